Background: an optimization exercise with open tools, aiming at a short achievable clock period and few clock cycles. Do not read the settings as production practice. The RTL was checked by simulation tests, not by an equivalence proof against the original design. The runs stand in the order in which they began. Some may have run side by side, so a run need not build on the results above it, and the first need not be the original design. Some runs may be left out. An edit can pass the tests and still lose a function that they never use. No activity file was given, so power comes from the tool's default toggle rates.

`design/flow/run.sh`:
```
#!/bin/bash
# synth_recipe.tcl (not shown) runs the flow's synth.tcl, then flattens the netlist and writes it again
# the make line also repeats each setting of config.mk as NAME=value (left out here)
make -C /OpenROAD-flow-scripts/flow DESIGN_CONFIG=/design/flow/config.mk WORK_HOME=/design/flow/orfs CLKGATE_MAP_FILE= SYNTH_SCRIPT=/design/flow/synth_recipe.tcl finish
```
`design/flow/config.mk`:
```
export PLATFORM = sky130hd
export DESIGN_NAME = dcache_top
export DESIGN_NICKNAME = dcache_top
export VERILOG_FILES = /design/flow/design.v
export SDC_FILE = /design/flow/constraint.sdc
export NUM_CORES = 4
export LEC_CHECK = 0
export CAP_MARGIN = 20
export CORE_MARGIN = 2
export CORE_UTILIZATION = 40
export SLEW_MARGIN = 20
```
`design/flow/constraint.sdc`:
```
create_clock -name core_clock -period 7.0 [get_ports {cs}]
set_input_delay 1.4000 -clock core_clock [delete_from_list [all_inputs] [get_ports {cs}]]
set_output_delay 1.4000 -clock core_clock [all_outputs]
set_load 0.01 [all_outputs]
```
`design/flow/design.v`:
```
`default_nettype none
package dcache_pkg;
  localparam int ADDR_W = 32;
  localparam int WORD_W = 32;
  localparam int BYTES_PER_WORD = WORD_W / 8;
  localparam int LINE_WORDS = 8;
  localparam int LINE_W = LINE_WORDS * WORD_W;   
  localparam int OFFSET_BITS = 5;                
  localparam int BYTE_BITS = 2;                  
  localparam int WORD_LSB = BYTE_BITS;           
  localparam int WORD_SEL_BITS = OFFSET_BITS - BYTE_BITS;
  localparam int INDEX_LSB = OFFSET_BITS;        
  typedef logic [ADDR_W-1:0] addr_t;
  typedef logic [WORD_W-1:0] word_t;
  typedef logic [LINE_W-1:0] line_t;
  typedef logic [BYTES_PER_WORD-1:0] sel_t;
  typedef logic [WORD_SEL_BITS-1:0] word_idx_t;
endpackage
`default_nettype wire
`timescale 1ns/1ps
`default_nettype none
module dcache_tag_store #(
  parameter int SET_BITS = 3
) (
  input  wire               cs,
  input  wire               reset,
  input  dcache_pkg::addr_t cpu_adr,
  input  wire               lookup,
  input  wire               tag_fill,
  output logic              hit
);
  localparam int SETS = 2 ** SET_BITS;
  localparam int TAG_W = dcache_pkg::ADDR_W - SET_BITS - dcache_pkg::OFFSET_BITS;
  localparam int TAG_LSB = dcache_pkg::INDEX_LSB + SET_BITS;
  typedef logic [TAG_W-1:0] tag_t;
  typedef logic [SET_BITS-1:0] set_idx_t;
  tag_t     tags  [SETS];   
  logic     valid [SETS];
  set_idx_t set_idx;
  tag_t     tag;
  always_comb begin
    set_idx = cpu_adr[dcache_pkg::INDEX_LSB +: SET_BITS];
    tag     = cpu_adr[TAG_LSB +: TAG_W];
  end
  always_ff @(posedge cs) begin
    if (reset) begin
      for (int i = 0; i < SETS; i++) begin
        valid[i] <= 1'b0;
      end
    end else if (tag_fill) begin
      valid[set_idx] <= 1'b1;
    end
  end
  always_ff @(posedge cs) begin
    if (tag_fill) begin
      tags[set_idx] <= tag;
    end
  end
  always_ff @(posedge cs) begin
    if (reset) begin
      hit <= 1'b0;
    end else if (lookup) begin
      hit <= valid[set_idx] && (tags[set_idx] == tag);
    end
  end
endmodule
`default_nettype wire
`timescale 1ns/1ps
`default_nettype none
module dcache_line_store #(
  parameter int SET_BITS = 3
) (
  input  wire                 cs,
  input  wire                 reset,
  input  dcache_pkg::addr_t   cpu_adr,
  input  wire                 line_fill,
  input  wire                 word_merge,
  input  dcache_pkg::line_t   mem_dat_r,
  input  dcache_pkg::word_t   cpu_dat_w,
  input  dcache_pkg::sel_t    cpu_sel,
  output dcache_pkg::word_t   rd_word,
  output dcache_pkg::line_t   line
);
  localparam int SETS = 2 ** SET_BITS;
  localparam int WORD_W = dcache_pkg::WORD_W;
  typedef logic [SET_BITS-1:0] set_idx_t;
  dcache_pkg::line_t     lines [SETS];
  set_idx_t              set_idx;
  dcache_pkg::word_idx_t word_idx;
  always_comb begin
    set_idx  = cpu_adr[dcache_pkg::INDEX_LSB +: SET_BITS];
    word_idx = cpu_adr[dcache_pkg::WORD_LSB +: dcache_pkg::WORD_SEL_BITS];
  end
  always_ff @(posedge cs) begin
    if (!reset) begin   
      if (line_fill) begin
        lines[set_idx] <= mem_dat_r;
      end else if (word_merge) begin
        for (int b = 0; b < dcache_pkg::BYTES_PER_WORD; b++) begin
          if (cpu_sel[b]) begin
            lines[set_idx][word_idx*WORD_W + b*8 +: 8] <= cpu_dat_w[b*8 +: 8];
          end
        end
      end
    end
  end
  assign line = lines[set_idx];
  assign rd_word = line[word_idx*WORD_W +: WORD_W];
endmodule
`default_nettype wire
`timescale 1ns/1ps
`default_nettype none
module dcache_ctrl (
  input  wire               cs,
  input  wire               reset,
  input  wire               cpu_cyc,
  input  wire               cpu_stb,
  input  wire               cpu_we,
  input  dcache_pkg::addr_t cpu_adr,
  output logic              cpu_ack,
  input  wire               hit,
  output logic              lookup,
  output logic              tag_fill,
  output logic              line_fill,
  output logic              word_merge,
  input  dcache_pkg::line_t line,
  output logic              mem_cyc,
  output logic              mem_stb,
  output logic              mem_we,
  output dcache_pkg::addr_t mem_adr,
  output dcache_pkg::line_t mem_dat_w,
  input  wire               mem_ack
);
  typedef enum logic [2:0] {
    IDLE,
    LOOKUP,
    REFILL,
    MERGE,
    WRITE_THROUGH,
    RESPOND
  } state_t;
  state_t state;
  state_t state_next;
  logic   req;
  assign req = cpu_cyc && cpu_stb;
  always_ff @(posedge cs) begin
    if (reset) begin
      state <= IDLE;
    end else begin
      state <= state_next;
    end
  end
  always_comb begin
    state_next = state;
    case (state)
      IDLE: begin
        if (req) begin
          state_next = LOOKUP;
        end
      end
      LOOKUP: begin
        if (!hit) begin
          state_next = REFILL;
        end else if (cpu_we) begin
          state_next = MERGE;
        end else begin
          state_next = RESPOND;
        end
      end
      REFILL: begin
        if (mem_ack) begin
          state_next = cpu_we ? MERGE : RESPOND;   
        end
      end
      MERGE: begin
        state_next = WRITE_THROUGH;
      end
      WRITE_THROUGH: begin
        if (mem_ack) begin
          state_next = RESPOND;
        end
      end
      RESPOND: begin
        state_next = IDLE;
      end
      default: begin
        state_next = IDLE;
      end
    endcase
  end
  always_comb begin
    lookup     = (state == IDLE) && req;
    tag_fill   = (state == REFILL) && mem_ack;
    line_fill  = (state == REFILL) && mem_ack;
    word_merge = (state == MERGE);
  end
  assign cpu_ack = (state == RESPOND);
  always_comb begin
    mem_cyc = (state == REFILL) || (state == WRITE_THROUGH);
    mem_stb = mem_cyc;
    mem_we  = (state == WRITE_THROUGH);
  end
  assign mem_adr = {cpu_adr[dcache_pkg::ADDR_W-1:dcache_pkg::OFFSET_BITS],
                    {dcache_pkg::OFFSET_BITS{1'b0}}};
  assign mem_dat_w = line;
endmodule
`default_nettype wire
`timescale 1ns/1ps
`default_nettype none
module dcache_top #(
  parameter int SET_BITS = 3
) (
  input  wire               cs,
  input  wire               reset,
  input  wire               cpu_cyc,
  input  wire               cpu_stb,
  input  wire               cpu_we,
  input  dcache_pkg::addr_t cpu_adr,
  input  dcache_pkg::sel_t  cpu_sel,
  input  dcache_pkg::word_t cpu_dat_w,
  output logic              cpu_ack,
  output dcache_pkg::word_t cpu_dat_r,
  output logic              mem_cyc,
  output logic              mem_stb,
  output logic              mem_we,
  output dcache_pkg::addr_t mem_adr,
  output dcache_pkg::line_t mem_dat_w,
  input  wire               mem_ack,
  input  dcache_pkg::line_t mem_dat_r
);
  logic              hit;
  logic              lookup;
  logic              tag_fill;
  logic              line_fill;
  logic              word_merge;
  dcache_pkg::line_t line;
  dcache_tag_store #(
    .SET_BITS (SET_BITS)
  ) i_tag_store (
    .cs       (cs),
    .reset    (reset),
    .cpu_adr  (cpu_adr),
    .lookup   (lookup),
    .tag_fill (tag_fill),
    .hit      (hit)
  );
  dcache_line_store #(
    .SET_BITS (SET_BITS)
  ) i_line_store (
    .cs         (cs),
    .reset      (reset),
    .cpu_adr    (cpu_adr),
    .line_fill  (line_fill),
    .word_merge (word_merge),
    .mem_dat_r  (mem_dat_r),
    .cpu_dat_w  (cpu_dat_w),
    .cpu_sel    (cpu_sel),
    .rd_word    (cpu_dat_r),   
    .line       (line)
  );
  dcache_ctrl i_ctrl (
    .cs         (cs),
    .reset      (reset),
    .cpu_cyc    (cpu_cyc),
    .cpu_stb    (cpu_stb),
    .cpu_we     (cpu_we),
    .cpu_adr    (cpu_adr),
    .cpu_ack    (cpu_ack),
    .hit        (hit),
    .lookup     (lookup),
    .tag_fill   (tag_fill),
    .line_fill  (line_fill),
    .word_merge (word_merge),
    .line       (line),
    .mem_cyc    (mem_cyc),
    .mem_stb    (mem_stb),
    .mem_we     (mem_we),
    .mem_adr    (mem_adr),
    .mem_dat_w  (mem_dat_w),
    .mem_ack    (mem_ack)
  );
endmodule
`default_nettype wire
```
==> summary.md, run 1 <==
| Metric | Value |
|---|---|
| Max-slew violations | 0 |
| Gate Count Post-Synth | 5012 |
| First-pass GRT wire length | 437100 µm |
| Post-synthesis cell area | 88900 µm² |
| Share of cells above drive strength 1 | 18.89% |
| Kind of critical path | in2out |
| Worst-margin pin slew | 1.239 ns |
| Final period util | 92.07% |
| Run status | complete, no violations |
| # hold bufs at CTS | 0 |
| Unique masters post-synth | 71 |
| Yosys warning count | 3 |
| Fill count | 18690 |
| Num CTS Buffers | 224 |
| Clock power share | 40.8% |
| Post-CTS Resized | 0 |
| Syn Area/Cell | 17.74 µm² |
| Routability Congestion | 0.8861 |
| Starting density of the core | 40.11% |
| Die X | 475.4 µm |
| Clk latency of the worst-skew pair | 0.90 ns |
| Via count | 55090 |
| Setup TNS | 0 ns |
| Most frequent cells in the layout | edfxtp_1 (2240), clkdlybuf4s50_1 (640), a22oi_1 (585) |
| Setup bufs post-CTS | 0 |
| Share of total power in combinational logic | 8.8% |
| Setup-failing EPs final | 0 |
| I/O Buffers | 646 |
| Htree depth | 4 |
| Clock buffer depth | 3 |
| Leak pwr | 0.03349 µW |
| Top_reg_cell synth | edfxtp_1 |
| Gr ovfl total | 0 |
| Area Growth Syn to Fin | 20.10% |
| Flops & latches, synth | 2252 |
| Slew HR | 17.14% |
| Nets@finish | 6063 |
| Clk root buf | clkbuf_16 |
| Pin count of the biggest net entering global routing | 82 |
| Iter 0 DRT Violations | 7570 |
| Vias per std cell | 6.173 |
| Pint | 22640 µW |
| Psw | 6899 µW |
| DIE HEIGHT | 475.4 µm |
| Die area | 226000 µm² |
| Critical Path Source Type | primary input |
| CORE AREA | 221700 µm² |
| CTS clk-pin slew, worst paths | 0.06 ns |
| Design Power | 29530 µW |
| Ports | 654 |
| Max Cap Viol | 0 |
| Hold crit path type | reg2reg |
| Pre-antenna DRT Iters | 6 |
| Initial antenna violation count | 54 |
| Drt wl/cell | 36.44 µm |
| RSZ-0062 raised after global routing | false |
| CTS tree | built |
| Final ANT Viol Nets | 0 |
| Area of the multi-input gates | 19820 µm² |
| Critical-path maximum fanout | 68 |
| Post-synth EDFFs | 2240 |
| Crit path required time | 5.60 ns |
| Slack of the worst reg-to-reg path | 3.28 ns |
| Vias in the first global route | 52250 |
| Critical Path Sink Type | output port |
| Sw frac | 23.36% |
| Routed WL | 325200 µm |
| DRC Markers | 0 |
| Most common library cell in the layout ignoring fill and taps | edfxtp_1 |
| Post-synthesis sequential area ratio | 75.93% |
| VDD IR-drop max | 267.8 µV |
| Total power per unit cell area | 276.6 nW/µm² |
| Detailed Place HPWL | 211300 µm |
| Peak Freq | 155.2 MHz |
| Sequential power share | 50.4% |
| Row cnt | 173 |
| FF/Latch Area | 67500 µm² |
| Fraction of registers with async set/reset | 0% |
| Fin. Hold Viols | 0 |
| Hold path cells | 1 |
| Worst Clk Skew | 0.03501 ns |
| CP arrival | 5.04 ns |
| GR Util All Layers | 28.09% |
| Final min period | 6.445 ns |
| Worst reg2reg path depth | 7 |
| TritonCTS Sinks | 2252 |
[sequential cells by signal, summed over array words and instances, names as in the netlist]
register and cells:
i_tag_store.valid 8, i_ctrl.state 3, i_line_store.lines 2048, i_tag_store.tags 192, i_tag_store.hit 1
[synthesized netlist by cell type (4+ instances only)]
| cell type | n | share of area [%] |
|---|---|---|
| o211ai_1 | 6 | 0.051 |
| buf_2 | 81 | 0.46 |
| nor3_1 | 7 | 0.039 |
| nor2_1 | 366 | 1.5 |
| a221o_1 | 39 | 0.44 |
| a22oi_1 | 585 | 4.9 |
| or2_2 | 4 | 0.028 |
| o221ai_1 | 14 | 0.14 |
| nor2b_1 | 24 | 0.17 |
| edfxtp_1 | 2240 | 76 |
| a211oi_1 | 21 | 0.18 |
| dfxtp_1 | 12 | 0.27 |
| mux2i_1 | 97 | 1.1 |
| a31oi_1 | 7 | 0.049 |
| o31a_1 | 7 | 0.069 |
| nand2b_1 | 6 | 0.042 |
| a221oi_1 | 140 | 1.4 |
| nand4_1 | 111 | 0.78 |
| o21ai_1 | 4 | 0.023 |
| nand3b_1 | 4 | 0.034 |
| buf_6 | 21 | 0.27 |
| mux4_2 | 112 | 2.8 |
| o2bb2ai_1 | 10 | 0.099 |
| nand2_1 | 106 | 0.45 |
| mux2_2 | 420 | 5.3 |
| nor4_1 | 15 | 0.11 |
| nand3_1 | 39 | 0.22 |
| buf_1 | 49 | 0.21 |
| clkbuf_1 | 157 | 0.66 |
| o22ai_1 | 27 | 0.19 |
| buf_4 | 45 | 0.38 |
| o21a_1 | 9 | 0.076 |
| a22o_1 | 48 | 0.47 |
| and2_1 | 6 | 0.042 |
| xnor2_1 | 10 | 0.099 |
| a222oi_1 | 9 | 0.10 |
| a21oi_1 | 48 | 0.27 |
| inv_1 | 14 | 0.059 |
| o21ai_0 | 40 | 0.23 |
[routing by layer]
layer | routed length (µm) | global-route usage, %
met1 | 124900 | 37.73
met2 | 146900 | 42.37
met3 | 37050 | 7.731
met4 | 16210 | 13.34
met5 | 119 | 0
[cell type report]
cell class                      instances  share of cell area [%]
Multi-Input combinational cell       2394                   18.57
Sequential cell                      2252                   63.22
Clock inverter                        144                   1.392
Antenna cell                           32                 0.07500
Timing Repair Buffer                  845                   7.755
Tap cell                             2975                   3.486
Clock buffer                          266                   5.437
Inverter                               16                 0.06328
[logic make-up (layout without fill, tap and decap cells)]
family                 Yosys count  after routing  synth area share (%)
XOR/XNOR                        11             11                0.1084
other                            1             37              0.004218
flip-flops                    2252           2252                 75.93
AND/OR/NAND/NOR                710            710                 3.666
multiplexers                   633            633                 9.304
buffers and inverters          370           1271                 2.056
AO/OA/AOI/OAI                 1035           1035                 8.931
[final timing paths]
kind,start,end
max,cpu_adr[5],cpu_dat_r[8]
min reg2reg,i_tag_store.valid[3],i_tag_store.valid[3]
max reg2reg,i_ctrl.state[1],i_line_store.lines[2][64]
min,i_tag_store.valid[3],i_tag_store.valid[3]
[per-stage QoR]
stage	hold slack, ns	instances	setup WS, ns	cell area (µm²)	util [%]
final	0.4679	8924	0.5553	106800	48.17
after global routing	0.4783	8905	0.5995	106700	48.15
after CTS	0.4686	8892	0.6568	106700	48.13
after detailed placement	0.4538	8482	0.6627	99400	44.84
after global placement	0.4472	8482	0.6721	99400	44.84
after floorplan	0.4409	5016	2.193	88920	-
[worst max-delay path: stages]
cell and delay (ns):
buf_8 0.32, buf_12 0.39, or2_2 0.68, o221ai_1 0.38, mux4_2 0.64, mux2_2 0.30
clkdlybuf4s50_1 0.65
[power by group through the flow]
| stage | clock network [µW] | logic, µW | registers (µW) |
|---|---|---|---|
| 3_3_place_gp | 0 | 2550 | 15200 |
| 5_1_grt | 12600 | 2670 | 14900 |
| 4_1_cts | 12100 | 2580 | 14900 |
| 2_1_floorplan | 0 | 1040 | 15200 |
| 6_report | 12000 | 2600 | 14900 |
| 3_5_place_dp | 0 | 2570 | 15200 |
Testbench counts, summed over its fixed seeds: cycles 19,032.
==> run 2: changes to the inputs <==
==> design/flow/design.v (replaced) <==
`default_nettype none
package dcache_pkg;
  localparam int ADDR_W = 32;
  localparam int WORD_W = 32;
  localparam int BYTES_PER_WORD = WORD_W / 8;
  localparam int LINE_WORDS = 8;
  localparam int LINE_W = LINE_WORDS * WORD_W;   
  localparam int OFFSET_BITS = 5;                
  localparam int BYTE_BITS = 2;                  
  localparam int WORD_LSB = BYTE_BITS;           
  localparam int WORD_SEL_BITS = OFFSET_BITS - BYTE_BITS;
  localparam int INDEX_LSB = OFFSET_BITS;        
  typedef logic [ADDR_W-1:0] addr_t;
  typedef logic [WORD_W-1:0] word_t;
  typedef logic [LINE_W-1:0] line_t;
  typedef logic [BYTES_PER_WORD-1:0] sel_t;
  typedef logic [WORD_SEL_BITS-1:0] word_idx_t;
endpackage
`default_nettype wire
`timescale 1ns/1ps
`default_nettype none
module dcache_tag_store #(
  parameter int SET_BITS = 3
) (
  input  wire               cs,
  input  wire               reset,
  input  dcache_pkg::addr_t cpu_adr,
  input  wire               tag_fill,
  output logic              hit
);
  localparam int SETS = 2 ** SET_BITS;
  localparam int TAG_W = dcache_pkg::ADDR_W - SET_BITS - dcache_pkg::OFFSET_BITS;
  localparam int TAG_LSB = dcache_pkg::INDEX_LSB + SET_BITS;
  typedef logic [TAG_W-1:0] tag_t;
  typedef logic [SET_BITS-1:0] set_idx_t;
  tag_t     tags  [SETS];   
  logic     valid [SETS];
  set_idx_t set_idx;
  tag_t     tag;
  logic [SETS-1:0] set_hit;
  always_comb begin
    set_idx = cpu_adr[dcache_pkg::INDEX_LSB +: SET_BITS];
    tag     = cpu_adr[TAG_LSB +: TAG_W];
  end
  always_ff @(posedge cs) begin
    if (reset) begin
      for (int i = 0; i < SETS; i++) begin
        valid[i] <= 1'b0;
      end
    end else if (tag_fill) begin
      valid[set_idx] <= 1'b1;
    end
  end
  always_ff @(posedge cs) begin
    if (tag_fill) begin
      tags[set_idx] <= tag;
    end
  end
  always_comb begin
    for (int i = 0; i < SETS; i++) begin
      set_hit[i] = valid[i] && (tags[i] == tag);
    end
  end
  assign hit = set_hit[set_idx];
endmodule
`default_nettype wire
`timescale 1ns/1ps
`default_nettype none
module dcache_line_store #(
  parameter int SET_BITS = 3
) (
  input  wire                 cs,
  input  dcache_pkg::addr_t   cpu_adr,
  input  wire                 line_fill,
  input  wire                 word_merge,
  input  wire                 fill_merge,
  input  dcache_pkg::line_t   mem_dat_r,
  input  dcache_pkg::word_t   cpu_dat_w,
  input  dcache_pkg::sel_t    cpu_sel,
  output dcache_pkg::word_t   rd_word,
  output dcache_pkg::line_t   merged_line,
  output dcache_pkg::line_t   fill_line
);
  localparam int SETS = 2 ** SET_BITS;
  localparam int WORD_W = dcache_pkg::WORD_W;
  typedef logic [SET_BITS-1:0] set_idx_t;
  dcache_pkg::line_t     lines [SETS];
  set_idx_t              set_idx;
  dcache_pkg::word_idx_t word_idx;
  dcache_pkg::line_t     line;
  always_comb begin
    set_idx  = cpu_adr[dcache_pkg::INDEX_LSB +: SET_BITS];
    word_idx = cpu_adr[dcache_pkg::WORD_LSB +: dcache_pkg::WORD_SEL_BITS];
  end
  always_comb begin
    fill_line = mem_dat_r;
    if (fill_merge) begin
      for (int b = 0; b < dcache_pkg::BYTES_PER_WORD; b++) begin
        if (cpu_sel[b]) begin
          fill_line[word_idx*WORD_W + b*8 +: 8] = cpu_dat_w[b*8 +: 8];
        end
      end
    end
  end
  always_comb begin
    merged_line = line;
    for (int b = 0; b < dcache_pkg::BYTES_PER_WORD; b++) begin
      if (cpu_sel[b]) begin
        merged_line[word_idx*WORD_W + b*8 +: 8] = cpu_dat_w[b*8 +: 8];
      end
    end
  end
  always_ff @(posedge cs) begin
    if (line_fill) begin
      lines[set_idx] <= fill_line;
    end else if (word_merge) begin
      for (int b = 0; b < dcache_pkg::BYTES_PER_WORD; b++) begin
        if (cpu_sel[b]) begin
          lines[set_idx][word_idx*WORD_W + b*8 +: 8] <= cpu_dat_w[b*8 +: 8];
        end
      end
    end
  end
  assign line = lines[set_idx];
  assign rd_word = line[word_idx*WORD_W +: WORD_W];
endmodule
`default_nettype wire
`timescale 1ns/1ps
`default_nettype none
module dcache_ctrl (
  input  wire               cs,
  input  wire               reset,
  input  wire               cpu_cyc,
  input  wire               cpu_stb,
  input  wire               cpu_we,
  input  dcache_pkg::addr_t cpu_adr,
  output logic              cpu_ack,
  output dcache_pkg::word_t cpu_dat_r,
  input  wire               hit,
  output logic              tag_fill,
  output logic              line_fill,
  output logic              word_merge,
  output logic              fill_merge,
  input  dcache_pkg::word_t rd_word,
  input  dcache_pkg::line_t merged_line,
  input  dcache_pkg::line_t fill_line,
  output logic              mem_cyc,
  output logic              mem_stb,
  output logic              mem_we,
  output dcache_pkg::addr_t mem_adr,
  output dcache_pkg::line_t mem_dat_w,
  input  wire               mem_ack
);
  typedef enum logic [1:0] {
    IDLE,      
    RD_WAIT,   
    WR_FILL,   
    RESPOND    
  } state_t;
  state_t            state;
  logic              req;
  logic              mem_free;
  logic              start;
  logic              load_wdat;
  logic              ack_q;
  dcache_pkg::word_t dat_q;
  logic              cyc_q;
  logic              we_q;
  logic [dcache_pkg::ADDR_W-1:dcache_pkg::OFFSET_BITS] adr_q;
  dcache_pkg::line_t wdat_q;
  assign req = cpu_cyc && cpu_stb;
  assign mem_free = !cyc_q || mem_ack;
  assign start = (state == IDLE) && req && mem_free && (cpu_we || !hit);
  always_comb begin
    word_merge = (state == IDLE) && req && cpu_we && mem_free;
    line_fill  = ((state == RD_WAIT) || (state == WR_FILL)) && mem_ack;
    tag_fill   = line_fill;
    fill_merge = (state == WR_FILL);
    load_wdat  = word_merge || ((state == WR_FILL) && mem_ack);
  end
  always_ff @(posedge cs) begin
    if (reset) begin
      state <= IDLE;
      ack_q <= 1'b0;
      cyc_q <= 1'b0;
    end else begin
      ack_q <= 1'b0;
      if (mem_ack) begin
        cyc_q <= 1'b0;
      end
      case (state)
        IDLE: begin
          if (req) begin
            if (!cpu_we && hit) begin
              ack_q <= 1'b1;
              state <= RESPOND;
            end else if (mem_free) begin
              cyc_q <= 1'b1;
              if (cpu_we && hit) begin
                ack_q <= 1'b1;
                state <= RESPOND;
              end else if (cpu_we) begin
                state <= WR_FILL;
              end else begin
                state <= RD_WAIT;
              end
            end
          end
        end
        RD_WAIT: begin
          if (mem_ack) begin
            ack_q <= 1'b1;
            state <= RESPOND;
          end
        end
        WR_FILL: begin
          if (mem_ack) begin
            cyc_q <= 1'b1;   
            ack_q <= 1'b1;
            state <= RESPOND;
          end
        end
        default: begin
          state <= IDLE;
        end
      endcase
    end
  end
  always_ff @(posedge cs) begin
    if (start) begin
      we_q  <= cpu_we && hit;
      adr_q <= cpu_adr[dcache_pkg::ADDR_W-1:dcache_pkg::OFFSET_BITS];
    end else if ((state == WR_FILL) && mem_ack) begin
      we_q  <= 1'b1;
    end
  end
  always_ff @(posedge cs) begin
    if (load_wdat) begin
      wdat_q <= (state == WR_FILL) ? fill_line : merged_line;
    end
  end
  always_ff @(posedge cs) begin
    if (state != RESPOND) begin
      dat_q <= (state == RD_WAIT) ? fill_line[cpu_adr[dcache_pkg::WORD_LSB +: dcache_pkg::WORD_SEL_BITS]*dcache_pkg::WORD_W +: dcache_pkg::WORD_W]
                                  : rd_word;
    end
  end
  assign cpu_ack   = ack_q;
  assign cpu_dat_r = dat_q;
  assign mem_cyc   = cyc_q;
  assign mem_stb   = cyc_q;
  assign mem_we    = we_q;
  assign mem_adr   = {adr_q, {dcache_pkg::OFFSET_BITS{1'b0}}};
  assign mem_dat_w = wdat_q;
endmodule
`default_nettype wire
`timescale 1ns/1ps
`default_nettype none
module dcache_top #(
  parameter int SET_BITS = 3
) (
  input  wire               cs,
  input  wire               reset,
  input  wire               cpu_cyc,
  input  wire               cpu_stb,
  input  wire               cpu_we,
  input  dcache_pkg::addr_t cpu_adr,
  input  dcache_pkg::sel_t  cpu_sel,
  input  dcache_pkg::word_t cpu_dat_w,
  output logic              cpu_ack,
  output dcache_pkg::word_t cpu_dat_r,
  output logic              mem_cyc,
  output logic              mem_stb,
  output logic              mem_we,
  output dcache_pkg::addr_t mem_adr,
  output dcache_pkg::line_t mem_dat_w,
  input  wire               mem_ack,
  input  dcache_pkg::line_t mem_dat_r
);
  logic              hit;
  logic              tag_fill;
  logic              line_fill;
  logic              word_merge;
  logic              fill_merge;
  dcache_pkg::word_t rd_word;
  dcache_pkg::line_t merged_line;
  dcache_pkg::line_t fill_line;
  dcache_tag_store #(
    .SET_BITS (SET_BITS)
  ) i_tag_store (
    .cs       (cs),
    .reset    (reset),
    .cpu_adr  (cpu_adr),
    .tag_fill (tag_fill),
    .hit      (hit)
  );
  dcache_line_store #(
    .SET_BITS (SET_BITS)
  ) i_line_store (
    .cs          (cs),
    .cpu_adr     (cpu_adr),
    .line_fill   (line_fill),
    .word_merge  (word_merge),
    .fill_merge  (fill_merge),
    .mem_dat_r   (mem_dat_r),
    .cpu_dat_w   (cpu_dat_w),
    .cpu_sel     (cpu_sel),
    .rd_word     (rd_word),
    .merged_line (merged_line),
    .fill_line   (fill_line)
  );
  dcache_ctrl i_ctrl (
    .cs          (cs),
    .reset       (reset),
    .cpu_cyc     (cpu_cyc),
    .cpu_stb     (cpu_stb),
    .cpu_we      (cpu_we),
    .cpu_adr     (cpu_adr),
    .cpu_ack     (cpu_ack),
    .cpu_dat_r   (cpu_dat_r),
    .hit         (hit),
    .tag_fill    (tag_fill),
    .line_fill   (line_fill),
    .word_merge  (word_merge),
    .fill_merge  (fill_merge),
    .rd_word     (rd_word),
    .merged_line (merged_line),
    .fill_line   (fill_line),
    .mem_cyc     (mem_cyc),
    .mem_stb     (mem_stb),
    .mem_we      (mem_we),
    .mem_adr     (mem_adr),
    .mem_dat_w   (mem_dat_w),
    .mem_ack     (mem_ack)
  );
endmodule
`default_nettype wire
==> run 2 against run 1 <==
Net effect: still clean on timing, DRC and antenna; clock power rose by 21%; flip-flop and latch count rose by 316; routed wire length rose by 30%; critical path depth rose by 5; global-route usage rose by 2.0 points; count of clock-buffer cells in the layout rose by 75.
==> summary.md, run 2 <==
| Metric | Value |
|---|---|
| Top-count cell post-synth | edfxtp_1 |
| Post-CTS Resized | 0 (unchanged) |
| Gate Count Post-Synth | 7350 (+47%) |
| CTS clk-pin slew, worst paths | 0.06 ns (about the same) |
| Crit path required time | 7.68 ns (+2.08 ns) |
| Ports | 654 (unchanged) |
| Share of cells above drive strength 1 | 9.593% (-9.3 points) |
| I/O Buffers | 646 (unchanged) |
| Final ANT Viol Nets | 0 (unchanged) |
| Peak Freq | 205.0 MHz (+32%) |
| Setup bufs post-CTS | 0 (unchanged) |
| CP arrival | 5.56 ns (+0.52 ns) |
| Final period util | 69.69% (-22 points) |
| Htree depth | 5 (+1) |
| Num CTS Buffers | 290 (+29%) |
| Count of buffer and inverter cells on the critical path | 5 (+2) |
| Most common library cells after synthesis | edfxtp_1 (2556), a22oi_1 (1169), nor2_1 (539) |
| Dominant cell type by area after synthesis | edfxtp_1 |
| Hold crit path type | reg2reg |
| Row cnt | 190 (+9.8%) |
| Fraction of registers with async set/reset | 0% (unchanged) |
| Routed WL | 423600 µm (+30%) |
| Vias in the first global route | 71740 (+37%) |
| Unique masters post-synth | 70 (-1.4%) |
| Critical-path maximum fanout | 28 (-59%) |
| Most flops, register | i_line_store.lines |
| Starting density of the core | 40.16% (+0.052 points) |
| Nets@finish | 8235 (+36%) |
| GR Util All Layers | 30.08% (+2.0 points) |
| Most common library cell in the layout ignoring fill and taps | edfxtp_1 |
| Die area | 272700 µm² (+21%) |
| Syn Area/Cell | 14.61 µm² (-18%) |
| TritonCTS Sinks | 2568 (+14%) |
| Top_reg_cell synth | edfxtp_1 |
| Slowest stage delay, CP | 0.56 ns (-0.12 ns) |
| Initial antenna violation count | 61 (+13%) |
| Via count | 76180 (+38%) |
| Kind of critical path | in2reg |
| Flops & latches, synth | 2568 (+14%) |
| DRC Markers | 0 (unchanged) |
| First-pass GRT wire length | 574200 µm (+31%) |
| Origin of the critical flop-to-flop path | i_ctrl.state[0] |
| DIE HEIGHT | 522.2 µm (+9.8%) |
| CTS tree | built |
| Pre-antenna DRT Iters | 9 (+3) |
| Largest register FFs | 2048 (unchanged) |
| Post-synthesis cell area | 107400 µm² (+21%) |
| Worst-margin pin slew | 1.269 ns (+0.02980 ns) |
| Synth top area cells | edfxtp_1 (71%), a22oi_1 (8.2%), a21oi_1 (1.9%) |
| Detailed Place HPWL | 287800 µm (+36%) |
| Slowest-stage cell, CP | o21ai_0 |
| Post-synthesis sequential area ratio | 71.68% (-4.2 points) |
| CP delay by family, top | buffers and inverters |
| Critical Path Source Type | primary input |
| VDD IR-drop max | 325.8 µV (+22%) |
| Max-slew violations | 0 (unchanged) |
| Fin. Hold Viols | 0 (unchanged) |
| CORE AREA | 267400 µm² (+21%) |
| Drt wl/cell | 36.25 µm (-0.51%) |
| Leak pwr | 0.04032 µW (+20%) |
| Clk root buf | clkbuf_16 |
| Clk latency of the worst-skew pair | 0.96 ns (+0.06 ns) |
| Total power per unit cell area | 316.0 nW/µm² (+14%) |
| Slew HR | 15.33% (-1.8 points) |
| Worst Clk Skew | 0.08262 ns (+0.04761 ns) |
| Design Power | 40120 µW (+36%) |
| Yosys warning count | 3 (unchanged) |
| Iter 0 DRT Violations | 12300 (+62%) |
| Crit-path most repeated cell | buf_4 |
| CP Cell Sequence | buf_4 > inv_4 > buf_4 > ha_1 > nor2b_2 > buf_4 > nand2_1 > a22oi_1 > inv_1 > mux4_2 > o21ai_0 > o21ai_0 |
| RSZ-0062 raised after global routing | false |
| Setup-failing EPs final | 0 (unchanged) |
| Area Growth Syn to Fin | 18.22% |
| Run status | complete, no violations |
| Gr ovfl total | 0 (unchanged) |
| Max Cap Viol | 0 (unchanged) |
| Most frequent cells in the layout | edfxtp_1 (2556), a22oi_1 (1169), clkdlybuf4s50_1 (637) |
| Vias per std cell | 6.520 (+5.6%) |
| Fill count | 22950 (+23%) |
| Final min period | 4.878 ns (-1.566 ns) |
| Setup TNS | 0 ns (unchanged) |
| Die X | 522.2 µm (+9.8%) |
| Critical Path Sink Type | flip-flop |
| Pin count of the biggest net entering global routing | 156 (+90%) |
| Clock buffer depth | 4 (+1) |
| Top flop regs | i_line_store.lines (2048), i_ctrl.wdat_q (256), i_tag_store.tags (192) |
| Top cell type's share of synthesized area | 71.46% (-4.2 points) |
| HP Start | i_tag_store.valid[3] |
| Post-synth EDFFs | 2556 (+14%) |
| Routability Congestion | 0.9931 (+12%) |
| Crit path from | cpu_adr[3] |
| # hold bufs at CTS | 0 (unchanged) |
-- run 2: cell types whose count changed after synthesis, sizes merged, moves of 171 or more --
cell / previous run / this run
a22oi: 585 / 1169
nor2: 366 / 541
clkbuf: 157 / 356
a21oi: 48 / 418
edfxtp: 2240 / 2556
mux2: 424 / 23
o21ai: 44 / 223
nand2: 106 / 277
-- run 2: kinds of logic (layout without fill, tap and decap cells) --
kind of cell / count (synthesis) / count (layout) / share of synthesized area (%)
mux: 265 / 265 / 3.277
compound gates: 2254 / 2254 / 14.55
other cells: 1 / 37 / 0.003491
fa+ha+maj: 12 / 12 / 0.1398
xor+xnor: 192 / 192 / 1.566
buf+inv: 647 / 1393 / 2.559
simple gates: 1411 / 1411 / 6.223
flops: 2568 / 2568 / 71.68
-- run 2: worst min-delay path, delay by kind of cell (launching register included) --
family | cells | cell delay, ns
flops | 1 | 0.32
simple gates | 2 | 0.12
-- run 2: final cells by class --
class,instances,area (µm²),area share (%)
tap,3552,4444,3.500
clock buffer,341,7533,5.933
multi-input combinational,4139,27950,22.02
clock inverter,158,1361,1.072
timing repair buffer,866,8488,6.685
inverter,28,121.4,0.09558
sequential,2568,76990,60.64
antenna,32,80.08,0.06306
-- run 2: path summary, 6_finish.rpt --
check / endpoint / slack, ns / cells after the start
worst max-delay path: i_ctrl.dat_q[15] / 2.12 / 12
worst min-delay path: i_tag_store.valid[3] / 0.47 / 2
worst max register to register: i_line_store.lines[4][225] / 2.55 / 7
worst min register to register: i_tag_store.valid[3] / 0.47 / 2
-- run 2: where the power goes --
part | internal, µW | leakage (µW) | switching [µW] | total, µW
clock | 8450 | 0.00432 | 6090 | 14500
sequential | 18200 | 0.0233 | 333 | 18500
combinational | 2080 | 0.0127 | 4990 | 7070
total | 28700 | 0.0403 | 11400 | 40100
-- run 2: per-layer routing --
layer	vias to the layer above	global-route usage, %	routed length, µm
met5	-	0	79
met4	10	19.18	29090
met3	1162	8.422	52840
met2	5848	44.52	187800
met1	38320	38.93	153800
li1	30840	-	-
-- run 2: metrics by stage --
stage	setup slack [ns]	hold slack, ns	instances	area (µm²)	util (%)
CTS	2.339	0.4737	11650	126900	47.45
global route	1.975	0.4887	11670	126900	47.46
finish	2.122	0.4702	11680	127000	47.48
floorplan	1.578	0.4402	7354	107400	-
global placement	1.443	0.4492	11150	118000	44.11
detailed placement	1.365	0.4609	11150	118000	44.12
Testbench counts for the RTL of run 2, summed over its fixed seeds: cycles 12,798.
==> run 3: changes to the inputs <==
--- a/design/flow/design.v
+++ b/design/flow/design.v
@@ -78,51 +78,67 @@
   input  dcache_pkg::word_t   cpu_dat_w,
   input  dcache_pkg::sel_t    cpu_sel,
   output dcache_pkg::word_t   rd_word,
+  output dcache_pkg::word_t   fill_word,
   output dcache_pkg::line_t   merged_line,
   output dcache_pkg::line_t   fill_line
 );
   localparam int SETS = 2 ** SET_BITS;
+  localparam int WORDS = dcache_pkg::LINE_WORDS;
+  localparam int BYTES = dcache_pkg::BYTES_PER_WORD;
   localparam int WORD_W = dcache_pkg::WORD_W;
   typedef logic [SET_BITS-1:0] set_idx_t;
   dcache_pkg::line_t     lines [SETS];
   set_idx_t              set_idx;
   dcache_pkg::word_idx_t word_idx;
+  logic [SETS-1:0]       set_dec;
+  logic [WORDS-1:0]      word_dec;
+  logic [WORDS*BYTES-1:0] byte_en;    
   dcache_pkg::line_t     line;
   always_comb begin
     set_idx  = cpu_adr[dcache_pkg::INDEX_LSB +: SET_BITS];
     word_idx = cpu_adr[dcache_pkg::WORD_LSB +: dcache_pkg::WORD_SEL_BITS];
+    for (int s = 0; s < SETS; s++) begin
+      set_dec[s] = (set_idx == s);
+    end
+    for (int w = 0; w < WORDS; w++) begin
+      word_dec[w] = (word_idx == w);
+      for (int b = 0; b < BYTES; b++) begin
+        byte_en[w*BYTES + b] = word_dec[w] && cpu_sel[b];
+      end
+    end
   end
   always_comb begin
-    fill_line = mem_dat_r;
-    if (fill_merge) begin
-      for (int b = 0; b < dcache_pkg::BYTES_PER_WORD; b++) begin
-        if (cpu_sel[b]) begin
-          fill_line[word_idx*WORD_W + b*8 +: 8] = cpu_dat_w[b*8 +: 8];
-        end
-      end
+    line = '0;
+    for (int s = 0; s < SETS; s++) begin
+      line = line | (lines[s] & {dcache_pkg::LINE_W{set_dec[s]}});
+    end
+    rd_word   = '0;
+    fill_word = '0;
+    for (int w = 0; w < WORDS; w++) begin
+      rd_word   = rd_word   | (line[w*WORD_W +: WORD_W]      & {WORD_W{word_dec[w]}});
+      fill_word = fill_word | (mem_dat_r[w*WORD_W +: WORD_W] & {WORD_W{word_dec[w]}});
     end
   end
   always_comb begin
-    merged_line = line;
-    for (int b = 0; b < dcache_pkg::BYTES_PER_WORD; b++) begin
-      if (cpu_sel[b]) begin
-        merged_line[word_idx*WORD_W + b*8 +: 8] = cpu_dat_w[b*8 +: 8];
+    for (int w = 0; w < WORDS; w++) begin
+      for (int b = 0; b < BYTES; b++) begin
+        merged_line[w*WORD_W + b*8 +: 8] = byte_en[w*BYTES + b] ? cpu_dat_w[b*8 +: 8]
+                                                                : line[w*WORD_W + b*8 +: 8];
+        fill_line[w*WORD_W + b*8 +: 8]   = (fill_merge && byte_en[w*BYTES + b])
+                                           ? cpu_dat_w[b*8 +: 8]
+                                           : mem_dat_r[w*WORD_W + b*8 +: 8];
       end
     end
   end
   always_ff @(posedge cs) begin
-    if (line_fill) begin
-      lines[set_idx] <= fill_line;
-    end else if (word_merge) begin
-      for (int b = 0; b < dcache_pkg::BYTES_PER_WORD; b++) begin
-        if (cpu_sel[b]) begin
-          lines[set_idx][word_idx*WORD_W + b*8 +: 8] <= cpu_dat_w[b*8 +: 8];
+    for (int s = 0; s < SETS; s++) begin
+      for (int i = 0; i < WORDS*BYTES; i++) begin
+        if (set_dec[s] && (line_fill || (word_merge && byte_en[i]))) begin
+          lines[s][i*8 +: 8] <= line_fill ? fill_line[i*8 +: 8] : cpu_dat_w[(i%BYTES)*8 +: 8];
         end
       end
     end
   end
-  assign line = lines[set_idx];
-  assign rd_word = line[word_idx*WORD_W +: WORD_W];
 endmodule
 `default_nettype wire
 `timescale 1ns/1ps
@@ -142,6 +158,7 @@
   output logic              word_merge,
   output logic              fill_merge,
   input  dcache_pkg::word_t rd_word,
+  input  dcache_pkg::word_t fill_word,
   input  dcache_pkg::line_t merged_line,
   input  dcache_pkg::line_t fill_line,
   output logic              mem_cyc,
@@ -241,8 +258,7 @@
   end
   always_ff @(posedge cs) begin
     if (state != RESPOND) begin
-      dat_q <= (state == RD_WAIT) ? fill_line[cpu_adr[dcache_pkg::WORD_LSB +: dcache_pkg::WORD_SEL_BITS]*dcache_pkg::WORD_W +: dcache_pkg::WORD_W]
-                                  : rd_word;
+      dat_q <= (state == RD_WAIT) ? fill_word : rd_word;
     end
   end
   assign cpu_ack   = ack_q;
@@ -283,6 +299,7 @@
   logic              word_merge;
   logic              fill_merge;
   dcache_pkg::word_t rd_word;
+  dcache_pkg::word_t fill_word;
   dcache_pkg::line_t merged_line;
   dcache_pkg::line_t fill_line;
   dcache_tag_store #(
@@ -306,6 +323,7 @@
     .cpu_dat_w   (cpu_dat_w),
     .cpu_sel     (cpu_sel),
     .rd_word     (rd_word),
+    .fill_word   (fill_word),
     .merged_line (merged_line),
     .fill_line   (fill_line)
   );
@@ -324,6 +342,7 @@
     .word_merge  (word_merge),
     .fill_merge  (fill_merge),
     .rd_word     (rd_word),
+    .fill_word   (fill_word),
     .merged_line (merged_line),
     .fill_line   (fill_line),
     .mem_cyc     (mem_cyc),
--- a/design/flow/config.mk
+++ b/design/flow/config.mk
@@ -5,7 +5,10 @@
 export SDC_FILE = /design/flow/constraint.sdc
 export NUM_CORES = 4
 export LEC_CHECK = 0
+export ABC_CLOCK_PERIOD_IN_PS = 2000
 export CAP_MARGIN = 20
 export CORE_MARGIN = 2
-export CORE_UTILIZATION = 40
+export CORE_UTILIZATION = 55
+export SETUP_SLACK_MARGIN = 4.3
 export SLEW_MARGIN = 20
+export TNS_END_PERCENT = 5
==> run 3 against run 2 <==
Net effect: still clean; synthesized area is 2.4% lower; global-route usage is 9.8 points higher; first-iteration DRC count is 7.4% lower; utilization is 22 points higher; register-to-register slack better by 1.3 ns; non-clock buffer count is 345 higher; synthesized cell count is 8.3% lower; worst setup slack better by 1.7 ns; fmax is 51% higher; design area is 3.6% higher; critical endpoint is now i_ctrl.dat_q[28]; largest cell class unchanged; highest routed layer unchanged.
==> summary.md, run 3 <==
| Metric | Value |
|---|---|
| Largest register FFs | 2048 (unchanged) |
| Clk root buf | clkbuf_16 |
| Post-synthesis sequential area ratio | 73.42% (+1.7 points) |
| Most common library cell in the layout ignoring fill and taps | edfxtp_1 |
| Fill count | 12690 (-45%) |
| Share of cells above drive strength 1 | 23.72% (+14 points) |
| Area of the multi-input gates | 29580 µm² (+5.8%) |
| Setup TNS | 0 ns (unchanged) |
| Drt wl/cell | 39.36 µm (+8.6%) |
| VDD IR-drop max | 376.4 µV (+16%) |
| Area Growth Syn to Fin | 25.43% |
| CORE AREA | 189800 µm² (-29%) |
| Worst-margin pin slew | 1.302 ns (+0.03350 ns) |
| Crit path from | cpu_adr[5] |
| Die X | 440.7 µm (-16%) |
| Unique masters post-synth | 70 (unchanged) |
| Most flops, register | i_line_store.lines |
| Most common library cells after synthesis | edfxtp_1 (2556), a22oi_1 (831), nor2_1 (495) |
| Slew HR | 12.90% (-2.4 points) |
| Gr ovfl total | 0 (unchanged) |
| # hold bufs at CTS | 0 (unchanged) |
| Dominant cell type by area after synthesis | edfxtp_1 |
| Critical Path Sink Type | flip-flop |
| Hold crit path type | reg2reg |
| Clock power share | 33.4% (-2.9 points) |
| Row cnt | 160 (-16%) |
| Max Cap Viol | 0 (unchanged) |
| Leak pwr | 0.04386 µW (+8.8%) |
| Clock buffer depth | 4 (unchanged) |
| Routed WL | 412000 µm (-2.7%) |
| FF/Latch Area | 77000 µm² (about the same) |
| RSZ-0062 raised after global routing | true |
| Clk latency of the worst-skew pair | 0.96 ns (about the same) |
| Gate Count Post-Synth | 6737 (-8.3%) |
| Critical-path maximum fanout | 23 (-18%) |
| Syn Area/Cell | 15.57 µm² (+6.5%) |
| Vias per std cell | 6.977 (+7.0%) |
| Top-count cell post-synth | edfxtp_1 |
| Htree depth | 5 (unchanged) |
| Ports | 654 (unchanged) |
| Sw frac | 28.90% (+0.45 points) |
| TritonCTS Sinks | 2568 (unchanged) |
| Slowest stage delay, CP | 0.42 ns (-0.14 ns) |
| Post-synth EDFFs | 2556 (unchanged) |
| CTS clk-pin slew, worst paths | 0.06 ns (about the same) |
| Most frequent cells in the layout | edfxtp_1 (2556), a22oi_1 (797), buf_4 (337) |
| Initial antenna violation count | 34 (-44%) |
| Sequential power share | 45.9% (-0.2 points) |
| Top cell type's share of synthesized area | 73.19% (+1.7 points) |
| Iter 0 DRT Violations | 11380 (-7.4%) |
| Peak Freq | 310.0 MHz (+51%) |
| Worst Clk Skew | 0.02869 ns (-0.05393 ns) |
| Kind of critical path | in2reg |
| Final min period | 3.225 ns (-1.653 ns) |
| Top_reg_cell synth | edfxtp_1 |
| DIE HEIGHT | 440.7 µm (-16%) |
| Via count | 73030 (-4.1%) |
| Nets@finish | 8087 (-1.8%) |
| Fin. Hold Viols | 0 (unchanged) |
| Pre-antenna DRT Iters | 9 (unchanged) |
| Num CTS Buffers | 281 (-3.1%) |
| Top flop regs | i_line_store.lines (2048), i_ctrl.wdat_q (256), i_tag_store.tags (192) |
| Starting density of the core | 55.26% (+15 points) |
| Run status | complete, no violations |
| Yosys warning count | 4 (+1) |
| Max-slew violations | 0 (unchanged) |
| Psw | 12110 µW (+6.1%) |
| Pint | 29790 µW (+3.8%) |
| Pin count of the biggest net entering global routing | 109 (-30%) |
| Fraction of registers with async set/reset | 0% (unchanged) |
| Vias in the first global route | 68020 (-5.2%) |
| DRC Markers | 0 (unchanged) |
| HP Start | i_tag_store.valid[1] |
| Total power per unit cell area | 318.5 nW/µm² (+0.81%) |
| I/O Buffers | 646 (unchanged) |
| Critical Path Source Type | primary input |
| Synth top area cells | edfxtp_1 (73%), a22oi_1 (5.9%), mux2_2 (3.4%) |
| Crit path required time | 7.69 ns (about the same) |
| Design Power | 41900 µW (+4.4%) |
| Share of total power in combinational logic | 20.7% (+3.1 points) |
| Final period util | 46.08% (-24 points) |
| Slowest-stage cell, CP | o21ai_0 |
| Routability Congestion | 0.9120 (-8.2%) |
| Setup-failing EPs final | 0 (unchanged) |
| Post-synthesis cell area | 104900 µm² (-2.4%) |
| Flops & latches, synth | 2568 (unchanged) |
| First-pass GRT wire length | 534900 µm (-6.8%) |
| Detailed Place HPWL | 238000 µm (-17%) |
| Origin of the critical flop-to-flop path | i_ctrl.state[1] |
| GR Util All Layers | 39.88% (+9.8 points) |
| CP arrival | 3.92 ns (-1.64 ns) |
| CP Cell Sequence | buf_16 > buf_16 > and3b_2 > buf_4 > buf_4 > bufbuf_16 > a22oi_1 > nand4_1 > o21ai_0 > o21ai_1 > o21a_1 |
| CTS tree | built |
| Final ANT Viol Nets | 0 (unchanged) |
| Die area | 194200 µm² (-29%) |
[run 3: final cells by class]
cell class	count	area share [%]
clock buffer	350	5.680
antenna	18	0.03424
clock inverter	119	0.7049
multi-input combinational	3678	22.49
inverter	13	0.06468
sequential	2568	58.54
timing repair buffer	1211	10.10
tap	2511	2.389
[run 3: critical path, delay by kind of cell]
kind | cells | cell delay, ns
AND/OR/NAND/NOR | 2 | 0.59
buffers and inverters | 5 | 0.92
AO/OA/AOI/OAI | 4 | 0.96
[run 3: per-layer routing]
metal / vias up / global-route usage, % / share of wire [%]
met3: 1312 / 9.847 / 13
met5: - / 0 / 0.027
met2: 6012 / 60.12 / 45
li1: 29090 / - / -
met1: 36600 / 52.31 / 35
met4: 18 / 24.88 / 7.6
[run 3: kinds of logic (layout without fill, tap and decap cells)]
family / Yosys count / in the layout / synth area share [%]
XOR/XNOR: 192 / 192 / 1.603
buffers and inverters: 508 / 1693 / 2.261
flip-flops: 2568 / 2568 / 73.42
multiplexers: 613 / 613 / 6.488
other: 1 / 23 / 0.003576
adder cells (fa/ha/maj): 4 / 4 / 0.04772
AO/OA/AOI/OAI: 1638 / 1638 / 10.97
AND/OR/NAND/NOR: 1213 / 1226 / 5.214
[run 3: final timing paths]
check	end	cells after the start	slack [ns]
hold / removal	i_tag_store.valid[1]	2	0.47
hold reg to reg	i_tag_store.valid[1]	2	0.47
setup / recovery	i_ctrl.dat_q[28]	11	3.77
setup reg to reg	i_ctrl.dat_q[1]	8	3.88
[run 3: repair_timing]
action | CTS | global route
gates cloned | 32 | 36
endpoints found under the setup margin | 5112 | 5013
setup buffers | 233 | 99
resized for setup | 961 | 208
pin swaps | 139 | 108
[run 3: through the flow]
step                      util, %  hold WS [ns]  worst slack [ns]  cell area [µm²]  instances
final                       69.31        0.4704             3.775           131500      10470
after global routing        69.30        0.4922             3.825           131500      10460
after CTS                   67.91        0.4708             3.890           128900      10320
after detailed placement    60.94        0.4577             1.561           115700       9581
after global placement      60.93        0.4514             1.627           115600       9580
after floorplan                 -        0.4402             3.625           106500       6741
[run 3: power groups by stage]
stage / clock (µW) / combinational (µW) / sequential (µW)
floorplan: 0 / 4050 / 19600
CTS: 14000 / 8080 / 19200
global route: 14600 / 8880 / 19200
global placement: 0 / 7410 / 19500
detailed placement: 0 / 7530 / 19500
finish: 14000 / 8670 / 19200
Testbench counts for the RTL of run 3, summed over its fixed seeds: cycles 12,798.
==> run 4: changes to the inputs <==
--- a/design/flow/design.v
+++ b/design/flow/design.v
@@ -257,9 +257,7 @@
     end
   end
   always_ff @(posedge cs) begin
-    if (state != RESPOND) begin
-      dat_q <= (state == RD_WAIT) ? fill_word : rd_word;
-    end
+    dat_q <= (state == RD_WAIT) ? fill_word : rd_word;
   end
   assign cpu_ack   = ack_q;
   assign cpu_dat_r = dat_q;
==> design/flow/config.mk (replaced) <==
export PLATFORM = sky130hd
export DESIGN_NAME = dcache_top
export DESIGN_NICKNAME = dcache_top
export VERILOG_FILES = /design/flow/design.v
export SDC_FILE = /design/flow/constraint.sdc
export NUM_CORES = 4
export LEC_CHECK = 0
export ABC_CLOCK_PERIOD_IN_PS = 1000
export CAP_MARGIN = 20
export CORE_MARGIN = 2
export CORE_UTILIZATION = 55
export SETUP_SLACK_MARGIN = 4.5
export SLEW_MARGIN = 20
export TNS_END_PERCENT = 5
==> run 4 against run 3 <==
Net effect: still clean on timing, DRC and antenna; synthesized cell count decreased by 1.8%; sequential power hardly changed; critical path depth grew 1; fmax rose by 3.2%; global-route usage rose by 0.49 points; power shrank 0.33%; via count hardly changed; hold slack better by 0.0049 ns; first-iteration DRC count up 2.8%; sequential share of layout area down 0.65 points; combinational power up 2.9%; largest cell class unchanged.
==> summary.md, run 4 <==
| Metric | Value |
|---|---|
| Run status | complete, no violations |
| Top_reg_cell synth | edfxtp_1 |
| Hold_ws | 0.4753 ns (+0.004854 ns) |
| Setup-failing EPs final | 0 (unchanged) |
| Slew HR | 13.72% (+0.82 points) |
| Gate Count Post-Synth | 6619 (-1.8%) |
| Post-synthesis cell area | 103900 µm² (-0.90%) |
| Layout Cells excl Fill | 10500 (+0.34%) |
| Final min period | 3.124 ns (-0.1012 ns) |
| Clock buffer depth | 4 (unchanged) |
| Final period util | 44.63% (-1.4 points) |
| CTS clk-pin slew, worst paths | 0.06 ns (about the same) |
| Yosys warning count | 4 (unchanged) |
| Hold path cells | 2 (unchanged) |
| Final ANT Viol Nets | 0 (unchanged) |
| First-pass GRT wire length | 537400 µm (+0.46%) |
| Largest register FFs | 2048 (unchanged) |
| Post-DP Area | 113100 µm² (-2.2%) |
| Max Cap Viol | 0 (unchanged) |
| CTS tree | built |
| Most common library cells after synthesis | edfxtp_1 (2524), a22oi_1 (1034), nor2_1 (497) |
| Crit path required time | 7.80 ns (+0.11 ns) |
| VDD IR-drop max | 276.0 µV (-27%) |
| Critical Path Source Type | primary input |
| I/O Buffers | 646 (unchanged) |
| DRC Markers | 0 (unchanged) |
| Pint | 29690 µW (-0.32%) |
| Hold crit path type | reg2reg |
| Post-synth EDFFs | 2524 (-1.3%) |
| Leak pwr | 0.04434 µW (+1.1%) |
| Via count | 73010 (-0.026%) |
| Setup TNS | 0 ns (unchanged) |
| Dominant cell type by area after synthesis | edfxtp_1 |
| Synth top area cells | edfxtp_1 (73%), a22oi_1 (7.5%), mux2i_1 (3.0%) |
| Fill count | 12370 (-2.6%) |
| Pin count of the biggest net entering global routing | 92 (-16%) |
| Area Growth Syn to Fin | 27.49% |
| Max-slew violations | 0 (unchanged) |
| Vias in the first global route | 67250 (-1.1%) |
| Die area | 192400 µm² (-0.89%) |
| Slowest-stage cell, CP | a221o_1 |
| Slack of the worst reg-to-reg path | 4.11 ns (+0.23 ns) |
| Placed Cells | 9432 (-1.6%) |
| Critical-path maximum fanout | 14 (-39%) |
| Post-synthesis sequential area ratio | 73.78% (+0.36 points) |
| CORE AREA | 187800 µm² (-1.0%) |
| Unique masters post-synth | 72 (+2.9%) |
| # hold bufs at CTS | 0 (unchanged) |
| Die X | 438.7 µm (-0.45%) |
| Fraction of registers with async set/reset | 0% (unchanged) |
| Most frequent cells in the layout | edfxtp_1 (2524), a22oi_1 (963), buf_4 (470) |
| Clk root buf | clkbuf_16 |
| Top flop regs | i_line_store.lines (2048), i_ctrl.wdat_q (256), i_tag_store.tags (192) |
| Iter 0 DRT Violations | 11700 (+2.8%) |
| Peak Freq | 320.1 MHz (+3.2%) |
| Slowest stage delay, CP | 0.48 ns (+0.06 ns) |
| M3 GR Usage | 11.00% (+1.2 points) |
| Fin. Hold Viols | 0 (unchanged) |
| Met1 GRT Util | 52.38% (+0.069 points) |
| Detailed Place HPWL | 234300 µm (-1.6%) |
| DIE HEIGHT | 438.7 µm (-0.45%) |
| Starting density of the core | 55.34% (+0.079 points) |
| TritonCTS Sinks | 2568 (unchanged) |
| Syn Area/Cell | 15.70 µm² (+0.86%) |
| Sequential power share | 45.7% (-0.2 points) |
| Pre-antenna DRT Iters | 25 (+16) |
| Finished Cell Area | 132500 µm² (+0.73%) |
| Routability Congestion | 0.9827 (+7.8%) |
| Worst reg2reg path depth | 9 (+1) |
| Gr ovfl total | 0 (unchanged) |
| Share of total power in combinational logic | 21.4% (+0.7 points) |
| Clk latency of the worst-skew pair | 0.96 ns (about the same) |
| Crit path from | cpu_adr[6] |
| CP Cell Sequence | buf_16 > clkbuf_16 > nor3_4 > buf_12 > buf_12 > buf_16 > a22oi_1 > nand4_1 > a221o_1 > a311o_1 > a221oi_2 > nor3_2 |
| Pre-CTS setup slack | 1.603 ns (+0.04258 ns) |
| RSZ-0062 raised after global routing | true |
| Top-count cell post-synth | edfxtp_1 |
| Psw | 12070 µW (-0.35%) |
| Origin of the critical flop-to-flop path | i_ctrl.state[0] |
| Share of cells above drive strength 1 | 25.48% (+1.8 points) |
| Row cnt | 159 (-0.63%) |
| Drt wl/cell | 39.28 µm (-0.21%) |
| Most used routing layer | met2 |
| Routed WL | 412600 µm (+0.13%) |
| Kind of critical path | in2reg |
| Critical Path Sink Type | flip-flop |
| Met2 Use GR | 61.03% (+0.90 points) |
| Most flops, register | i_line_store.lines |
| Sw frac | 28.89% (about the same) |
| Top cell type's share of synthesized area | 72.93% (-0.26 points) |
| Initial antenna violation count | 24 (-29%) |
| Ports | 654 (unchanged) |
| Worst-margin pin slew | 1.290 ns (-0.01226 ns) |
| Clock power share | 32.9% (-0.5 points) |
| Nets@finish | 8155 (+0.84%) |
| Total power per unit cell area | 315.2 nW/µm² (-1.1%) |
| Vias per std cell | 6.951 (-0.37%) |
| Worst r2r dst | i_line_store.lines[2][223] |
| WHS Endpoint | i_tag_store.valid[6] |
| Htree depth | 5 (unchanged) |
| Flops & latches, synth | 2568 (unchanged) |
| Final worst slack | 3.876 ns (+0.1012 ns) |
| Most common library cell in the layout ignoring fill and taps | edfxtp_1 |
| Num CTS Buffers | 278 (-1.1%) |
| Worst Clk Skew | 0.04730 ns (+0.01861 ns) |
| HP Start | i_tag_store.valid[6] |
| GR Util All Layers | 40.38% (+0.49 points) |
| CP arrival | 3.93 ns (about the same) |
==> run 4: stage by stage <==
stage | utilization (%) | power [µW]
after floorplan | - | 23150
after global placement | 60.21 | 26360
after detailed placement | 60.23 | 26490
after CTS | 68.61 | 40840
after global routing | 70.54 | 42570
final | 70.55 | 41760
==> run 4: repair_timing <==
| item | 4_1_cts | 5_1_grt |
|---|---|---|
| pin swaps | 211 | 149 |
| resized for setup | 1413 | 295 |
| endpoints found under the setup margin | 5192 | 5025 |
| setup buffers | 338 | 175 |
| cloned | 50 | 41 |
==> run 4: layer usage <==
layer  share of wire (%)  vias to the layer above
met4                 7.6                       10
met1                  34                    36360
li1                    -                    29090
met5               0.016                        -
met3                  13                     1455
met2                  45                     6100
==> run 4: cell type report <==
cell class / count / area [µm²] / share of cell area, %
sequential: 2568 / 76690 / 57.88
timing repair buffer: 1396 / 15480 / 11.68
clock inverter: 101 / 787.0 / 0.5940
tap: 2495 / 3122 / 2.356
antenna: 18 / 45.04 / 0.03400
inverter: 13 / 100.1 / 0.07555
multi-input combinational: 3564 / 28840 / 21.76
clock buffer: 349 / 7432 / 5.609
==> run 4: worst max-delay path, delay by kind of cell <==
kind | cells | cell delay [ns]
buffers and inverters | 5 | 0.74
AND/OR/NAND/NOR | 3 | 0.36
AO/OA/AOI/OAI | 4 | 1.35
==> run 4: cells by family (layout without fill, tap and decap cells) <==
kind of cell	count (synthesis)	after routing	synth area share, %
AO/OA/AOI/OAI	1644	1645	11.04
XOR/XNOR	192	192	1.625
adder cells (fa/ha/maj)	4	4	0.04816
buffers and inverters	505	1859	2.231
flip-flops	2568	2568	73.78
multiplexers	600	600	6.345
other	1	23	0.003608
AND/OR/NAND/NOR	1105	1118	4.934
==> run 4: power groups by stage <==
stage | clock network (µW) | logic, µW | registers [µW]
finish | 13800 | 8920 | 19100
global route | 14400 | 9100 | 19100
CTS | 13700 | 8030 | 19100
detailed placement | 0 | 7090 | 19400
global placement | 0 | 6970 | 19400
floorplan | 0 | 3670 | 19500
==> run 4: how the worst max path moves through the flow <==
| stage | cells after the start | to |
|---|---|---|
| floorplan | 6 | i_ctrl.wdat_q[0] |
| global placement | 6 | i_line_store.lines[5][40] |
| global route | 1 | mem_dat_w[33] |
| CTS | 1 | mem_dat_w[33] |
| detailed placement | 11 | i_ctrl.dat_q[11] |
| finish | 12 | i_ctrl.dat_q[11] |
Testbench counts for the RTL of run 4, summed over its fixed seeds: cycles 12,798.
==> run 5: changes to the inputs <==
==> design/flow/design.v (replaced) <==
`default_nettype none
package dcache_pkg;
  localparam int ADDR_W = 32;
  localparam int WORD_W = 32;
  localparam int BYTES_PER_WORD = WORD_W / 8;
  localparam int LINE_WORDS = 8;
  localparam int LINE_W = LINE_WORDS * WORD_W;   
  localparam int OFFSET_BITS = 5;                
  localparam int BYTE_BITS = 2;                  
  localparam int WORD_LSB = BYTE_BITS;           
  localparam int WORD_SEL_BITS = OFFSET_BITS - BYTE_BITS;
  localparam int INDEX_LSB = OFFSET_BITS;        
  typedef logic [ADDR_W-1:0] addr_t;
  typedef logic [WORD_W-1:0] word_t;
  typedef logic [LINE_W-1:0] line_t;
  typedef logic [BYTES_PER_WORD-1:0] sel_t;
  typedef logic [WORD_SEL_BITS-1:0] word_idx_t;
endpackage
`default_nettype wire
`timescale 1ns/1ps
`default_nettype none
module dcache_tag_store #(
  parameter int SET_BITS = 3
) (
  input  wire                cs,
  input  wire                reset,
  input  dcache_pkg::addr_t  cpu_adr,
  input  wire                tag_take,
  input  wire                miss_start,
  input  wire                fill_done,
  input  wire [SET_BITS-1:0] fill_set,
  output logic               hit,
  output logic [dcache_pkg::ADDR_W-SET_BITS-dcache_pkg::OFFSET_BITS-1:0] held_tag
);
  localparam int SETS = 2 ** SET_BITS;
  localparam int TAG_W = dcache_pkg::ADDR_W - SET_BITS - dcache_pkg::OFFSET_BITS;
  localparam int TAG_LSB = dcache_pkg::INDEX_LSB + SET_BITS;
  typedef logic [TAG_W-1:0] tag_t;
  typedef logic [SET_BITS-1:0] set_idx_t;
  tag_t     tags  [SETS];   
  logic     valid [SETS];
  set_idx_t set_idx;
  tag_t     tag;
  logic [SETS-1:0] set_hit;
  always_comb begin
    set_idx = cpu_adr[dcache_pkg::INDEX_LSB +: SET_BITS];
    tag     = cpu_adr[TAG_LSB +: TAG_W];
  end
  always_ff @(posedge cs) begin
    if (reset) begin
      for (int i = 0; i < SETS; i++) begin
        valid[i] <= 1'b0;
      end
    end else begin
      for (int i = 0; i < SETS; i++) begin
        if (miss_start && (set_idx == i)) begin
          valid[i] <= 1'b0;
        end else if (fill_done && (fill_set == i)) begin
          valid[i] <= 1'b1;
        end
      end
    end
  end
  always_ff @(posedge cs) begin
    if (tag_take) begin
      tags[set_idx] <= tag;
    end
  end
  always_comb begin
    for (int i = 0; i < SETS; i++) begin
      set_hit[i] = valid[i] && (tags[i] == tag);
    end
  end
  assign hit = set_hit[set_idx];
  assign held_tag = tags[fill_set];
endmodule
`default_nettype wire
`timescale 1ns/1ps
`default_nettype none
module dcache_line_store #(
  parameter int SET_BITS = 3
) (
  input  wire                   cs,
  input  dcache_pkg::addr_t     cpu_adr,
  input  wire                   word_merge,
  input  dcache_pkg::word_t     cpu_dat_w,
  input  dcache_pkg::sel_t      cpu_sel,
  output dcache_pkg::word_t     rd_word,
  output dcache_pkg::line_t     merged_line,
  input  wire                   line_fill,
  input  wire [SET_BITS-1:0]    fill_set,
  input  dcache_pkg::word_idx_t fill_word_idx,
  input  dcache_pkg::sel_t      fill_sel,
  input  dcache_pkg::word_t     fill_dat,
  input  dcache_pkg::line_t     mem_dat_r,
  output dcache_pkg::word_t     fill_word,
  output dcache_pkg::line_t     held_line,
  output dcache_pkg::line_t     fill_line
);
  localparam int SETS = 2 ** SET_BITS;
  localparam int WORDS = dcache_pkg::LINE_WORDS;
  localparam int BYTES = dcache_pkg::BYTES_PER_WORD;
  localparam int WORD_W = dcache_pkg::WORD_W;
  typedef logic [SET_BITS-1:0] set_idx_t;
  dcache_pkg::line_t      lines [SETS];
  set_idx_t               set_idx;
  dcache_pkg::word_idx_t  word_idx;
  logic [SETS-1:0]        set_dec;
  logic [WORDS-1:0]       word_dec;
  logic [WORDS*BYTES-1:0] byte_en;     
  logic [SETS-1:0]        fset_dec;
  logic [WORDS-1:0]       fword_dec;
  logic [WORDS*BYTES-1:0] fbyte_en;    
  dcache_pkg::line_t      line;
  always_comb begin
    set_idx  = cpu_adr[dcache_pkg::INDEX_LSB +: SET_BITS];
    word_idx = cpu_adr[dcache_pkg::WORD_LSB +: dcache_pkg::WORD_SEL_BITS];
    for (int s = 0; s < SETS; s++) begin
      set_dec[s]  = (set_idx == s);
      fset_dec[s] = (fill_set == s);
    end
    for (int w = 0; w < WORDS; w++) begin
      word_dec[w]  = (word_idx == w);
      fword_dec[w] = (fill_word_idx == w);
      for (int b = 0; b < BYTES; b++) begin
        byte_en[w*BYTES + b]  = word_dec[w] && cpu_sel[b];
        fbyte_en[w*BYTES + b] = fword_dec[w] && fill_sel[b];
      end
    end
  end
  always_comb begin
    line = '0;
    for (int s = 0; s < SETS; s++) begin
      line = line | (lines[s] & {dcache_pkg::LINE_W{set_dec[s]}});
    end
    held_line = '0;
    for (int s = 0; s < SETS; s++) begin
      held_line = held_line | (lines[s] & {dcache_pkg::LINE_W{fset_dec[s]}});
    end
    rd_word   = '0;
    fill_word = '0;
    for (int w = 0; w < WORDS; w++) begin
      rd_word   = rd_word   | (line[w*WORD_W +: WORD_W]      & {WORD_W{word_dec[w]}});
      fill_word = fill_word | (mem_dat_r[w*WORD_W +: WORD_W] & {WORD_W{fword_dec[w]}});
    end
  end
  always_comb begin
    for (int w = 0; w < WORDS; w++) begin
      for (int b = 0; b < BYTES; b++) begin
        merged_line[w*WORD_W + b*8 +: 8] = byte_en[w*BYTES + b] ? cpu_dat_w[b*8 +: 8]
                                                                : line[w*WORD_W + b*8 +: 8];
        fill_line[w*WORD_W + b*8 +: 8]   = fbyte_en[w*BYTES + b] ? fill_dat[b*8 +: 8]
                                                                 : mem_dat_r[w*WORD_W + b*8 +: 8];
      end
    end
  end
  always_ff @(posedge cs) begin
    for (int s = 0; s < SETS; s++) begin
      for (int i = 0; i < WORDS*BYTES; i++) begin
        if (line_fill && fset_dec[s]) begin
          lines[s][i*8 +: 8] <= fill_line[i*8 +: 8];
        end else if (word_merge && set_dec[s] && byte_en[i]) begin
          lines[s][i*8 +: 8] <= cpu_dat_w[(i%BYTES)*8 +: 8];
        end
      end
    end
  end
endmodule
`default_nettype wire
`timescale 1ns/1ps
`default_nettype none
module dcache_ctrl #(
  parameter int SET_BITS = 3
) (
  input  wire                    cs,
  input  wire                    reset,
  input  wire                    cpu_cyc,
  input  wire                    cpu_stb,
  input  wire                    cpu_we,
  input  dcache_pkg::addr_t      cpu_adr,
  input  dcache_pkg::sel_t       cpu_sel,
  input  dcache_pkg::word_t      cpu_dat_w,
  output logic                   cpu_ack,
  output dcache_pkg::word_t      cpu_dat_r,
  input  wire                    hit,
  output logic                   tag_take,
  output logic                   miss_start,
  output logic                   fill_done,
  output logic                   word_merge,
  output logic [SET_BITS-1:0]    fill_set,
  output dcache_pkg::word_idx_t  fill_word_idx,
  output dcache_pkg::sel_t       fill_sel,
  output dcache_pkg::word_t      fill_dat,
  input  dcache_pkg::word_t      rd_word,
  input  dcache_pkg::word_t      fill_word,
  input  dcache_pkg::line_t      merged_line,
  input  dcache_pkg::line_t      fill_line,
  input  dcache_pkg::line_t      held_line,
  input  wire [dcache_pkg::ADDR_W-SET_BITS-dcache_pkg::OFFSET_BITS-1:0] held_tag,
  output logic                   mem_cyc,
  output logic                   mem_stb,
  output logic                   mem_we,
  output dcache_pkg::addr_t      mem_adr,
  output dcache_pkg::line_t      mem_dat_w,
  input  wire                    mem_ack
);
  typedef enum logic [1:0] {
    IDLE,      
    RD_WAIT,   
    RESPOND    
  } state_t;
  state_t            state;
  logic              idle;
  logic              req;
  logic              port_free;
  logic              start;
  logic              wr_fill;     
  logic              filling;
  logic              ack_q;
  dcache_pkg::word_t dat_q;
  logic              take;        
  logic              cyc_q;
  logic              load_we;
  logic              we_d;
  logic              we_q;
  logic              load_wdat;
  dcache_pkg::line_t wdat_d;
  dcache_pkg::line_t wdat_q;
  logic [dcache_pkg::ADDR_W-1:dcache_pkg::OFFSET_BITS] adr_d;
  logic [dcache_pkg::ADDR_W-1:dcache_pkg::OFFSET_BITS] adr_q;
  assign idle = (state == IDLE);
  assign req  = cpu_cyc && cpu_stb;
  assign port_free = !cyc_q || (mem_ack && !wr_fill);
  assign start = idle && req && port_free && (cpu_we || !hit);
  assign filling = (state == RD_WAIT) || wr_fill;
  assign take = idle && req && port_free;
  always_comb begin
    word_merge = idle && req && cpu_we && port_free;   
    tag_take   = take;
    miss_start = start && !hit;
    fill_done  = filling && mem_ack;
  end
  always_ff @(posedge cs) begin
    if (reset) begin
      state   <= IDLE;
      ack_q   <= 1'b0;
      cyc_q   <= 1'b0;
      wr_fill <= 1'b0;
    end else begin
      ack_q <= 1'b0;
      if (mem_ack) begin
        cyc_q <= 1'b0;
      end
      if (wr_fill && mem_ack) begin
        cyc_q   <= 1'b1;   
        wr_fill <= 1'b0;
      end
      case (state)
        IDLE: begin
          if (req) begin
            if (!cpu_we && hit) begin
              ack_q <= 1'b1;
              state <= RESPOND;
            end else if (port_free) begin
              cyc_q <= 1'b1;
              if (cpu_we) begin
                wr_fill <= !hit;
                ack_q   <= 1'b1;
                state   <= RESPOND;
              end else begin
                state <= RD_WAIT;
              end
            end
          end
        end
        RD_WAIT: begin
          if (mem_ack) begin
            ack_q <= 1'b1;
            state <= RESPOND;
          end
        end
        default: begin
          state <= IDLE;
        end
      endcase
    end
  end
  assign load_we = start || (wr_fill && mem_ack);
  assign we_d    = (cpu_we && hit) || !start;
  assign adr_d   = cpu_adr[dcache_pkg::ADDR_W-1:dcache_pkg::OFFSET_BITS];
  always_ff @(posedge cs) begin
    we_q  <= (we_d && load_we) || (we_q && !load_we);
    adr_q <= take ? adr_d : {held_tag, fill_set};
  end
  always_ff @(posedge cs) begin
    if (take) begin
      fill_set      <= cpu_adr[dcache_pkg::INDEX_LSB +: SET_BITS];
      fill_word_idx <= cpu_adr[dcache_pkg::WORD_LSB +: dcache_pkg::WORD_SEL_BITS];
      fill_sel      <= cpu_we ? cpu_sel : '0;
      fill_dat      <= cpu_dat_w;
    end
  end
  assign load_wdat = word_merge || (wr_fill && mem_ack);
  assign wdat_d    = word_merge ? merged_line : fill_line;
  always_ff @(posedge cs) begin
    wdat_q <= load_wdat ? wdat_d : held_line;
  end
  always_ff @(posedge cs) begin
    dat_q <= (state == RD_WAIT) ? fill_word : rd_word;
  end
  assign cpu_ack   = ack_q;
  assign cpu_dat_r = dat_q;
  assign mem_cyc   = cyc_q;
  assign mem_stb   = cyc_q;
  assign mem_we    = we_q;
  assign mem_adr   = {adr_q, {dcache_pkg::OFFSET_BITS{1'b0}}};
  assign mem_dat_w = wdat_q;
endmodule
`default_nettype wire
`timescale 1ns/1ps
`default_nettype none
module dcache_top #(
  parameter int SET_BITS = 3
) (
  input  wire               cs,
  input  wire               reset,
  input  wire               cpu_cyc,
  input  wire               cpu_stb,
  input  wire               cpu_we,
  input  dcache_pkg::addr_t cpu_adr,
  input  dcache_pkg::sel_t  cpu_sel,
  input  dcache_pkg::word_t cpu_dat_w,
  output logic              cpu_ack,
  output dcache_pkg::word_t cpu_dat_r,
  output logic              mem_cyc,
  output logic              mem_stb,
  output logic              mem_we,
  output dcache_pkg::addr_t mem_adr,
  output dcache_pkg::line_t mem_dat_w,
  input  wire               mem_ack,
  input  dcache_pkg::line_t mem_dat_r
);
  logic                  hit;
  logic                  tag_take;
  logic                  miss_start;
  logic                  fill_done;
  logic                  word_merge;
  logic [SET_BITS-1:0]   fill_set;
  dcache_pkg::word_idx_t fill_word_idx;
  dcache_pkg::sel_t      fill_sel;
  dcache_pkg::word_t     fill_dat;
  dcache_pkg::word_t     rd_word;
  dcache_pkg::word_t     fill_word;
  dcache_pkg::line_t     merged_line;
  dcache_pkg::line_t     fill_line;
  dcache_pkg::line_t     held_line;
  logic [dcache_pkg::ADDR_W-SET_BITS-dcache_pkg::OFFSET_BITS-1:0] held_tag;
  dcache_tag_store #(
    .SET_BITS (SET_BITS)
  ) i_tag_store (
    .cs         (cs),
    .reset      (reset),
    .cpu_adr    (cpu_adr),
    .tag_take   (tag_take),
    .miss_start (miss_start),
    .fill_done  (fill_done),
    .fill_set   (fill_set),
    .hit        (hit),
    .held_tag   (held_tag)
  );
  dcache_line_store #(
    .SET_BITS (SET_BITS)
  ) i_line_store (
    .cs            (cs),
    .cpu_adr       (cpu_adr),
    .word_merge    (word_merge),
    .cpu_dat_w     (cpu_dat_w),
    .cpu_sel       (cpu_sel),
    .rd_word       (rd_word),
    .merged_line   (merged_line),
    .line_fill     (fill_done),
    .fill_set      (fill_set),
    .fill_word_idx (fill_word_idx),
    .fill_sel      (fill_sel),
    .fill_dat      (fill_dat),
    .mem_dat_r     (mem_dat_r),
    .fill_word     (fill_word),
    .held_line     (held_line),
    .fill_line     (fill_line)
  );
  dcache_ctrl #(
    .SET_BITS (SET_BITS)
  ) i_ctrl (
    .cs            (cs),
    .reset         (reset),
    .cpu_cyc       (cpu_cyc),
    .cpu_stb       (cpu_stb),
    .cpu_we        (cpu_we),
    .cpu_adr       (cpu_adr),
    .cpu_sel       (cpu_sel),
    .cpu_dat_w     (cpu_dat_w),
    .cpu_ack       (cpu_ack),
    .cpu_dat_r     (cpu_dat_r),
    .hit           (hit),
    .tag_take      (tag_take),
    .miss_start    (miss_start),
    .fill_done     (fill_done),
    .word_merge    (word_merge),
    .fill_set      (fill_set),
    .fill_word_idx (fill_word_idx),
    .fill_sel      (fill_sel),
    .fill_dat      (fill_dat),
    .rd_word       (rd_word),
    .fill_word     (fill_word),
    .merged_line   (merged_line),
    .fill_line     (fill_line),
    .held_line     (held_line),
    .held_tag      (held_tag),
    .mem_cyc       (mem_cyc),
    .mem_stb       (mem_stb),
    .mem_we        (mem_we),
    .mem_adr       (mem_adr),
    .mem_dat_w     (mem_dat_w),
    .mem_ack       (mem_ack)
  );
endmodule
`default_nettype wire
--- a/design/flow/config.mk
+++ b/design/flow/config.mk
@@ -9,6 +9,8 @@
 export CAP_MARGIN = 20
 export CORE_MARGIN = 2
 export CORE_UTILIZATION = 55
-export SETUP_SLACK_MARGIN = 4.5
+export CTS_CLUSTER_DIAMETER = 80
+export CTS_CLUSTER_SIZE = 30
+export SETUP_SLACK_MARGIN = 4.4
 export SLEW_MARGIN = 20
 export TNS_END_PERCENT = 5
==> run 5 against run 4 <==
Net effect: the flow now stops in global routing; synthesized cell count is 78% higher; synthesized area is 27% higher.
==> summary.md, run 5 <==
| Metric | Value |
|---|---|
| GR Util All Layers | 76.56% |
| Flops & latches, synth | 2611 (+1.7%) |
| Clock buffer depth | 3 (-1) |
| Pin count of the biggest net entering global routing | 104 |
| Fail Step | global routing |
| Dominant cell type by area after synthesis | edfxtp_1 |
| Fraction of registers with async set/reset | 0% (unchanged) |
| Unique masters post-synth | 83 (+15%) |
| Clk root buf | clkbuf_16 |
| Yosys warning count | 5 (+1) |
| Syn Area/Cell | 11.21 µm² (-29%) |
| Gate Count Post-Synth | 11790 (+78%) |
| Starting density of the core | 55.13% (-0.21 points) |
| Num CTS Buffers | 145 (-48%) |
| DIE HEIGHT | 494.3 µm (+13%) |
| Most common library cells after synthesis | a21oi_1 (2297), edfxtp_1 (2283), a22oi_1 (877) |
| TritonCTS Sinks | 2611 (+1.7%) |
| Die X | 494.3 µm (+13%) |
| Detailed Place HPWL | 495200 µm (+110%) |
| Pre-CTS setup slack | 1.069 ns (-0.5339 ns) |
| Top_reg_cell synth | edfxtp_1 |
| Tool Error | [ERROR GRT-0232] Routing congestion too high. Check the congestion heatmap in the GUI. |
| Post-synthesis cell area | 132200 µm² (+27%) |
| Top-count cell post-synth | a21oi_1 |
| Synth top area cells | edfxtp_1 (52%), a21oi_1 (8.7%), a22oi_1 (5.0%) |
| I/O Buffers | 646 (unchanged) |
| Row cnt | 180 (+13%) |
| Top cell type's share of synthesized area | 51.84% (-21 points) |
| Routability Congestion | 1.117 (+14%) |
| Gr ovfl total | 1 |
| Post-synth EDFFs | 2283 (-9.5%) |
| Run status | aborted with a tool error |
| Ports | 654 (unchanged) |
| Post-synthesis sequential area ratio | 56.81% (-17 points) |
| Htree depth | 4 (-1) |
==> run 5: kinds of logic after synthesis <==
family	count (synthesis)	synth area share (%)
other	1	0.002836
XOR/XNOR	192	1.272
AO/OA/AOI/OAI	5115	24.27
AND/OR/NAND/NOR	1825	6.351
multiplexers	837	7.455
buffers and inverters	1213	3.843
flip-flops	2611	56.81
==> run 5: per-stage QoR <==
| step | hold WS, ns | std cells | instance area (µm²) |
|---|---|---|---|
| floorplan | 0.4783 | 11800 | 133400 |
| global placement | 0.4888 | 15100 | 145100 |
| detailed placement | 0.4985 | 15100 | 145300 |
| CTS | 0.5135 | 15970 | 164300 |
==> run 5: layer usage <==
| metal | GRT overflow | track usage (%) |
|---|---|---|
| met1 | 1 | 77.41 |
| met2 | 0 | 87.29 |
| met3 | 0 | 66.99 |
| met4 | 0 | 72.83 |
| met5 | 0 | 50.06 |
==> run 5: power groups by stage <==
stage	Sequential [µW]	Clock [µW]	Combinational, µW
floorplan	17800	0	2410
global placement	17800	0	5440
detailed placement	17800	0	5490
CTS	17400	10500	6110
==> run 5: worst min path at each step <==
| stage | end | cells after the start |
|---|---|---|
| after detailed placement | i_tag_store.valid[4] | 2 |
| after CTS | i_tag_store.valid[4] | 2 |
| after floorplan | i_tag_store.valid[4] | 2 |
| after global placement | i_tag_store.valid[5] | 2 |
==> run 5: repair_timing <==
action,in CTS
hold buffers,0
pin swaps,187
setup endpoints to repair,4976
resized for setup,1701
setup buffers,501
gates cloned,98
Testbench counts for the RTL of run 5, summed over its fixed seeds: cycles 12,558.
==> run 6: changes to the inputs <==
--- a/design/flow/design.v
+++ b/design/flow/design.v
@@ -29,8 +29,7 @@
   input  wire                miss_start,
   input  wire                fill_done,
   input  wire [SET_BITS-1:0] fill_set,
-  output logic               hit,
-  output logic [dcache_pkg::ADDR_W-SET_BITS-dcache_pkg::OFFSET_BITS-1:0] held_tag
+  output logic               hit
 );
   localparam int SETS = 2 ** SET_BITS;
   localparam int TAG_W = dcache_pkg::ADDR_W - SET_BITS - dcache_pkg::OFFSET_BITS;
@@ -72,7 +71,6 @@
     end
   end
   assign hit = set_hit[set_idx];
-  assign held_tag = tags[fill_set];
 endmodule
 `default_nettype wire
 `timescale 1ns/1ps
@@ -87,14 +85,14 @@
   input  dcache_pkg::sel_t      cpu_sel,
   output dcache_pkg::word_t     rd_word,
   output dcache_pkg::line_t     merged_line,
+  input  wire                   filling,
   input  wire                   line_fill,
-  input  wire [SET_BITS-1:0]    fill_set,
-  input  dcache_pkg::word_idx_t fill_word_idx,
-  input  dcache_pkg::sel_t      fill_sel,
+  input  wire [2**SET_BITS-1:0] fill_set_dec,
+  input  wire [dcache_pkg::LINE_WORDS-1:0] fill_word_dec,
+  input  wire [dcache_pkg::LINE_WORDS*dcache_pkg::BYTES_PER_WORD-1:0] fill_byte_en,
   input  dcache_pkg::word_t     fill_dat,
   input  dcache_pkg::line_t     mem_dat_r,
   output dcache_pkg::word_t     fill_word,
-  output dcache_pkg::line_t     held_line,
   output dcache_pkg::line_t     fill_line
 );
   localparam int SETS = 2 ** SET_BITS;
@@ -108,23 +106,17 @@
   logic [SETS-1:0]        set_dec;
   logic [WORDS-1:0]       word_dec;
   logic [WORDS*BYTES-1:0] byte_en;     
-  logic [SETS-1:0]        fset_dec;
-  logic [WORDS-1:0]       fword_dec;
-  logic [WORDS*BYTES-1:0] fbyte_en;    
   dcache_pkg::line_t      line;
   always_comb begin
     set_idx  = cpu_adr[dcache_pkg::INDEX_LSB +: SET_BITS];
     word_idx = cpu_adr[dcache_pkg::WORD_LSB +: dcache_pkg::WORD_SEL_BITS];
     for (int s = 0; s < SETS; s++) begin
       set_dec[s]  = (set_idx == s);
-      fset_dec[s] = (fill_set == s);
     end
     for (int w = 0; w < WORDS; w++) begin
       word_dec[w]  = (word_idx == w);
-      fword_dec[w] = (fill_word_idx == w);
       for (int b = 0; b < BYTES; b++) begin
         byte_en[w*BYTES + b]  = word_dec[w] && cpu_sel[b];
-        fbyte_en[w*BYTES + b] = fword_dec[w] && fill_sel[b];
       end
     end
   end
@@ -133,15 +125,11 @@
     for (int s = 0; s < SETS; s++) begin
       line = line | (lines[s] & {dcache_pkg::LINE_W{set_dec[s]}});
     end
-    held_line = '0;
-    for (int s = 0; s < SETS; s++) begin
-      held_line = held_line | (lines[s] & {dcache_pkg::LINE_W{fset_dec[s]}});
-    end
     rd_word   = '0;
     fill_word = '0;
     for (int w = 0; w < WORDS; w++) begin
       rd_word   = rd_word   | (line[w*WORD_W +: WORD_W]      & {WORD_W{word_dec[w]}});
-      fill_word = fill_word | (mem_dat_r[w*WORD_W +: WORD_W] & {WORD_W{fword_dec[w]}});
+      fill_word = fill_word | (mem_dat_r[w*WORD_W +: WORD_W] & {WORD_W{fill_word_dec[w]}});
     end
   end
   always_comb begin
@@ -149,7 +137,7 @@
       for (int b = 0; b < BYTES; b++) begin
         merged_line[w*WORD_W + b*8 +: 8] = byte_en[w*BYTES + b] ? cpu_dat_w[b*8 +: 8]
                                                                 : line[w*WORD_W + b*8 +: 8];
-        fill_line[w*WORD_W + b*8 +: 8]   = fbyte_en[w*BYTES + b] ? fill_dat[b*8 +: 8]
+        fill_line[w*WORD_W + b*8 +: 8]   = fill_byte_en[w*BYTES + b] ? fill_dat[b*8 +: 8]
                                                                  : mem_dat_r[w*WORD_W + b*8 +: 8];
       end
     end
@@ -157,10 +145,8 @@
   always_ff @(posedge cs) begin
     for (int s = 0; s < SETS; s++) begin
       for (int i = 0; i < WORDS*BYTES; i++) begin
-        if (line_fill && fset_dec[s]) begin
-          lines[s][i*8 +: 8] <= fill_line[i*8 +: 8];
-        end else if (word_merge && set_dec[s] && byte_en[i]) begin
-          lines[s][i*8 +: 8] <= cpu_dat_w[(i%BYTES)*8 +: 8];
+        if ((line_fill && fill_set_dec[s]) || (word_merge && set_dec[s] && byte_en[i])) begin
+          lines[s][i*8 +: 8] <= filling ? fill_line[i*8 +: 8] : cpu_dat_w[(i%BYTES)*8 +: 8];
         end
       end
     end
@@ -185,18 +171,18 @@
   input  wire                    hit,
   output logic                   tag_take,
   output logic                   miss_start,
+  output logic                   filling,
   output logic                   fill_done,
   output logic                   word_merge,
   output logic [SET_BITS-1:0]    fill_set,
-  output dcache_pkg::word_idx_t  fill_word_idx,
-  output dcache_pkg::sel_t       fill_sel,
+  output logic [2**SET_BITS-1:0] fill_set_dec,
+  output logic [dcache_pkg::LINE_WORDS-1:0] fill_word_dec,
+  output logic [dcache_pkg::LINE_WORDS*dcache_pkg::BYTES_PER_WORD-1:0] fill_byte_en,
   output dcache_pkg::word_t      fill_dat,
   input  dcache_pkg::word_t      rd_word,
   input  dcache_pkg::word_t      fill_word,
   input  dcache_pkg::line_t      merged_line,
   input  dcache_pkg::line_t      fill_line,
-  input  dcache_pkg::line_t      held_line,
-  input  wire [dcache_pkg::ADDR_W-SET_BITS-dcache_pkg::OFFSET_BITS-1:0] held_tag,
   output logic                   mem_cyc,
   output logic                   mem_stb,
   output logic                   mem_we,
@@ -204,109 +190,97 @@
   output dcache_pkg::line_t      mem_dat_w,
   input  wire                    mem_ack
 );
-  typedef enum logic [1:0] {
-    IDLE,      
-    RD_WAIT,   
-    RESPOND    
-  } state_t;
-  state_t            state;
-  logic              idle;
+  localparam int SETS = 2 ** SET_BITS;
+  localparam int WORDS = dcache_pkg::LINE_WORDS;
+  localparam int BYTES = dcache_pkg::BYTES_PER_WORD;
+  logic              st_idle;     
+  logic              st_rd;       
+  logic              st_resp;     
+  logic              wr_fill;     
   logic              req;
   logic              port_free;
+  logic              take;        
   logic              start;
-  logic              wr_fill;     
-  logic              filling;
+  logic              go_resp;
+  logic              go_rd;
   logic              ack_q;
   dcache_pkg::word_t dat_q;
-  logic              take;        
   logic              cyc_q;
   logic              load_we;
   logic              we_d;
   logic              we_q;
   logic              load_wdat;
-  dcache_pkg::line_t wdat_d;
   dcache_pkg::line_t wdat_q;
-  logic [dcache_pkg::ADDR_W-1:dcache_pkg::OFFSET_BITS] adr_d;
   logic [dcache_pkg::ADDR_W-1:dcache_pkg::OFFSET_BITS] adr_q;
-  assign idle = (state == IDLE);
-  assign req  = cpu_cyc && cpu_stb;
+  logic [SETS-1:0]        set_dec;
+  logic [WORDS-1:0]       word_dec;
+  logic [WORDS*BYTES-1:0] byte_en;
+  assign req = cpu_cyc && cpu_stb;
   assign port_free = !cyc_q || (mem_ack && !wr_fill);
-  assign start = idle && req && port_free && (cpu_we || !hit);
-  assign filling = (state == RD_WAIT) || wr_fill;
-  assign take = idle && req && port_free;
+  assign take  = st_idle && req && port_free;
+  assign start = take && (cpu_we || !hit);
   always_comb begin
-    word_merge = idle && req && cpu_we && port_free;   
-    tag_take   = take;
+    word_merge = take && cpu_we;   
+    tag_take   = take;             
     miss_start = start && !hit;
+    filling    = st_rd || wr_fill;
     fill_done  = filling && mem_ack;
   end
+  assign go_resp = (st_idle && req && (cpu_we ? port_free : hit)) || (st_rd && mem_ack);
+  assign go_rd   = st_idle && req && !cpu_we && !hit && port_free;
   always_ff @(posedge cs) begin
     if (reset) begin
-      state   <= IDLE;
+      st_idle <= 1'b1;
+      st_rd   <= 1'b0;
+      st_resp <= 1'b0;
       ack_q   <= 1'b0;
       cyc_q   <= 1'b0;
       wr_fill <= 1'b0;
     end else begin
-      ack_q <= 1'b0;
-      if (mem_ack) begin
-        cyc_q <= 1'b0;
-      end
-      if (wr_fill && mem_ack) begin
-        cyc_q   <= 1'b1;   
-        wr_fill <= 1'b0;
-      end
-      case (state)
-        IDLE: begin
-          if (req) begin
-            if (!cpu_we && hit) begin
-              ack_q <= 1'b1;
-              state <= RESPOND;
-            end else if (port_free) begin
-              cyc_q <= 1'b1;
-              if (cpu_we) begin
-                wr_fill <= !hit;
-                ack_q   <= 1'b1;
-                state   <= RESPOND;
-              end else begin
-                state <= RD_WAIT;
-              end
-            end
-          end
-        end
-        RD_WAIT: begin
-          if (mem_ack) begin
-            ack_q <= 1'b1;
-            state <= RESPOND;
-          end
-        end
-        default: begin
-          state <= IDLE;
-        end
-      endcase
+      st_idle <= (st_idle && !go_resp && !go_rd) || st_resp;
+      st_rd   <= go_rd || (st_rd && !mem_ack);
+      st_resp <= go_resp;
+      ack_q   <= go_resp;
+      cyc_q   <= start || (cyc_q && (!mem_ack || wr_fill));
+      wr_fill <= (start && cpu_we && !hit) || (wr_fill && !mem_ack);
     end
   end
   assign load_we = start || (wr_fill && mem_ack);
   assign we_d    = (cpu_we && hit) || !start;
-  assign adr_d   = cpu_adr[dcache_pkg::ADDR_W-1:dcache_pkg::OFFSET_BITS];
   always_ff @(posedge cs) begin
-    we_q  <= (we_d && load_we) || (we_q && !load_we);
-    adr_q <= take ? adr_d : {held_tag, fill_set};
+    we_q <= (we_d && load_we) || (we_q && !load_we);
+    if (take) begin
+      adr_q <= cpu_adr[dcache_pkg::ADDR_W-1:dcache_pkg::OFFSET_BITS];
+    end
+  end
+  always_comb begin
+    for (int s = 0; s < SETS; s++) begin
+      set_dec[s] = (cpu_adr[dcache_pkg::INDEX_LSB +: SET_BITS] == s);
+    end
+    for (int w = 0; w < WORDS; w++) begin
+      word_dec[w] = (cpu_adr[dcache_pkg::WORD_LSB +: dcache_pkg::WORD_SEL_BITS] == w);
+      for (int b = 0; b < BYTES; b++) begin
+        byte_en[w*BYTES + b] = word_dec[w] && cpu_sel[b] && cpu_we;
+      end
+    end
   end
   always_ff @(posedge cs) begin
     if (take) begin
       fill_set      <= cpu_adr[dcache_pkg::INDEX_LSB +: SET_BITS];
-      fill_word_idx <= cpu_adr[dcache_pkg::WORD_LSB +: dcache_pkg::WORD_SEL_BITS];
-      fill_sel      <= cpu_we ? cpu_sel : '0;
+      fill_set_dec  <= set_dec;
+      fill_word_dec <= word_dec;
+      fill_byte_en  <= byte_en;
       fill_dat      <= cpu_dat_w;
     end
   end
   assign load_wdat = word_merge || (wr_fill && mem_ack);
-  assign wdat_d    = word_merge ? merged_line : fill_line;
   always_ff @(posedge cs) begin
-    wdat_q <= load_wdat ? wdat_d : held_line;
+    if (load_wdat) begin
+      wdat_q <= wr_fill ? fill_line : merged_line;   
+    end
   end
   always_ff @(posedge cs) begin
-    dat_q <= (state == RD_WAIT) ? fill_word : rd_word;
+    dat_q <= st_rd ? fill_word : rd_word;
   end
   assign cpu_ack   = ack_q;
   assign cpu_dat_r = dat_q;
@@ -343,18 +317,18 @@
   logic                  hit;
   logic                  tag_take;
   logic                  miss_start;
+  logic                  filling;
   logic                  fill_done;
   logic                  word_merge;
   logic [SET_BITS-1:0]   fill_set;
-  dcache_pkg::word_idx_t fill_word_idx;
-  dcache_pkg::sel_t      fill_sel;
+  logic [2**SET_BITS-1:0] fill_set_dec;
+  logic [dcache_pkg::LINE_WORDS-1:0] fill_word_dec;
+  logic [dcache_pkg::LINE_WORDS*dcache_pkg::BYTES_PER_WORD-1:0] fill_byte_en;
   dcache_pkg::word_t     fill_dat;
   dcache_pkg::word_t     rd_word;
   dcache_pkg::word_t     fill_word;
   dcache_pkg::line_t     merged_line;
   dcache_pkg::line_t     fill_line;
-  dcache_pkg::line_t     held_line;
-  logic [dcache_pkg::ADDR_W-SET_BITS-dcache_pkg::OFFSET_BITS-1:0] held_tag;
   dcache_tag_store #(
     .SET_BITS (SET_BITS)
   ) i_tag_store (
@@ -365,8 +339,7 @@
     .miss_start (miss_start),
     .fill_done  (fill_done),
     .fill_set   (fill_set),
-    .hit        (hit),
-    .held_tag   (held_tag)
+    .hit        (hit)
   );
   dcache_line_store #(
     .SET_BITS (SET_BITS)
@@ -378,14 +351,14 @@
     .cpu_sel       (cpu_sel),
     .rd_word       (rd_word),
     .merged_line   (merged_line),
+    .filling       (filling),
     .line_fill     (fill_done),
-    .fill_set      (fill_set),
-    .fill_word_idx (fill_word_idx),
-    .fill_sel      (fill_sel),
+    .fill_set_dec  (fill_set_dec),
+    .fill_word_dec (fill_word_dec),
+    .fill_byte_en  (fill_byte_en),
     .fill_dat      (fill_dat),
     .mem_dat_r     (mem_dat_r),
     .fill_word     (fill_word),
-    .held_line     (held_line),
     .fill_line     (fill_line)
   );
   dcache_ctrl #(
@@ -404,18 +377,18 @@
     .hit           (hit),
     .tag_take      (tag_take),
     .miss_start    (miss_start),
+    .filling       (filling),
     .fill_done     (fill_done),
     .word_merge    (word_merge),
     .fill_set      (fill_set),
-    .fill_word_idx (fill_word_idx),
-    .fill_sel      (fill_sel),
+    .fill_set_dec  (fill_set_dec),
+    .fill_word_dec (fill_word_dec),
+    .fill_byte_en  (fill_byte_en),
     .fill_dat      (fill_dat),
     .rd_word       (rd_word),
     .fill_word     (fill_word),
     .merged_line   (merged_line),
     .fill_line     (fill_line),
-    .held_line     (held_line),
-    .held_tag      (held_tag),
     .mem_cyc       (mem_cyc),
     .mem_stb       (mem_stb),
     .mem_we        (mem_we),
--- a/design/flow/config.mk
+++ b/design/flow/config.mk
@@ -9,8 +9,6 @@
 export CAP_MARGIN = 20
 export CORE_MARGIN = 2
 export CORE_UTILIZATION = 55
-export CTS_CLUSTER_DIAMETER = 80
-export CTS_CLUSTER_SIZE = 30
-export SETUP_SLACK_MARGIN = 4.4
+export SETUP_SLACK_MARGIN = 4.5
 export SLEW_MARGIN = 20
 export TNS_END_PERCENT = 5
==> run 6 against run 5 <==
Net effect: now fails the layout checks on capacitance limit, slew limit; synthesized area decreased by 17%; synthesized cell count down 38%.
==> summary.md, run 6 <==
| Metric | Value |
|---|---|
| Setup TNS | 0 ns |
| DRC Markers | 0 |
| Fill count | 12940 |
| Design Power | 37890 µW |
| Post-synth EDFFs | 2604 (+14%) |
| Nets@finish | 9038 |
| RSZ-0062 raised after global routing | true |
| Hold path cells | 2 |
| Crit path required time | 7.79 ns |
| GR Util All Layers | 48.34% |
| Top flop regs | i_line_store.lines (2048), i_ctrl.wdat_q (256), i_tag_store.tags (192) |
| Top cell type's share of synthesized area | 71.31% (+19 points) |
| Num CTS Buffers | 289 (+99%) |
| Most flops, register | i_line_store.lines |
| Syn Area/Cell | 14.96 µm² (+33%) |
| Yosys warning count | 5 (unchanged) |
| Largest register FFs | 2048 |
| Post-synthesis cell area | 109700 µm² (-17%) |
| Hold crit path type | reg2reg |
| Most frequent cells in the layout | edfxtp_1 (2604), buf_4 (696), a21oi_1 (520) |
| CP Cell Sequence | buf_12 > buf_4 > nand2b_1 > a21oi_1 > a2111oi_4 > nor2_4 |
| Gate Count Post-Synth | 7329 (-38%) |
| Highest routed layer | met5 |
| HP Start | i_tag_store.valid[1] |
| Area Growth Syn to Fin | 29.65% |
| Worst-margin pin slew | 1.727 ns |
| VDD IR-drop max | 268.8 µV |
| Die area | 203000 µm² |
| WHS Endpoint | i_tag_store.valid[1] |
| Synth top area cells | edfxtp_1 (71%), a22oi_1 (3.6%), a21oi_1 (3.1%) |
| Final ANT Viol Nets | 0 |
| Vias in the first global route | 77020 |
| Critical-path maximum fanout | 18 |
| # hold bufs at CTS | 0 (unchanged) |
| Total power per unit cell area | 266.5 nW/µm² |
| Worst r2r dst | i_line_store.lines[6][170] |
| DIE HEIGHT | 450.5 µm (-8.9%) |
| Wl on met1 | 168800 µm |
| Slew HR | -15.15% |
| Slowest stage delay, CP | 1.35 ns |
| Routability Congestion | 1.024 (-8.4%) |
| Pre-antenna DRT Iters | 13 |
| Vias per std cell | 7.438 |
| Top-count cell post-synth | edfxtp_1 |
| Max-slew violations | 5 |
| Final period util | 49.48% |
| Most common library cell in the layout ignoring fill and taps | edfxtp_1 |
| CTS tree | built |
| Fail Reasons | capacitance limit, slew limit |
| Worst Clk Skew | 0.04327 ns |
| Detailed Place HPWL | 315400 µm (-36%) |
| CTS clk-pin slew, worst paths | 0.06 ns |
| Origin of the critical flop-to-flop path | i_ctrl.wr_fill |
| Met3 routed WL | 88570 µm |
| Initial antenna violation count | 74 |
| Row cnt | 163 (-9.4%) |
| Unique masters post-synth | 78 (-6.0%) |
| CORE AREA | 197800 µm² |
| Leak pwr | 0.04897 µW |
| Fraction of registers with async set/reset | 0% (unchanged) |
| Clock buffer depth | 4 (+1) |
| Fin. Hold Viols | 0 |
| CP arrival | 4.26 ns |
| Worst reg2reg path depth | 4 |
| Clk root buf | clkbuf_16 |
| Most common library cells after synthesis | edfxtp_1 (2604), a21oi_1 (689), a22oi_1 (530) |
| Slack of the worst reg-to-reg path | 3.88 ns |
| Via count | 86360 |
| Iter 0 DRT Violations | 16690 |
| Starting density of the core | 55.43% (+0.30 points) |
| Kind of critical path | in2reg |
| Drt wl/cell | 44.84 µm |
| Setup-failing EPs final | 0 |
| Dominant cell type by area after synthesis | edfxtp_1 |
| Pin count of the biggest net entering global routing | 87 |
| Flops & latches, synth | 2649 (+1.5%) |
| Peak Freq | 288.7 MHz |
| Die X | 450.5 µm (-8.9%) |
| Max Cap Viol | 1 |
| Htree depth | 5 (+1) |
| TritonCTS Sinks | 2649 (+1.5%) |
| Gr ovfl total | 0 |
| Routed WL | 520600 µm |
| Slowest-stage cell, CP | nand2b_1 |
| Routed wl met2 | 210300 µm |
| Run status | failed layout checks |
| Critical Path Source Type | primary input |
| Top_reg_cell synth | edfxtp_1 |
| I/O Buffers | 646 (unchanged) |
| Ports | 654 (unchanged) |
| Final min period | 3.463 ns |
| First-pass GRT wire length | 662100 µm |
| Critical Path Sink Type | flip-flop |
| Clk latency of the worst-skew pair | 0.96 ns |
| Post-synthesis sequential area ratio | 72.13% (+15 points) |
| Share of cells above drive strength 1 | 28.13% |
## run 6: changes by cell type after synthesis, sizes merged, moves of 96 or more
cell / change
a21oi: -1608
a221oi: -223
a22o: -193
a22oi: -347
buf: -96
clkbuf: -483
dfxtp: -283
edfxtp: +321
mux2i: -199
nand2: -488
nand3: -167
nand4: -214
o21ai: -444
## run 6: what timing repair did
| action | in CTS | in global routing |
|---|---|---|
| resized for setup | 1520 | 643 |
| pin swaps | 133 | 154 |
| setup endpoints to repair | 5235 | 4627 |
| cloned | 57 | 43 |
| setup buffers | 240 | 199 |
## run 6: report_power, final
group / switching (µW) / internal, µW
sequential: 213 / 18000
clock: 6260 / 8490
combinational: 3300 / 1620
## run 6: cells by family after synthesis
kind of cell    after synthesis  share of synthesized area (%)
mux                         603                          6.160
simple gates               1041                          4.403
buf+inv                     681                          2.643
xor+xnor                    192                          1.534
flops                      2649                          72.13
other cells                   1                       0.003420
compound gates             2162                          13.12
## run 6: layer usage
metal | vias to the layer above | global-route usage, %
li1 | 32150 | -
met1 | 42490 | 61.42
met2 | 9165 | 66.17
met3 | 2525 | 20.27
met4 | 30 | 35.49
met5 | - | 0.3078
## run 6: worst max-delay path by stage
stage / from / to / slack [ns] / cells past startpoint
after floorplan: mem_ack / i_ctrl.wdat_q[0] / 0.97 / 2
after global placement: mem_ack / i_line_store.lines[0][204] / 1.43 / 8
after detailed placement: cpu_adr[7] / i_line_store.lines[4][221] / 1.52 / 5
after CTS: i_ctrl.wdat_q[93] / mem_dat_w[93] / 3.88 / 1
after global routing: cpu_adr[2] / i_ctrl.dat_q[13] / 3.68 / 6
final: cpu_adr[2] / i_ctrl.dat_q[13] / 3.54 / 6
## run 6: final cells by class
class	count	area, µm²	share of cell area [%]
repair buffers	1689	18260	12.84
repair inverters	8	73.82	0.05193
clock buffers	352	7720	5.430
diodes	67	167.7	0.1179
multi-input cells	4014	32110	22.59
clock inverters	135	1114	0.7833
well taps	2640	3303	2.323
inverters	57	311.5	0.2191
flip-flops and latches	2649	79110	55.65
## run 6: through the flow
step | hold slack (ns) | instance area (µm²) | utilization (%) | instances | setup WS [ns]
CTS | 0.5423 | 136800 | 69.16 | 11300 | 3.877
detailed placement | 0.5337 | 121100 | 61.21 | 10510 | 1.523
global route | 0.5853 | 142000 | 71.80 | 11560 | 3.676
global placement | 0.5182 | 121100 | 61.20 | 10510 | 1.429
floorplan | 0.4945 | 109700 | - | 7333 | 0.9693
finish | 0.5456 | 142200 | 71.86 | 11610 | 3.537
## run 6: critical path, delay by kind of cell
family,cells,cell delay [ns]
buffers and inverters,2,0.63
and+or+nand+nor,2,1.46
AOI/OAI and AO/OA,2,0.71
Testbench counts for the RTL of run 6, summed over its fixed seeds: cycles 12,558.
==> run 7: changes to the inputs <==
--- a/design/flow/config.mk
+++ b/design/flow/config.mk
@@ -6,9 +6,9 @@
 export NUM_CORES = 4
 export LEC_CHECK = 0
 export ABC_CLOCK_PERIOD_IN_PS = 1000
-export CAP_MARGIN = 20
+export CAP_MARGIN = 30
 export CORE_MARGIN = 2
-export CORE_UTILIZATION = 55
+export CORE_UTILIZATION = 50
 export SETUP_SLACK_MARGIN = 4.5
 export SLEW_MARGIN = 20
 export TNS_END_PERCENT = 5
==> run 7 against run 6 <==
Net effect: non-clock buffer count grew 21; power grew 1.5%; count of clock-buffer cells in the layout grew 6; the run now finishes clean; critical endpoint is now mem_dat_w[79].
==> summary.md, run 7 <==
| Metric | Value |
|---|---|
| First-pass GRT wire length | 684700 µm (+3.4%) |
| Slowest stage delay, CP | 0.69 ns (-0.66 ns) |
| GR Util All Layers | 45.81% (-2.5 points) |
| Sw frac | 25.79% (about the same) |
| Clk latency of the worst-skew pair | 0.98 ns (+0.02 ns) |
| Most flops, register | i_line_store.lines |
| Ports | 654 (unchanged) |
| Top flop regs | i_line_store.lines (2048), i_ctrl.wdat_q (256), i_tag_store.tags (192) |
| Post-synthesis sequential area ratio | 72.13% (unchanged) |
| Gr ovfl total | 0 (unchanged) |
| Share of cells above drive strength 1 | 27.20% (-0.93 points) |
| DIE HEIGHT | 472.3 µm (+4.8%) |
| Yosys warning count | 5 (unchanged) |
| Unique masters post-synth | 78 (unchanged) |
| Design Power | 38470 µW (+1.5%) |
| Origin of the critical flop-to-flop path | i_ctrl.st_rd |
| CP Cell Sequence | buf_2 |
| Slowest-stage cell, CP | edfxtp_1 |
| RSZ-0062 raised after global routing | true |
| Pre-antenna DRT Iters | 12 (-1) |
| Met1 GRT Util | 56.44% (-5.0 points) |
| Nets@finish | 9056 (+0.20%) |
| Pin count of the biggest net entering global routing | 182 (+110%) |
| Run status | complete, no violations |
| Largest register FFs | 2048 (unchanged) |
| Clock power share | 39.7% (+0.8 points) |
| Peak Freq | 304.7 MHz (+5.5%) |
| Setup-failing EPs final | 0 (unchanged) |
| Post-synthesis cell area | 109700 µm² (unchanged) |
| Area Growth Syn to Fin | 30.17% |
| Detailed Place HPWL | 320000 µm (+1.5%) |
| Final period util | 46.89% (-2.6 points) |
| Most used routing layer | met2 |
| Final ANT Viol Nets | 0 (unchanged) |
| Final min period | 3.282 ns (-0.1810 ns) |
| CP arrival | 1.88 ns (-2.38 ns) |
| Post-synth EDFFs | 2604 (unchanged) |
| Routed WL | 540400 µm (+3.8%) |
| Top cell type's share of synthesized area | 71.31% (unchanged) |
| Worst Clk Skew | 0.04404 ns (+0.0007662 ns) |
| Via count | 87600 (+1.4%) |
| Synth top area cells | edfxtp_1 (71%), a22oi_1 (3.6%), a21oi_1 (3.1%) |
| Most frequent cells in the layout | edfxtp_1 (2604), buf_4 (697), a21oi_1 (586) |
| Max-slew violations | 0 (-5) |
| Critical Path Sink Type | output port |
| Dominant cell type by area after synthesis | edfxtp_1 |
| Kind of critical path | reg2out |
| Most common library cell in the layout ignoring fill and taps | edfxtp_1 |
| Crit path required time | 5.60 ns (-2.19 ns) |
| Syn Area/Cell | 14.96 µm² (unchanged) |
| Share of total power in combinational logic | 12.9% (about the same) |
| Critical-path maximum fanout | 1 (-17) |
| Initial antenna violation count | 87 (+18%) |
| I/O Buffers | 646 (unchanged) |
| # hold bufs at CTS | 0 (unchanged) |
| Total power per unit cell area | 269.5 nW/µm² (+1.1%) |
| Setup TNS | 0 ns (unchanged) |
| Iter 0 DRT Violations | 17180 (+2.9%) |
| M3 GR Usage | 20.85% (+0.58 points) |
| Sequential power share | 47.4% (-0.7 points) |
| Leak pwr | 0.04931 µW (+0.69%) |
| Count of buffer and inverter cells on the critical path | 1 (-1) |
| Gate Count Post-Synth | 7329 (unchanged) |
| Die area | 223100 µm² (+9.9%) |
| Psw | 9919 µW (+1.5%) |
| CTS tree | built |
| Starting density of the core | 50.39% (-5.0 points) |
| TritonCTS Sinks | 2649 (unchanged) |
| VDD IR-drop max | 288.2 µV (+7.2%) |
| Flops & latches, synth | 2649 (unchanged) |
| Slew HR | 14.27% (+29 points) |
| Row cnt | 171 (+4.9%) |
| Worst-margin pin slew | 1.283 ns (-0.4444 ns) |
| CTS clk-pin slew, worst paths | 0.06 ns (about the same) |
| Fin. Hold Viols | 0 (unchanged) |
| Hold_ws | 0.5382 ns (-0.007436 ns) |
| Vias in the first global route | 77700 (+0.88%) |
| Top_reg_cell synth | edfxtp_1 |
| Clock buffer depth | 4 (unchanged) |
| Fill count | 15390 (+19%) |
| Vias per std cell | 7.388 (-0.68%) |
| Fraction of registers with async set/reset | 0% (unchanged) |
| CP delay by family, top | flip-flops |
| Crit path from | i_ctrl.wdat_q[79] |
| Num CTS Buffers | 292 (+1.0%) |
| HP Start | i_tag_store.valid[2] |
| Htree depth | 5 (unchanged) |
| Die X | 472.3 µm (+4.8%) |
| Routability Congestion | 1.022 (-0.16%) |
| Top-count cell post-synth | edfxtp_1 |
| Clk root buf | clkbuf_16 |
| Pint | 28550 µW (+1.5%) |
| Drt wl/cell | 45.57 µm (+1.6%) |
| Max Cap Viol | 0 (-1) |
| Critical Path Source Type | flip-flop |
| CORE AREA | 217600 µm² (+10%) |
| Met2 Use GR | 61.70% (-4.5 points) |
| Hold crit path type | reg2reg |
| DRC Markers | 0 (unchanged) |
| Most common library cells after synthesis | edfxtp_1 (2604), a21oi_1 (689), a22oi_1 (530) |
## run 7: cell counts after synthesis
No cell type changed its count.
## run 7: per-stage QoR
step                      utilization (%)  area [µm²]  setup slack, ns  cells
after floorplan                         -      109700           0.9693   7333
after global placement              55.79      121400            1.547  10720
after detailed placement            55.85      121500            1.533  10730
after CTS                           63.01      137100            3.836  11530
after global routing                65.53      142600            3.728  11800
final                               65.60      142700            3.718  11860
## run 7: cells by family after synthesis
family	count (synthesis)	share of synthesized area, %
AO/OA/AOI/OAI	2162	13.12
XOR/XNOR	192	1.534
buffers and inverters	681	2.643
flip-flops	2649	72.13
multiplexers	603	6.160
other	1	0.003420
AND/OR/NAND/NOR	1041	4.403
## run 7: worst paths after layout
path | to | slack, ns | cells after the start
worst max-delay path | mem_dat_w[79] | 3.72 | 1
worst max register to register | i_line_store.lines[3][55] | 3.80 | 4
worst min register to register | i_tag_store.valid[2] | 0.54 | 2
worst min-delay path | i_tag_store.valid[2] | 0.54 | 2
## run 7: timing repair
| item | in CTS | in global routing |
|---|---|---|
| pin swaps | 103 | 154 |
| resized for setup | 1241 | 644 |
| cloned | 62 | 35 |
| setup buffers | 250 | 200 |
| setup endpoints to repair | 5282 | 4924 |
## run 7: tightest hold or removal path, cell delays in order, from the launching register on
cell      delay (ns)
dfxtp_1         0.32
a21oi_1         0.11
a211oi_1        0.05
## run 7: final cells by class
cell class | count | area, µm² | share of cell area [%]
flip-flops and latches | 2649 | 79120 | 55.43
clock inverters | 136 | 1400 | 0.9809
clock buffers | 358 | 7815 | 5.475
multi-input cells | 4013 | 31630 | 22.16
diodes | 78 | 195.2 | 0.1367
well taps | 2854 | 3571 | 2.502
inverters | 57 | 301.5 | 0.2113
repair inverters | 3 | 25.02 | 0.01753
repair buffers | 1710 | 18680 | 13.09
## run 7: layer usage
layer | vias up | wire, µm
met5 | - | 664
met4 | 54 | 57010
met3 | 2768 | 93880
met2 | 9611 | 214800
met1 | 42980 | 174000
li1 | 32190 | -
## run 7: power by group through the flow
stage	clock network [µW]	logic [µW]	registers, µW
after floorplan	0	1640	18500
after global placement	0	3720	18500
after global routing	15800	4880	18200
after CTS	15200	4190	18200
final	15300	4960	18200
after detailed placement	0	3760	18500

-- afterwards: timing with drivers on the ports --
The flow's constraints put no driver on any port. The routed layouts listed below were extracted and timed again, unchanged, in two steps. Step 1: set_driving_cell puts a clkbuf_16 on cs and a buf_2 on each other input, an assumption about the parent block. Step 2 times the ports against the registers' clock, not the clock port: input delays grow and output delays shrink by t, the midpoint of the rising clock arrivals with the driver on. a / b / c = ideal / step 1 / step 2; a / b = the first two.
run	t (ns)	slack for setup (ns)	worst setup path at the end	latest minus earliest clock arrival (ns)	slew at the worst register clock pin (ns)
run 1	0.972	0.555 / 0.474 / 0.474	input to output	0.043 / 0.043	0.07 / 0.07
run 2	1.015	2.122 / 2.167 / 1.152	input to register	0.111 / 0.111	0.07 / 0.07
run 3	1.034	3.775 / 3.666 / 2.631	input to register	0.031 / 0.031	0.07 / 0.07
run 4	1.016	3.876 / 3.690 / 2.674	input to register	0.060 / 0.060	0.07 / 0.07
run 6	1.036	3.537 / 3.517 / 2.481	input to register	0.048 / 0.049	0.07 / 0.07
run 7	1.054	3.718 / 3.545 / 2.491	input to register	0.048 / 0.049	0.07 / 0.07
The setup slack of run 7, which loses most, moves by -0.173 ns with the drivers and by -1.227 ns with both steps.
